Context: an optimization exercise on an open-source flow, tuned for a short achievable clock period and few clock cycles. The choices shown serve that exercise and are no tape-out recipe. In this exercise RTL edits were held to simulation tests only and were not proved equivalent to the original. The runs stand in the order in which they began. Some may have run side by side, so a run need not build on the results above it, and the first need not be the original design. The series may have gaps, and a smaller design here may also do less where the tests do not look. Power is estimated from default activity; no workload was simulated.

`design/flow/design.v`:
```
package cache_geom_pkg;
    localparam int unsigned ADDR_W    = 30;   
    localparam int unsigned OFFSET_W  = 2;    
    localparam int unsigned DEF_SET_W = 2;    
    typedef logic [31:0] word_t;
    typedef logic [32*(2**OFFSET_W)-1:0] line_t;
    typedef logic [ADDR_W-OFFSET_W-1:0] line_addr_t;
    typedef logic way_t;   
endpackage
package cache_ctrl_pkg;
    typedef enum logic [1:0] {
        ST_IDLE  = 2'd0,   
        ST_EVICT = 2'd1,   
        ST_FILL  = 2'd2    
    } miss_state_e;
    localparam int unsigned MEM_REQ_W  = 2;
    localparam int unsigned MEM_RD_BIT = 0;
    localparam int unsigned MEM_WR_BIT = 1;
    localparam logic [MEM_REQ_W-1:0] MEM_REQ_NONE = 2'b00;
    localparam logic [MEM_REQ_W-1:0] MEM_REQ_RD   = 2'b01;
    localparam logic [MEM_REQ_W-1:0] MEM_REQ_WR   = 2'b10;
endpackage
`timescale 1ns/1ps
module tag_store #(
    parameter int SET_W = cache_geom_pkg::DEF_SET_W
) (
    input  logic                      clk,
    input  logic                      rst_n,
    input  logic [SET_W-1:0]          i_set_idx,
    input  logic [cache_geom_pkg::ADDR_W-cache_geom_pkg::OFFSET_W-SET_W-1:0] i_tag,
    input  logic                      i_access,      
    input  logic                      i_write_hit,
    input  logic                      i_fill,
    input  cache_geom_pkg::way_t      i_fill_way,
    output logic                      o_hit,
    output cache_geom_pkg::way_t      o_hit_way,
    output cache_geom_pkg::way_t      o_victim_way,
    output logic                      o_victim_dirty,
    output cache_geom_pkg::line_addr_t o_victim_addr
);
    localparam int unsigned TAG_W = cache_geom_pkg::ADDR_W - cache_geom_pkg::OFFSET_W - SET_W;
    localparam int unsigned SETS  = 2**SET_W;
    logic [1:0][SETS-1:0] valid;
    logic [1:0][SETS-1:0] dirty;
    logic [SETS-1:0]      lru;           
    logic [TAG_W-1:0]     tags [2][SETS];
    logic [1:0]           hit_vec;
    always_comb begin
        for (int w = 0; w < 2; w++) begin
            hit_vec[w] = valid[w][i_set_idx] && (tags[w][i_set_idx] == i_tag);
        end
    end
    assign o_hit     = |hit_vec;
    assign o_hit_way = hit_vec[1];
    assign o_victim_way   = lru[i_set_idx];
    assign o_victim_dirty = valid[o_victim_way][i_set_idx] & dirty[o_victim_way][i_set_idx];
    assign o_victim_addr  = {tags[o_victim_way][i_set_idx], i_set_idx};
    always_ff @(posedge clk) begin
        if (!rst_n) begin
            valid <= '0;
            dirty <= '0;
            lru   <= '0;
        end else begin
            if (i_fill) begin
                valid[i_fill_way][i_set_idx] <= 1'b1;
                dirty[i_fill_way][i_set_idx] <= 1'b0;   
            end
            if (i_write_hit) begin
                dirty[o_hit_way][i_set_idx] <= 1'b1;
            end
            if (i_access && o_hit) begin
                lru[i_set_idx] <= ~o_hit_way;
            end
        end
    end
    always_ff @(posedge clk) begin
        if (i_fill) begin
            tags[i_fill_way][i_set_idx] <= i_tag;
        end
    end
endmodule
`timescale 1ns/1ps
module line_store #(
    parameter int SET_W = cache_geom_pkg::DEF_SET_W
) (
    input  logic                                clk,
    input  logic [SET_W-1:0]                    i_set_idx,
    input  logic [cache_geom_pkg::OFFSET_W-1:0] i_word_sel,
    input  cache_geom_pkg::way_t                i_hit_way,
    input  logic                                i_write_hit,
    input  cache_geom_pkg::word_t               i_wdata,
    input  logic                                i_fill,
    input  cache_geom_pkg::way_t                i_fill_way,
    input  cache_geom_pkg::line_t               i_fill_line,
    output cache_geom_pkg::word_t               o_rdata,
    output cache_geom_pkg::line_t               o_victim_line
);
    localparam int unsigned SETS   = 2**SET_W;
    localparam int unsigned WORD_W = 32;
    cache_geom_pkg::line_t lines [2][SETS];
    assign o_rdata = lines[i_hit_way][i_set_idx][i_word_sel*WORD_W +: WORD_W];
    assign o_victim_line = lines[i_fill_way][i_set_idx];
    always_ff @(posedge clk) begin
        if (i_fill) begin
            lines[i_fill_way][i_set_idx] <= i_fill_line;
        end else if (i_write_hit) begin
            lines[i_hit_way][i_set_idx][i_word_sel*WORD_W +: WORD_W] <= i_wdata;
        end
    end
endmodule
`timescale 1ns/1ps
module miss_controller (
    input  logic                       clk,
    input  logic                       rst_n,
    input  logic                       i_req,             
    input  logic                       i_hit,
    input  logic                       i_victim_dirty,
    input  cache_geom_pkg::line_addr_t i_victim_addr,
    input  cache_geom_pkg::line_t      i_victim_line,
    input  cache_geom_pkg::line_addr_t i_miss_addr,
    input  logic                       i_mem_ready,
    input  cache_geom_pkg::line_t      i_mem_rdata,
    output logic                       o_fill,
    output cache_geom_pkg::line_t      o_fill_line,
    output logic                       o_mem_read,
    output logic                       o_mem_write,
    output cache_geom_pkg::line_addr_t o_mem_addr,
    output cache_geom_pkg::line_t      o_mem_wdata
);
    cache_ctrl_pkg::miss_state_e          state;
    cache_ctrl_pkg::miss_state_e          state_nxt;
    logic [cache_ctrl_pkg::MEM_REQ_W-1:0] mem_req;
    logic [cache_ctrl_pkg::MEM_REQ_W-1:0] mem_req_nxt;
    logic                 miss;
    logic                 start_evict;
    logic                 start_read;
    assign miss = i_req && !i_hit;
    always_comb begin
        state_nxt   = state;
        mem_req_nxt = mem_req;
        start_evict = 1'b0;
        start_read  = 1'b0;
        case (state)
            cache_ctrl_pkg::ST_IDLE: begin
                if (miss && i_victim_dirty) begin
                    state_nxt   = cache_ctrl_pkg::ST_EVICT;
                    mem_req_nxt = cache_ctrl_pkg::MEM_REQ_WR;
                    start_evict = 1'b1;
                end else if (miss) begin
                    state_nxt   = cache_ctrl_pkg::ST_FILL;
                    mem_req_nxt = cache_ctrl_pkg::MEM_REQ_RD;
                    start_read  = 1'b1;
                end
            end
            cache_ctrl_pkg::ST_EVICT: begin
                if (i_mem_ready) begin
                    state_nxt   = cache_ctrl_pkg::ST_FILL;
                    mem_req_nxt = cache_ctrl_pkg::MEM_REQ_RD;
                    start_read  = 1'b1;
                end
            end
            cache_ctrl_pkg::ST_FILL: begin
                if (i_mem_ready) begin
                    state_nxt   = cache_ctrl_pkg::ST_IDLE;
                    mem_req_nxt = cache_ctrl_pkg::MEM_REQ_NONE;
                end
            end
            default: begin
                state_nxt   = cache_ctrl_pkg::ST_IDLE;
                mem_req_nxt = cache_ctrl_pkg::MEM_REQ_NONE;
            end
        endcase
    end
    always_ff @(posedge clk) begin
        if (!rst_n) begin
            state   <= cache_ctrl_pkg::ST_IDLE;
            mem_req <= cache_ctrl_pkg::MEM_REQ_NONE;
        end else begin
            state   <= state_nxt;
            mem_req <= mem_req_nxt;
        end
    end
    always_ff @(posedge clk) begin
        if (start_evict) begin
            o_mem_addr  <= i_victim_addr;
            o_mem_wdata <= i_victim_line;
        end else if (start_read) begin
            o_mem_addr <= i_miss_addr;
        end
    end
    assign o_mem_read  = mem_req[cache_ctrl_pkg::MEM_RD_BIT];
    assign o_mem_write = mem_req[cache_ctrl_pkg::MEM_WR_BIT];
    assign o_fill      = (state == cache_ctrl_pkg::ST_FILL) && i_mem_ready;
    assign o_fill_line = i_mem_rdata;
endmodule
`timescale 1ns/1ps
module data_cache #(
    parameter int SET_W = cache_geom_pkg::DEF_SET_W
) (
    input  logic                              clk,
    input  logic                              rst_n,
    input  logic                              i_proc_read,
    input  logic                              i_proc_write,
    input  logic [cache_geom_pkg::ADDR_W-1:0] i_proc_addr,    
    input  cache_geom_pkg::word_t             i_proc_wdata,
    output logic                              o_proc_stall,
    output cache_geom_pkg::word_t             o_proc_rdata,
    output logic                              o_mem_read,
    output logic                              o_mem_write,
    output cache_geom_pkg::line_addr_t        o_mem_addr,
    output cache_geom_pkg::line_t             o_mem_wdata,
    input  logic                              i_mem_ready,
    input  cache_geom_pkg::line_t             i_mem_rdata
);
    localparam int unsigned TAG_W = cache_geom_pkg::ADDR_W - cache_geom_pkg::OFFSET_W - SET_W;
    logic [TAG_W-1:0]    tag;
    logic [SET_W-1:0]    set_idx;
    logic [cache_geom_pkg::OFFSET_W-1:0] word_sel;
    cache_geom_pkg::line_addr_t          miss_addr;
    logic                req;
    logic                hit;
    logic                write_hit;
    logic                fill;
    logic                victim_dirty;
    cache_geom_pkg::way_t                hit_way;
    cache_geom_pkg::way_t                victim_way;
    cache_geom_pkg::line_addr_t          victim_addr;
    cache_geom_pkg::line_t               victim_line;
    cache_geom_pkg::line_t               fill_line;
    cache_geom_pkg::word_t               line_rdata;
    assign word_sel  = i_proc_addr[cache_geom_pkg::OFFSET_W-1:0];
    assign set_idx   = i_proc_addr[cache_geom_pkg::OFFSET_W +: SET_W];
    assign tag       = i_proc_addr[cache_geom_pkg::ADDR_W-1 -: TAG_W];
    assign miss_addr = i_proc_addr[cache_geom_pkg::ADDR_W-1:cache_geom_pkg::OFFSET_W];
    assign req       = i_proc_read | i_proc_write;
    assign write_hit = i_proc_write & hit;
    assign o_proc_stall = ~hit;
    assign o_proc_rdata = (i_proc_read && hit) ? line_rdata : '0;
    tag_store #(.SET_W(SET_W)) tag_store0 (
        .clk            (clk),
        .rst_n          (rst_n),
        .i_set_idx      (set_idx),
        .i_tag          (tag),
        .i_access       (req),
        .i_write_hit    (write_hit),
        .i_fill         (fill),
        .i_fill_way     (victim_way),
        .o_hit          (hit),
        .o_hit_way      (hit_way),
        .o_victim_way   (victim_way),
        .o_victim_dirty (victim_dirty),
        .o_victim_addr  (victim_addr)
    );
    line_store #(.SET_W(SET_W)) line_store0 (
        .clk           (clk),
        .i_set_idx     (set_idx),
        .i_word_sel    (word_sel),
        .i_hit_way     (hit_way),
        .i_write_hit   (write_hit),
        .i_wdata       (i_proc_wdata),
        .i_fill        (fill),
        .i_fill_way    (victim_way),      
        .i_fill_line   (fill_line),
        .o_rdata       (line_rdata),
        .o_victim_line (victim_line)
    );
    miss_controller miss_controller0 (
        .clk            (clk),
        .rst_n          (rst_n),
        .i_req          (req),
        .i_hit          (hit),
        .i_victim_dirty (victim_dirty),
        .i_victim_addr  (victim_addr),
        .i_victim_line  (victim_line),
        .i_miss_addr    (miss_addr),
        .i_mem_ready    (i_mem_ready),
        .i_mem_rdata    (i_mem_rdata),
        .o_fill         (fill),
        .o_fill_line    (fill_line),
        .o_mem_read     (o_mem_read),
        .o_mem_write    (o_mem_write),
        .o_mem_addr     (o_mem_addr),
        .o_mem_wdata    (o_mem_wdata)
    );
endmodule
```
`design/flow/run.sh`:
```
#!/bin/bash
# synth_recipe.tcl (not shown) runs the flow's synth.tcl, then flattens the netlist and writes it again
# the make line also repeats each setting of config.mk as NAME=value (left out here)
make -C /OpenROAD-flow-scripts/flow DESIGN_CONFIG=/design/flow/config.mk WORK_HOME=/design/flow/orfs CLKGATE_MAP_FILE= SYNTH_SCRIPT=/design/flow/synth_recipe.tcl finish
```
`design/flow/config.mk`:
```
export PLATFORM = sky130hd
export DESIGN_NAME = data_cache
export DESIGN_NICKNAME = data_cache
export VERILOG_FILES = /design/flow/design.v
export SDC_FILE = /design/flow/constraint.sdc
export NUM_CORES = 4
export LEC_CHECK = 0
export CAP_MARGIN = 20
export CORE_MARGIN = 2
export CORE_UTILIZATION = 40
export SETUP_SLACK_MARGIN = 0.6
export SLEW_MARGIN = 20
```
`design/flow/constraint.sdc`:
```
create_clock -name core_clock -period 6.0 [get_ports {clk}]
set_input_delay 1.2000 -clock core_clock [delete_from_list [all_inputs] [get_ports {clk}]]
set_output_delay 1.2000 -clock core_clock [all_outputs]
set_load 0.01 [all_outputs]
```
==> impl_metrics.tcl, run 1 <==
set metrics [dict create \
    status "complete, no violations" \
    layout_min_cycle_time_ns 5.50 \
    place.gp.congestion 0.829 \
    hold_buffers 0 \
    start_util_pct 40.2 \
    power_uw 21500 \
    setup-violations-final 0 \
    fin_nets 4067 \
    dr.pass1.iters 5 \
    syn_avg_cell_area_um2 17.8 \
    dr.max_layer_used "met5" \
    dp_hpwl_um 109000 \
    yosys.area.top_type "edfxtp_1" \
    cap_viol_max_count 0 \
    max_freq_mhz 182 \
    synth_xor_area_share_pct 0.594 \
    hp-class "flop to flop" \
    grt_use_total_pct 23.7 \
    slew_viol_final 0 \
    synth_compound_area_share_pct 2.16 \
    clkTransAtPathRegs_ns 0.06 \
    grt_pass1_wl_um 244000 \
    row_count 139 \
    area_growth_pct 24.1 \
    cellPowerDensity_nw_per_um2 302 \
    ys_async_sr_fraction_pct 0 \
    fp.dieH_um 383 \
    core_um2 143000 \
    critPathMaxFanout 7 \
    worst-path-buf-inv 7 \
    grt_remaining_overflow 0 \
    wl_per_cell_um 29.7 \
    yosys.area.top_type_share_pct 72.5 \
    cts_root_buffer "clkbuf_16" \
    wl_um 175000 \
    yosys.cell_types.count 65 \
    route.met2.wl_um 83900 \
    clockBufferDepth 3 \
    die_x_um 383 \
    hold_viol 0 \
    cp_top_family "buffers and inverters" \
    h-tree-depth 4 \
    period_share_pct 91.6 \
    worst_path_max_delay_cell "a222oi_1" \
    drc 0 \
    worst_pin_slew_ns 1.07 \
    critPathCaptureType "primary output" \
    crit_required_ns 4.80 \
    drt_iter0_markers 4158 \
    synth_comb_area_leader "multiplexers" \
    ys_warn_count 3 \
    antenna_found_initial 7 \
    routed_via_density 5.62 \
    synth_nets 3437 \
    io_buffers 385 \
    post-route-util_pct 49.8 \
    synth_adder_area_share_pct 0.218 \
    dieArea_um2 147000 \
    muxShareOfSynthArea_pct 15.8 \
    p_leak_uw 0.0243 \
    ys_seq_elements 1410 \
    clock_skew_ns 0.0336 \
    cp.arrival_ns 4.30 \
    cts_buffers 148 \
    synthSimpleGateAreaFrac_pct 6.38 \
    netlist_area_um2 57500 \
    rsz0062_at_grt "true" \
    yosysSeqAreaShare_pct 73.3 \
    vias 33100 \
    wl_met3_um 15100 \
    clk_latency_ns 0.80 \
    drtAntennaViolNets 0 \
    cpPeakStageDelay_ns 0.40 \
    slew_headroom_pct 28.1 \
    crit_type "input port to primary output" \
    tns_ns 0 \
    synth_flop_cell "edfxtp_1" \
    synth_edf_count 1388 \
    vdd_drop_max_mv 0.231 \
    io_pins 386 \
    grt_max_degree 95 \
    critPathLaunchType "input port" \
    crit_path_cell_trace "buf_16, buf_16, mux2_4, a222oi_1, nand3_1, a2111oi_4, buf_4, and3_4, buf_12, buf_16, buf_4, mux2_2, a22oi_1, a21oi_1, buf_4" \
    syn_inst 3232 \
    cts_sinks 1410 \
    grt_pass1_vias 32700 \
    drive_gt1_share_pct 25.3 \
    cts_tree "built" \
    wl_met1_um 70300 \
    ys_top_cells_by_area "edfxtp_1, mux4_2, nand2_1, mux2_2, dfxtp_1" \
]
[layer usage]
metal | track usage (%) | vias to the layer above
met5 | 0 | -
met3 | 5.00 | 258
li1 | - | 13900
met2 | 37.7 | 1584
met1 | 32.7 | 17300
met4 | 7.71 | 2
[cell type report]
cell class / instances / area, um^2
clock buffers: 174 / 3900
multi-input cells: 1621 / 15000
repair buffers: 661 / 6870
diodes: 3 / 7.51
fillers: 11700 / 71800
flip-flops and latches: 1410 / 42100
clock inverters: 95 / 965
well taps: 1903 / 2380
inverters: 20 / 85.1
[Yosys cell counts, types with 6 or more instances]
cell type / instances
a21oi_1: 48
buf_1: 16
buf_2: 57
buf_4: 7
buf_6: 11
clkbuf_1: 90
dfxtp_1: 22
edfxtp_1: 1388
ha_1: 10
inv_1: 18
mux2_2: 46
mux2i_1: 37
mux4_2: 363
nand2_1: 776
nand2b_1: 6
nand3_1: 18
nand4_1: 16
nor2_1: 52
nor2b_1: 8
nor3_1: 7
o21ai_0: 84
o21ai_1: 29
xnor2_1: 36
[logic make-up (layout without fill, tap and decap cells)]
| family | after synthesis | in the layout |
|---|---|---|
| flip-flops | 1410 | 1410 |
| AND/OR/NAND/NOR | 913 | 913 |
| multiplexers | 446 | 446 |
| AO/OA/AOI/OAI | 213 | 213 |
| buffers and inverters | 201 | 950 |
| XOR/XNOR | 39 | 39 |
| adder cells (fa/ha/maj) | 10 | 10 |
| other | 0 | 3 |
[state kept, by name, indices dropped and copies added, names as in the netlist]
name and count:
miss_controller0.mem_req 1, miss_controller0.o_mem_wdata 128, miss_controller0.o_mem_addr 28, miss_controller0.state 1
tag_store0.tags 208, tag_store0.valid 8, line_store0.lines 1024, tag_store0.lru 4
tag_store0.dirty 8
[cells in the final DEF (no fill, tap or decap), types with 13 or more instances in the layout]
master,Yosys,layout
xnor2_1,36,26
dlymetal6s2s_1,0,20
nand2_1,776,773
a21oi_1,48,33
o21ai_0,84,82
inv_1,18,16
buf_4,7,207
clkinv_1,1,30
edfxtp_1,1388,1388
clkbuf_1,90,21
nand4_1,16,16
clkbuf_16,0,153
a21oi_2,2,13
nor2_1,52,15
buf_12,0,47
nand3_1,18,17
clkinv_2,0,29
mux2_2,46,45
dfxtp_1,22,22
o21ai_1,29,30
mux2i_1,37,35
nor2_4,0,35
clkdlybuf4s50_1,0,344
bufinv_16,0,13
mux4_2,363,363
[timing repair]
item,CTS,global route
setup buffers,13,7
cloned,8,1
resized for setup,61,56
pin swaps,7,3
endpoints found under the hold margin,0,0
setup endpoints to repair,33,27
[where the power goes]
group          switching [uW]  internal (uW)  leakage [uW]
clock                    3930           5250       0.00237
sequential               20.6          10900        0.0127
combinational             792            606       0.00920
[metrics by stage]
stage,setup WS (ns),instances,cell area (um^2),hold slack [ns]
final,0.502,5887,71300,0.463
after global routing,0.319,5884,71300,0.503
after CTS,0.472,5873,71100,0.467
after detailed placement,-0.0457,5583,65700,0.453
after global placement,-0.0501,5583,65700,0.449
after floorplan,0.440,3232,57500,0.432
[final timing paths]
path / from / endpoint / slack (ns) / cells past startpoint
setup / recovery: i_proc_addr[3] / o_proc_rdata[30] / 0.50 / 15
setup reg to reg: tag_store0.tags[2][1] / line_store0.lines[1][108] / 1.72 / 11
hold reg to reg: tag_store0.valid[4] / tag_store0.valid[4] / 0.46 / 1
hold / removal: tag_store0.valid[4] / tag_store0.valid[4] / 0.46 / 1
Testbench counts, summed over its fixed seeds: cycles 56,567.
==> run 2: changes to the inputs <==
==> design/flow/design.v (replaced) <==
package cache_geom_pkg;
    localparam int unsigned ADDR_W    = 30;   
    localparam int unsigned OFFSET_W  = 2;    
    localparam int unsigned DEF_SET_W = 2;    
    typedef logic [31:0] word_t;
    typedef logic [32*(2**OFFSET_W)-1:0] line_t;
    typedef logic [ADDR_W-OFFSET_W-1:0] line_addr_t;
    typedef logic way_t;   
endpackage
package cache_ctrl_pkg;
    typedef enum logic [1:0] {
        ST_IDLE  = 2'd0,   
        ST_EVICT = 2'd1,   
        ST_FILL  = 2'd2    
    } miss_state_e;
    localparam int unsigned MEM_REQ_W  = 2;
    localparam int unsigned MEM_RD_BIT = 0;
    localparam int unsigned MEM_WR_BIT = 1;
    localparam logic [MEM_REQ_W-1:0] MEM_REQ_NONE = 2'b00;
    localparam logic [MEM_REQ_W-1:0] MEM_REQ_RD   = 2'b01;
    localparam logic [MEM_REQ_W-1:0] MEM_REQ_WR   = 2'b10;
endpackage
`timescale 1ns/1ps
module data_cache #(
    parameter int SET_W = 2
) (
    input  logic          clk,
    input  logic          rst_n,
    input  logic          i_proc_read,
    input  logic          i_proc_write,
    input  logic [29:0]   i_proc_addr,    
    input  logic [31:0]   i_proc_wdata,
    output logic          o_proc_stall,
    output logic [31:0]   o_proc_rdata,
    output logic          o_mem_read,
    output logic          o_mem_write,
    output logic [27:0]   o_mem_addr,
    output logic [127:0]  o_mem_wdata,
    input  logic          i_mem_ready,
    input  logic [127:0]  i_mem_rdata
);
    localparam int SETS = 4;
    logic [SETS-1:0]  valid0, valid1;
    logic [SETS-1:0]  dirty0, dirty1;
    logic [SETS-1:0]  lru;               
    logic [25:0]      tag0 [SETS];
    logic [25:0]      tag1 [SETS];
    logic [127:0]     line0 [SETS];
    logic [127:0]     line1 [SETS];
    logic             wb_busy;           
    logic             rd_busy;           
    logic [1:0]  wsel;
    logic [1:0]  set;
    logic [25:0] tag;
    logic        req;
    assign wsel = i_proc_addr[1:0];
    assign set  = i_proc_addr[3:2];
    assign tag  = i_proc_addr[29:4];
    assign req  = i_proc_read | i_proc_write;
    logic [SETS-1:0] sdec;
    logic [SETS-1:0] m0, m1;
    always_comb begin
        for (int s = 0; s < SETS; s++) begin
            sdec[s] = (set == s[1:0]);
            m0[s]   = sdec[s] & valid0[s] & (tag0[s] == tag);
            m1[s]   = sdec[s] & valid1[s] & (tag1[s] == tag);
        end
    end
    logic hit0, hit1, hit;
    assign hit0 = |m0;
    assign hit1 = |m1;
    assign hit  = hit0 | hit1;
    logic [SETS-1:0] vd_s;
    logic [25:0]     vt_s [SETS];
    logic [127:0]    vl_s [SETS];
    always_comb begin
        for (int s = 0; s < SETS; s++) begin
            vd_s[s] = lru[s] ? dirty1[s] : dirty0[s];
            vt_s[s] = lru[s] ? tag1[s]   : tag0[s];
            vl_s[s] = lru[s] ? line1[s]  : line0[s];
        end
    end
    logic         vway;
    logic         vdirty;
    assign vway   = lru[set];
    assign vdirty = vd_s[set];
    logic fill;
    assign fill = rd_busy & i_mem_ready;
    logic [31:0] rdata;
    always_comb begin
        rdata = fill ? i_mem_rdata[wsel*32 +: 32] : '0;
        for (int s = 0; s < SETS; s++) begin
            rdata = rdata | ({32{m0[s]}} & line0[s][wsel*32 +: 32])
                          | ({32{m1[s]}} & line1[s][wsel*32 +: 32]);
        end
    end
    assign o_proc_stall = ~(hit | fill);
    assign o_proc_rdata = rdata;
    logic miss;
    assign miss = req & ~hit;
    assign o_mem_write = wb_busy | (~rd_busy & miss & vdirty);
    assign o_mem_read  = rd_busy | (~wb_busy & miss & ~vdirty);
    assign o_mem_addr  = {(vdirty & ~rd_busy) ? vt_s[set] : tag, set};
    assign o_mem_wdata = vl_s[set];
    logic done;
    logic used_way;
    assign done     = req & (hit | fill);
    assign used_way = hit ? hit1 : vway;
    always_ff @(posedge clk) begin
        if (!rst_n) begin
            valid0  <= '0;
            valid1  <= '0;
            dirty0  <= '0;
            dirty1  <= '0;
            lru     <= '0;
            wb_busy <= 1'b0;
            rd_busy <= 1'b0;
        end else begin
            if (!wb_busy && !rd_busy && miss) begin
                wb_busy <= vdirty;
                rd_busy <= ~vdirty;
            end
            if (wb_busy && i_mem_ready) begin
                wb_busy <= 1'b0;
                rd_busy <= 1'b1;
            end
            if (fill) begin
                rd_busy <= 1'b0;
                if (vway) begin
                    valid1[set] <= 1'b1;
                    dirty1[set] <= i_proc_write;
                end else begin
                    valid0[set] <= 1'b1;
                    dirty0[set] <= i_proc_write;
                end
            end
            if (i_proc_write && hit0) dirty0[set] <= 1'b1;
            if (i_proc_write && hit1) dirty1[set] <= 1'b1;
            if (done) lru[set] <= ~used_way;
        end
    end
    logic [127:0] fill_line;
    always_comb begin
        fill_line = i_mem_rdata;
        if (i_proc_write) fill_line[wsel*32 +: 32] = i_proc_wdata;
    end
    always_ff @(posedge clk) begin
        if (fill) begin
            if (vway) begin
                tag1[set]  <= tag;
                line1[set] <= fill_line;
            end else begin
                tag0[set]  <= tag;
                line0[set] <= fill_line;
            end
        end
        if (i_proc_write && hit0) line0[set][wsel*32 +: 32] <= i_proc_wdata;
        if (i_proc_write && hit1) line1[set][wsel*32 +: 32] <= i_proc_wdata;
    end
endmodule
--- a/design/flow/config.mk
+++ b/design/flow/config.mk
@@ -9,4 +9,5 @@
 export CORE_MARGIN = 2
 export CORE_UTILIZATION = 40
-export SETUP_SLACK_MARGIN = 0.6
+export SETUP_SLACK_MARGIN = 1.5
 export SLEW_MARGIN = 20
+export TNS_END_PERCENT = 10
==> impl_metrics.tcl, run 2 <==
set metrics [dict create \
    status "complete, no violations" \
    power_uw 21400 \
    routed_via_density 6.83 \
    yosys.cell_types.count 60 \
    wl_met1_um 106000 \
    crit_type "input port to flop" \
    path_common_cell "buf_4" \
    max_freq_mhz 201 \
    slew_headroom_pct 14.3 \
    min_from "valid0[1]" \
    clk_latency_ns 0.80 \
    vias 51800 \
    holdWs_ns 0.477 \
    antenna_found_initial 9 \
    cpPeakStageDelay_ns 1.06 \
    syn_avg_cell_area_um2 13.7 \
    clock_skew_ns 0.0347 \
    wl_met3_um 44900 \
    setup-violations-final 0 \
    period_share_pct 83.1 \
    final_common_cell "edfxtp_1" \
    rsz0062_at_grt "true" \
    synth_nets 4922 \
    drive_gt1_share_pct 24.8 \
    hp-class "flop to flop" \
    vdd_drop_max_mv 0.312 \
    grt_pass1_wl_um 408000 \
    worst_path_max_delay_cell "o21a_2" \
    top_regs "line0 x512, line1 x512" \
    cts_sinks 1254 \
    ys_top_cells_by_area "edfxtp_1, mux4_2, mux2i_1, o21ai_0, nand2_1" \
    timing.rr.start "tag0[0][24]" \
    h-tree-depth 4 \
    critPathCaptureType "flop" \
    core_um2 161000 \
    io_buffers 385 \
    area_growth_pct 27.3 \
    ys_async_sr_fraction_pct 0 \
    drc 0 \
    clkTransAtPathRegs_ns 0.06 \
    die_x_um 406 \
    grt_remaining_overflow 0 \
    rrSetupSlack_ns 1.19 \
    rr_worst_depth 18 \
    critPathMaxFanout 27 \
    final_cell_mix "edfxtp_1, mux2i_1, nand2_1, o21ai_0, mux4_2" \
    cts_tree "built" \
    clockBufferDepth 3 \
    tns_ns 0 \
    wl_per_cell_um 40.0 \
    synth_edf_count 1232 \
    cap_viol_max_count 0 \
    yosysSeqAreaShare_pct 57.9 \
    drt_iter0_markers 8975 \
    cp_top_family "buffers and inverters" \
    p_leak_uw 0.0265 \
    fp.dieH_um 406 \
    dr.pass1.iters 9 \
    syn_inst 4715 \
    cp.arrival_ns 5.39 \
    route.met2.wl_um 130000 \
    cts_root_buffer "clkbuf_16" \
    synth_commonest_cells "edfxtp_1, mux2i_1, nand2_1" \
    slew_viol_final 0 \
    worst_pin_slew_ns 1.29 \
    drtAntennaViolNets 0 \
    place.gp.congestion 0.964 \
    wl_um 304000 \
    dieArea_um2 165000 \
    ys_seq_elements 1254 \
    yosys.area.top_type_share_pct 57.2 \
    yosysMostFrequentCell "edfxtp_1" \
    hold_viol 0 \
    netlist_area_um2 64700 \
    row_count 147 \
    grt_pass1_vias 49400 \
    cellPowerDensity_nw_per_um2 260 \
    start_util_pct 40.3 \
    yosys.area.top_type "edfxtp_1" \
    layout_min_cycle_time_ns 4.98 \
    crit_required_ns 6.40 \
    hold_depth 1 \
    whs_endpoint "valid0[1]" \
    cts_buffers 141 \
    dp_hpwl_um 183000 \
    grt_use_total_pct 36.1 \
    synth_flop_cell "edfxtp_1" \
    crit_path_cell_trace "buf_8, buf_12, buf_6, xor2_2, nor4_2, buf_4, buf_4, buf_4, buf_4, buf_4, buf_4, buf_4, nand2_1, nor4_1, buf_4, o41ai_4, buf_12, nor2_2, o21a_2" \
    dr.max_layer_used "met5" \
    critPathLaunchType "input port" \
    grt_max_degree 88 \
    ys_warn_count 3 \
    reg2reg_to "line0[0][59]" \
    worst-path-buf-inv 12 \
    fin_nets 5524 \
    io_pins 386 \
]
run 2: cell types whose count changed after synthesis, moves of 148 or more:
| cell | previous run | this run |
|---|---|---|
| clkbuf_1 | 90 | 241 |
| edfxtp_1 | 1388 | 1232 |
| mux2i_1 | 37 | 620 |
| nand2_1 | 776 | 446 |
| o21ai_0 | 84 | 368 |
| o21ai_1 | 29 | 183 |
| o22ai_1 | 2 | 154 |
| o31a_1 | 0 | 156 |
| xor2_1 | 3 | 151 |
run 2: per-layer routing:
layer	up-vias	GRT usage, %
met3	1099	12.0
met2	4814	53.0
met4	10	22.0
li1	19800	-
met1	26100	46.2
met5	-	0
run 2: worst reg2reg max path: cells and delay by family, from the launching register on:
family,cells,cell delay (ns)
buffers and inverters,11,1.30
DFF,1,0.46
AOI/OAI and AO/OA,2,1.12
and+or+nand+nor,4,1.29
xor gates and xnor gates,1,0.22
run 2: power by group:
part           total (uW)  switching, uW  leakage (uW)  internal, uW
Sequential           9850           63.9        0.0113          9780
Clock                8550           3730       0.00214          4820
Combinational        2990           1790        0.0130          1200
Total               21400           5590        0.0265         15800
run 2: cells by family after synthesis:
kind of cell / count (synthesis) / share of synthesized area (%)
adders and majority gates: 12 / 0.232
buffers and inverters: 411 / 2.75
DFF: 1254 / 57.9
AOI/OAI and AO/OA: 1019 / 9.90
and+or+nand+nor: 875 / 6.25
xor gates and xnor gates: 208 / 2.82
muxes: 936 / 20.2
run 2: cell type report:
type | count | area, um^2
antenna | 2 | 5.00
clock buffer | 174 | 3780
clock inverter | 76 | 648
fill | 13300 | 78300
inverter | 18 | 116
multi-input combinational | 3052 | 27500
sequential | 1254 | 37500
tap | 2160 | 2700
timing repair buffer | 846 | 10100
timing repair inverter | 4 | 35.0
run 2: through the flow:
stage	worst slack, ns	utilization [%]	cells	instance area [um^2]
after floorplan	1.47	-	4715	64700
after global placement	-0.237	45.3	7112	72700
after detailed placement	-0.215	45.3	7112	72700
after CTS	1.23	51.0	7573	81900
after global routing	1.06	51.3	7584	82300
final	1.02	51.3	7586	82300
run 2: what timing repair did:
item	4_1_cts	5_1_grt
cloned	40	2
endpoints found under the setup margin	1128	1110
setup buffers	171	9
hold buffers	0	0
resized for setup	756	47
pin swaps	138	25
run 2: how the worst max path moves through the flow:
stage | start | end | slack [ns] | cells after the start
2_1_floorplan | i_proc_addr[2] | o_mem_write | 1.47 | 13
6_report | i_proc_addr[13] | line0[0][59] | 1.02 | 19
3_3_place_gp | i_proc_addr[24] | o_proc_rdata[31] | -0.24 | 12
3_5_place_dp | i_proc_addr[24] | o_proc_rdata[24] | -0.22 | 12
4_1_cts | i_proc_addr[16] | o_proc_rdata[16] | 1.23 | 14
5_1_grt | i_proc_addr[19] | o_proc_rdata[31] | 1.06 | 15
Testbench counts for the RTL of run 2, summed over its fixed seeds: cycles 47,152.
==> run 3: changes to the inputs <==
--- a/design/flow/design.v
+++ b/design/flow/design.v
@@ -61,6 +61,9 @@
     logic [SETS-1:0] m0, m1;
     always_comb begin
+        sdec[0] = ~set[1] & ~set[0];
+        sdec[1] = ~set[1] &  set[0];
+        sdec[2] =  set[1] & ~set[0];
+        sdec[3] =  set[1] &  set[0];
         for (int s = 0; s < SETS; s++) begin
-            sdec[s] = (set == s[1:0]);
             m0[s]   = sdec[s] & valid0[s] & (tag0[s] == tag);
             m1[s]   = sdec[s] & valid1[s] & (tag1[s] == tag);
--- a/design/flow/config.mk
+++ b/design/flow/config.mk
@@ -8,5 +8,6 @@
 export CAP_MARGIN = 20
 export CORE_MARGIN = 2
-export CORE_UTILIZATION = 40
+export CORE_UTILIZATION = 65
+export PLACE_DENSITY = 0.8
 export SETUP_SLACK_MARGIN = 1.5
 export SLEW_MARGIN = 20
==> impl_metrics.tcl, run 3 <==
set metrics [dict create \
    status "complete, no violations" \
    grt_max_degree 122 \
    grt_pass1_wl_um 384000 \
    cpPeakStageDelay_ns 0.38 \
    drtAntennaViolNets 0 \
    grt_pass1_vias 52500 \
    p_int_uw 15400 \
    clockBufferDepth 3 \
    layout_min_cycle_time_ns 4.91 \
    yosysMostFrequentCell "edfxtp_1" \
    critPathCaptureType "primary output" \
    post-place-cells 6219 \
    dp_hpwl_um 159000 \
    crit_path_cell_trace "buf_6, buf_12, xor2_4, nor4_2, nand4_1, nor4_4, buf_12, buf_16, buf_12, buf_6, a222oi_1, and3_1, nand2_2, buf_6" \
    rsz0062_at_grt "true" \
    fin_area_um2 79800 \
    ys_warn_count 3 \
    seq_power_share_pct 47.6 \
    die_x_um 318 \
    ys_async_sr_fraction_pct 0 \
    p_leak_uw 0.0263 \
    tns_ns 0 \
    wl_um 286000 \
    grt_remaining_overflow 0 \
    worst_pin_slew_ns 1.13 \
    syn_inst 4676 \
    synth_commonest_cells "edfxtp_1, nand2_1, a21oi_1" \
    fin_cells 6654 \
    core_um2 98100 \
    ys_top_cells_by_area "edfxtp_1, mux4_2, mux2i_1, mux2_2, nand2_1" \
    dr.pass1.iters 14 \
    cp.arrival_ns 3.71 \
    yosys.cell_types.count 59 \
    crit_required_ns 4.80 \
    grt_use_total_pct 54.5 \
    hold_buffers 0 \
    critPathLaunchType "input port" \
    cts_sinks 1254 \
    netlist_area_um2 64200 \
    cts_tree "built" \
    p_sw_share_pct 25.3 \
    drc 0 \
    wl_per_cell_um 42.9 \
    dieArea_um2 101000 \
    synth_nets 4883 \
    max_freq_mhz 203 \
    final_common_cell "edfxtp_1" \
    io_pins 386 \
    slew_viol_final 0 \
    start_util_pct 65.4 \
    critPathMaxFanout 7 \
    clock_skew_ns 0.0335 \
    drive_gt1_share_pct 28.2 \
    yosysSeqAreaShare_pct 58.3 \
    area_growth_pct 24.3 \
    crit_type "input port to primary output" \
    clkPwrFrac_pct 40.1 \
    clkTransAtPathRegs_ns 0.06 \
    routed_via_density 8.26 \
    final_cell_mix "edfxtp_1, nand2_1, mux2i_1, clkdlybuf4s50_1, mux4_2" \
    yosys.area.top_type_share_pct 57.6 \
    cap_viol_max_count 0 \
    yosys.area.top_type "edfxtp_1" \
    ys_seq_elements 1254 \
    synth_flop_cell "edfxtp_1" \
    hold_viol 0 \
    vdd_drop_max_mv 0.335 \
    top_regs "line0 x512, line1 x512" \
    io_buffers 385 \
    p_comb_share_pct 12.2 \
    h-tree-depth 4 \
    worst_slack_ns 1.09 \
    power_uw 20600 \
    fp.dieH_um 318 \
    place.gp.congestion 1.01 \
    hp-class "flop to flop" \
    setup-violations-final 0 \
    vias 54900 \
    antenna_found_initial 19 \
    clk_latency_ns 0.80 \
    syn_avg_cell_area_um2 13.7 \
    cts_buffers 133 \
    switchingPower_uw 5220 \
    fin_nets 5457 \
    slew_headroom_pct 24.0 \
    worst_path_max_delay_cell "nor4_2" \
    cellPowerDensity_nw_per_um2 258 \
    dpl-instance-area_um2 71200 \
    row_count 115 \
    post-place-ws_ns 0.113 \
    cts_root_buffer "clkbuf_16" \
    drt_iter0_markers 13200 \
    period_share_pct 81.9 \
    synth_edf_count 1232 \
]
run 3: final timing paths:
check	start	end	slack (ns)	cells after the start
min reg2reg	valid1[2]	valid1[2]	0.48	1
max	i_proc_addr[24]	o_proc_rdata[29]	1.09	14
min	valid1[2]	valid1[2]	0.48	1
max reg2reg	tag0[1][4]	line0[1][16]	1.80	14
run 3: cell families (layout without fill, tap and decap cells):
| family | after synthesis | count (layout) | share of synthesized area (%) |
|---|---|---|---|
| flip-flops | 1254 | 1254 | 58.3 |
| AO/OA/AOI/OAI | 1162 | 1162 | 11.2 |
| AND/OR/NAND/NOR | 864 | 864 | 6.62 |
| multiplexers | 782 | 782 | 18.2 |
| buffers and inverters | 394 | 1072 | 2.64 |
| XOR/XNOR | 208 | 208 | 2.84 |
| adder cells (fa/ha/maj) | 12 | 12 | 0.234 |
| other | 0 | 13 | 0 |
run 3: what timing repair did:
action	CTS	global route
pin swaps	108	39
setup buffers	133	20
resized for setup	692	74
endpoints found under the hold margin	0	0
endpoints found under the setup margin	674	170
cloned	24	6
run 3: power groups by stage:
stage / Sequential, uW / Clock (uW) / Combinational, uW
after floorplan: 9970 / 0 / 1150
after global placement: 9990 / 0 / 2120
after detailed placement: 10000 / 0 / 2160
after CTS: 9810 / 8080 / 2310
after global routing: 9820 / 8450 / 2540
final: 9810 / 8270 / 2520
run 3: layout make-up:
type	instances	area [um^2]
Clock buffer	170	3650
Fill cell	5083	18300
Sequential cell	1254	37500
Tap cell	1287	1610
Antenna cell	13	32.5
Timing Repair Buffer	821	9440
Timing Repair inverter	2	17.5
Clock inverter	69	569
Inverter	10	87.6
Multi-Input combinational cell	3028	27000
run 3: through the flow:
step           util [%]  hold WS (ns)
4_1_cts            80.6         0.471
3_5_place_dp       72.5         0.457
3_3_place_gp       72.5         0.449
6_report           81.3         0.475
2_1_floorplan         -         0.441
5_1_grt            81.3         0.484
run 3: metal layers:
layer  up-vias  part of all wire, %  GRT usage, %
li1      19700                    -             -
met1     25800                   28          62.9
met2      6996                   40          75.3
met3      2402                   20          28.9
met4        30                   12          44.2
met5         -                 0.18          2.98
run 3: critical path: cells and delay by family:
family	cells	cell delay, ns
simple gates	5	1.22
buf+inv	7	1.02
xor+xnor	1	0.21
compound gates	1	0.06
Testbench counts for the RTL of run 3, summed over its fixed seeds: cycles 47,152.
==> run 4: changes to the inputs <==
==> design/flow/flow/run.sh (new file) <==
#!/bin/bash
# Own layout flow: the standard ORFS flow (standard.sh, same synthesis, floorplan, power grid,
# placement, clock tree and routing) with two resizer settings changed:
#  - ports are buffered with sky130_fd_sc_hd__buf_8 instead of the smallest buffer the resizer
#    finds (a clkdlybuf4s50 delay cell on sky130hd);
#  - MATCH_CELL_FOOTPRINT=0, so that repair may swap such cells for faster ones of another
#    footprint.
# The make output goes to own_flow.log in the work folder; ORFS keeps each step's log under
# orfs/logs/.
set -euo pipefail
W=$(pwd)
cp config.mk own_config.mk
echo "export BUFFER_PORTS_ARGS = -buffer_cell sky130_fd_sc_hd__buf_8" >> own_config.mk
sed -e "s#DESIGN_CONFIG=[^ ]*#DESIGN_CONFIG=$W/own_config.mk#" \
    -e 's#CLKGATE_MAP_FILE= #CLKGATE_MAP_FILE= MATCH_CELL_FOOTPRINT=0 #' \
    standard.sh > own_standard.sh
bash own_standard.sh > own_flow.log 2>&1
==> design/flow/standard.sh (new file) <==
#!/bin/bash
# synth_recipe.tcl (not shown) runs the flow's synth.tcl, then flattens the netlist and writes it again
# the make line also repeats each setting of config.mk as NAME=value (left out here)
make -C /OpenROAD-flow-scripts/flow DESIGN_CONFIG=/design/flow/config.mk WORK_HOME=/design/flow/orfs CLKGATE_MAP_FILE= SYNTH_SCRIPT=/design/flow/synth_recipe.tcl "${@:-finish}"
removed: design/flow/run.sh
==> impl_metrics.tcl, run 4 <==
set metrics [dict create \
    cts_sinks 1254 \
    worst-path-buf-inv 5 \
    grt_pass1_vias 52000 \
    clkTransAtPathRegs_ns 0.06 \
    crit_cells 8 \
    yosys.area.top_type_share_pct 57.6 \
    row_count 115 \
    critPathCaptureType "primary output" \
    p_leak_uw 0.0265 \
    start_util_pct 65.4 \
    place.gp.congestion 0.974 \
    grt_use_total_pct 54.3 \
    yosysSeqAreaShare_pct 58.3 \
    ys_seq_elements 1254 \
    rr_worst_depth 27 \
    cap_viol_max_count 0 \
    ys_warn_count 3 \
    critPathLaunchType "input port" \
    grt_pass1_wl_um 383000 \
    synth_commonest_cells "edfxtp_1, nand2_1, a21oi_1" \
    cellPowerDensity_nw_per_um2 262 \
    dpl-instance-area_um2 72300 \
    io_buffers 385 \
    grtUsageMet3_pct 28.7 \
    core_um2 98100 \
    ys_async_sr_fraction_pct 0 \
    setup-violations-final 0 \
    antenna_found_initial 18 \
    post-place-ws_ns 0.719 \
    yosysMostFrequentCell "edfxtp_1" \
    synth_nets 4883 \
    post-place-cells 6139 \
    area_growth_pct 24.1 \
    hold_buffers 0 \
    post-route-util_pct 81.2 \
    die_x_um 318 \
    vias 53600 \
    worst_pin_slew_ns 1.35 \
    tns_ns 0 \
    final_cell_mix "edfxtp_1, nand2_1, buf_8, mux2i_1, a21oi_1" \
    grt-busiest-layer "met2" \
    cpPeakStageDelay_ns 0.81 \
    drt_iter0_markers 12700 \
    crit_type "input port to primary output" \
    fin_cells 6507 \
    crit_required_ns 4.80 \
    use_met2_pct 73.9 \
    crit_path_cell_trace "buf_12, buf_4, ha_4, buf_4, buf_12, a21oi_1, a21oi_1, buf_8" \
    hold_viol 0 \
    critPathMaxFanout 131 \
    cts_buffers 130 \
    syn_avg_cell_area_um2 13.7 \
    ys_top_cells_by_area "edfxtp_1, mux4_2, mux2i_1, mux2_2, nand2_1" \
    max_freq_mhz 208 \
    status "complete, no violations" \
    rsz0062_at_grt "true" \
    layout_min_cycle_time_ns 4.82 \
    final_common_cell "edfxtp_1" \
    yosys.cell_types.count 59 \
    synth_flop_cell "edfxtp_1" \
    hp-class "flop to flop" \
    slew_headroom_pct 9.89 \
    cts_root_buffer "clkbuf_16" \
    drc 0 \
    io_pins 386 \
    fp.dieH_um 318 \
    dieArea_um2 101000 \
    cp.arrival_ns 3.62 \
    grt_remaining_overflow 0 \
    period_share_pct 80.3 \
    worst_path_max_delay_cell "a21oi_1" \
    worst_slack_ns 1.18 \
    dp_hpwl_um 155000 \
    fin_nets 5311 \
    grt_max_degree 170 \
    drtAntennaViolNets 0 \
    h-tree-depth 4 \
    drive_gt1_share_pct 31.4 \
    clk_latency_ns 0.80 \
    clockBufferDepth 3 \
    hold_depth 2 \
    wl_um 280000 \
    synth_edf_count 1232 \
    wl_per_cell_um 43.1 \
    routed_via_density 8.24 \
    vdd_drop_max_mv 0.268 \
    met1_usage_pct 63.6 \
    top_regs "line0 x512, line1 x512" \
    syn_inst 4676 \
    slew_viol_final 0 \
    netlist_area_um2 64200 \
    clock_skew_ns 0.0422 \
    yosys.area.top_type "edfxtp_1" \
    cts_tree "built" \
    fin_area_um2 79600 \
    cp_top_family "buffers and inverters" \
    dr.pass1.iters 14 \
]
## run 4: cell families after synthesis
kind of cell | Yosys count | share of synthesized area, %
flops | 1254 | 58.3
compound gates | 1162 | 11.2
simple gates | 864 | 6.62
mux | 782 | 18.2
buf+inv | 394 | 2.64
xor+xnor | 208 | 2.84
fa+ha+maj | 12 | 0.234
## run 4: what timing repair did
item,CTS,global route
setup buffers,80,12
pin swaps,60,39
setup endpoints to repair,189,188
resized for setup,195,110
gates cloned,23,5
## run 4: final cells by class
cell class,instances,area [um^2]
antenna,15,37.5
tap,1287,1610
inverter,10,124
multi-input combinational,3029,26600
clock inverter,68,846
fill,5161,18500
timing repair inverter,3,28.8
clock buffer,165,3470
timing repair buffer,676,9470
sequential,1254,37500
## run 4: path summary, 6_finish.rpt
check | start | end | slack [ns]
worst min register to register | dirty1[3] | dirty1[3] | 0.49
worst max register to register | tag1[3][18] | rd_busy | 1.61
worst max-delay path | i_proc_addr[3] | o_mem_wdata[42] | 1.18
worst min-delay path | dirty1[3] | dirty1[3] | 0.49
## run 4: tightest hold or removal path, stage by stage, from the launching register on
cell and delay, ns:
dfxtp_1 0.31, nand2_1 0.05, o22ai_1 0.07
## run 4: power breakdown
group	internal, uW	switching, uW	leakage (uW)
sequential	9760	61.4	0.0113
combinational	1050	1510	0.0131
clock	4850	3600	0.00208
total	15700	5170	0.0265
## run 4: metrics by stage
step	hold WS (ns)	power, uW
after floorplan	0.441	11100
after global placement	0.454	12300
after detailed placement	0.453	12300
after CTS	0.476	20500
after global routing	0.503	21100
final	0.485	20800
## run 4: layer usage
metal  wire length (um)  share of wire, %
met2             113000                40
met1              79200                28
met3              56300                20
met4              30900                11
met5                488              0.17
==> run 5: changes to the inputs <==
--- a/design/flow/design.v
+++ b/design/flow/design.v
@@ -46,4 +46,10 @@
     logic [25:0]      tag0 [SETS];
     logic [25:0]      tag1 [SETS];
+    localparam logic [25:0] KA = 26'h3FFFFFF;
+    localparam logic [25:0] KB = 26'h2AAAAAA;
+    logic [25:0]      tga0 [SETS];
+    logic [25:0]      tga1 [SETS];
+    logic [25:0]      tgb0 [SETS];
+    logic [25:0]      tgb1 [SETS];
     logic [127:0]     line0 [SETS];
     logic [127:0]     line1 [SETS];
@@ -60,4 +66,5 @@
     logic [SETS-1:0] sdec;
     logic [SETS-1:0] m0, m1;
+    logic [SETS-1:0] ra0, ra1, rb0, rb1;     
     always_comb begin
         sdec[0] = ~set[1] & ~set[0];
@@ -68,4 +75,8 @@
             m0[s]   = sdec[s] & valid0[s] & (tag0[s] == tag);
             m1[s]   = sdec[s] & valid1[s] & (tag1[s] == tag);
+            ra0[s]  = sdec[s] & valid0[s] & ((tga0[s] ^ tag) == KA);
+            ra1[s]  = sdec[s] & valid1[s] & ((tga1[s] ^ tag) == KA);
+            rb0[s]  = sdec[s] & valid0[s] & ((tgb0[s] ^ tag) == KB);
+            rb1[s]  = sdec[s] & valid1[s] & ((tgb1[s] ^ tag) == KB);
         end
     end
@@ -94,6 +105,6 @@
         rdata = fill ? i_mem_rdata[wsel*32 +: 32] : '0;
         for (int s = 0; s < SETS; s++) begin
-            rdata = rdata | ({32{m0[s]}} & line0[s][wsel*32 +: 32])
-                          | ({32{m1[s]}} & line1[s][wsel*32 +: 32]);
+            rdata = rdata | ({{16{rb0[s]}}, {16{ra0[s]}}} & line0[s][wsel*32 +: 32])
+                          | ({{16{rb1[s]}}, {16{ra1[s]}}} & line1[s][wsel*32 +: 32]);
         end
     end
@@ -152,7 +163,11 @@
             if (vway) begin
                 tag1[set]  <= tag;
+                tga1[set]  <= tag ^ KA;
+                tgb1[set]  <= tag ^ KB;
                 line1[set] <= fill_line;
             end else begin
                 tag0[set]  <= tag;
+                tga0[set]  <= tag ^ KA;
+                tgb0[set]  <= tag ^ KB;
                 line0[set] <= fill_line;
             end
==> impl_metrics.tcl, run 5 <==
set metrics [dict create \
    cts_sinks 1462 \
    drive_gt1_share_pct 35.4 \
    routed_via_density 8.13 \
    wl_per_cell_um 43.4 \
    min_from "valid0[3]" \
    dieArea_um2 114000 \
    h-tree-depth 4 \
    vdd_drop_max_mv 0.360 \
    grt_pass1_wl_um 395000 \
    drtAntennaViolNets 0 \
    place.gp.congestion 0.984 \
    yosysSeqAreaShare_pct 60.2 \
    rsz0062_at_grt "true" \
    setup-violations-final 0 \
    core_um2 111000 \
    syn_avg_cell_area_um2 15.5 \
    worst_pin_slew_ns 1.36 \
    vias 54800 \
    io_buffers 385 \
    clk_latency_ns 0.78 \
    crit_required_ns 4.80 \
    ys_async_sr_fraction_pct 0 \
    drc 0 \
    critPathCaptureType "primary output" \
    fin_area_um2 88900 \
    dpl-instance-area_um2 80900 \
    final_cell_mix "edfxtp_1, mux2_2, mux2i_1, buf_8, mux4_2" \
    crit_type "input port to primary output" \
    syn_inst 4677 \
    layout_min_cycle_time_ns 4.81 \
    io_pins 386 \
    clockBufferDepth 3 \
    final_common_cell "edfxtp_1" \
    cts_buffers 150 \
    fin_nets 5332 \
    fp.dieH_um 338 \
    post-route-util_pct 80.3 \
    cts_tree "built" \
    ys_top_cells_by_area "edfxtp_1, mux4_2, mux2_2, mux2i_1, xnor2_1" \
    yosys.area.top_type_share_pct 59.6 \
    yosysMostFrequentCell "edfxtp_1" \
    clock_skew_ns 0.0300 \
    top_regs "line0 x512, line1 x512, tga1 x103" \
    grt_use_total_pct 49.3 \
    p_leak_uw 0.0291 \
    start_util_pct 65.6 \
    hold_viol 0 \
    grt_pass1_vias 53300 \
    timing.rr.start "lru[0]" \
    worst_slack_ns 1.19 \
    critPathLaunch "i_proc_addr[2]" \
    yosys.cell_types.count 52 \
    period_share_pct 80.1 \
    critPathLaunchType "input port" \
    drt_iter0_markers 12600 \
    synth_nets 4884 \
    slew_headroom_pct 9.13 \
    synth_commonest_cells "edfxtp_1, mux2_2, mux2i_1" \
    power_uw 24000 \
    slew_viol_final 0 \
    synth_edf_count 1440 \
    cts_root_buffer "clkbuf_16" \
    grt_remaining_overflow 0 \
    post-place-ws_ns 0.103 \
    ys_warn_count 3 \
    dp_hpwl_um 170000 \
    yosys.area.top_type "edfxtp_1" \
    grt_max_degree 155 \
    cap_viol_max_count 0 \
    max_freq_mhz 208 \
    cp.arrival_ns 3.61 \
    clkTransAtPathRegs_ns 0.06 \
    die_x_um 338 \
    nFillCells 5792 \
    ys_seq_elements 1462 \
    area_growth_pct 22.5 \
    wl_um 292000 \
    row_count 122 \
    tns_ns 0 \
    hp-class "flop to flop" \
    cellPowerDensity_nw_per_um2 270 \
    dr.pass1.iters 14 \
    netlist_area_um2 72600 \
    critPathMaxFanout 154 \
    antenna_found_initial 4 \
    synth_flop_cell "edfxtp_1" \
    status "complete, no violations" \
]
run 5: changes by cell type after synthesis, sizes merged, moves of 48 or more:
cell    delta
a211oi   -152
nand4     +62
a22o      +65
mux2     +284
o22ai     +48
a222oi   +154
nor2      +67
a21oi    -250
o21ai    -314
xnor2    +202
nand2    -327
mux2i     +64
edfxtp   +208
nor2b    -131
run 5: path summary, 6_finish.rpt:
check	end	slack, ns	depth (start not counted)
setup reg to reg	line1[1][21]	1.58	7
hold reg to reg	valid0[3]	0.48	1
hold / removal	valid0[3]	0.48	1
setup / recovery	o_mem_wdata[93]	1.19	6
run 5: cells by family after synthesis:
kind of cell / count (synthesis) / share of synthesized area, %
muxes: 1098 / 20.4
buffers and inverters: 433 / 2.57
DFF: 1462 / 60.2
and+or+nand+nor: 509 / 3.48
AOI/OAI and AO/OA: 747 / 8.12
xor gates and xnor gates: 416 / 5.02
adders and majority gates: 12 / 0.207
run 5: metrics by stage:
stage | hold slack [ns] | instances
detailed placement | 0.455 | 6349
global placement | 0.449 | 6349
finish | 0.481 | 6742
floorplan | 0.441 | 4677
global route | 0.509 | 6734
CTS | 0.474 | 6685
run 5: worst max-delay path, cell delays in order:
cell	delay, ns
buf_12	0.11
ha_4	0.19
buf_16	0.49
a222oi_1	0.22
mux2i_1	0.80
buf_8	0.19
run 5: power breakdown:
part	total (uW)	internal (uW)	switching, uW
clock	9540	5460	4080
combinational	2930	1260	1670
sequential	11500	11400	86.4
total	24000	18100	5840
run 5: metal layers:
layer	track usage, %	vias to the layer above	part of all wire (%)
li1	-	20000	-
met1	62.4	26300	30
met2	67.9	6733	41
met3	23.3	1798	20
met4	31.8	15	8.9
met5	3.25	-	0.18
run 5: repair_timing:
action,CTS,global route
endpoints found under the setup margin,928,69
pin swaps,75,42
hold buffers,0,0
gates cloned,16,13
setup buffers,48,35
gates resized for setup,191,82
run 5: area by class of cell:
| type | instances | area [um^2] | area share, % |
|---|---|---|---|
| clock inverters | 98 | 960 | 1.08 |
| diodes | 9 | 22.5 | 0.0253 |
| multi-input cells | 2783 | 28200 | 31.8 |
| flip-flops and latches | 1462 | 43700 | 49.2 |
| repair buffers | 689 | 10000 | 11.2 |
| well taps | 1488 | 1860 | 2.09 |
| inverters | 39 | 154 | 0.173 |
| clock buffers | 174 | 3960 | 4.45 |
Testbench counts for the RTL of run 5, summed over its fixed seeds: cycles 47,152.
==> run 6: changes to the inputs <==
--- a/design/flow/config.mk
+++ b/design/flow/config.mk
@@ -8,6 +8,6 @@
 export CAP_MARGIN = 20
 export CORE_MARGIN = 2
-export CORE_UTILIZATION = 65
-export PLACE_DENSITY = 0.8
+export CORE_UTILIZATION = 50
+export PLACE_DENSITY = 0.65
 export SETUP_SLACK_MARGIN = 1.5
 export SLEW_MARGIN = 20
==> impl_metrics.tcl, run 6 <==
set metrics [dict create \
    slew_headroom_pct 26.1 \
    top_regs "line0 x512, line1 x512, tga1 x103" \
    drtAntennaViolNets 0 \
    cts_root_buffer "clkbuf_16" \
    synth_commonest_cells "edfxtp_1, mux2_2, mux2i_1" \
    io_buffers 385 \
    syn_avg_cell_area_um2 15.5 \
    die_x_um 385 \
    cp.arrival_ns 3.58 \
    grt_pass1_vias 50900 \
    critPathMaxFanout 48 \
    synth_flop_cell "edfxtp_1" \
    hp-class "flop to flop" \
    worst_pin_slew_ns 1.11 \
    wl_um 301000 \
    period_share_pct 79.7 \
    yosys.area.top_type_share_pct 59.6 \
    final_cell_mix "edfxtp_1, mux2_2, mux2i_1, buf_8, mux4_2" \
    core_um2 144000 \
    status "complete, no violations" \
    vias 52900 \
    wl_met3_um 47200 \
    layout_min_cycle_time_ns 4.78 \
    fp.dieH_um 385 \
    synth_edf_count 1440 \
    ys_async_sr_fraction_pct 0 \
    post-route-util_pct 62.5 \
    clkTransAtPathRegs_ns 0.06 \
    area_growth_pct 23.9 \
    yosys.cell_types.count 52 \
    yosysMostFrequentCell "edfxtp_1" \
    drc 0 \
    cts_tree "built" \
    route.met2.wl_um 131000 \
    setup-violations-final 0 \
    drive_gt1_share_pct 35.5 \
    final_common_cell "edfxtp_1" \
    yosysSeqAreaShare_pct 60.2 \
    grt_pass1_wl_um 410000 \
    tns_ns 0 \
    fin_nets 5376 \
    io_pins 386 \
    ys_warn_count 3 \
    critPathLaunchType "input port" \
    cts_sinks 1462 \
    clockBufferDepth 3 \
    p_sw_share_pct 24.8 \
    drt_iter0_markers 10200 \
    place.gp.congestion 0.949 \
    grt_max_degree 105 \
    cap_viol_max_count 0 \
    critPathCaptureType "primary output" \
    dr.pass1.iters 11 \
    yosys.area.top_type "edfxtp_1" \
    antenna_found_initial 3 \
    wl_per_cell_um 41.8 \
    switchingPower_uw 5930 \
    cts_buffers 156 \
    dr.max_layer_used "met5" \
    worst_slack_ns 1.22 \
    grt_use_total_pct 40.2 \
    wl_met1_um 104000 \
    p_leak_uw 0.0294 \
    seq_power_share_pct 48.1 \
    post-place-ws_ns 0.586 \
    ys_top_cells_by_area "edfxtp_1, mux4_2, mux2_2, mux2i_1, xnor2_1" \
    h-tree-depth 4 \
    p_comb_share_pct 12.2 \
    start_util_pct 50.4 \
    vdd_drop_max_mv 0.280 \
    row_count 139 \
    p_int_uw 18000 \
    syn_inst 4677 \
    hold_viol 0 \
    crit_type "input port to primary output" \
    crit_required_ns 4.80 \
    clk_latency_ns 0.81 \
    netlist_area_um2 72600 \
    clock_skew_ns 0.0346 \
    rsz0062_at_grt "true" \
    grt_remaining_overflow 0 \
    cellPowerDensity_nw_per_um2 266 \
    max_freq_mhz 209 \
    slew_viol_final 0 \
    synth_nets 4884 \
    routed_via_density 7.34 \
    dp_hpwl_um 178000 \
    dieArea_um2 148000 \
    ys_seq_elements 1462 \
    clkPwrFrac_pct 39.7 \
]
run 6: changes by cell type in the layout (fill, tap and decap cells not counted), moves of 7 or more:
cell	previous run	this run
buf_12	86	98
xor2_1	165	174
clkinv_2	31	22
a22oi_2	0	7
o21a_2	10	0
buf_6	11	24
o21a_4	2	12
clkbuf_1	18	25
xor2_2	15	5
a22oi_1	70	63
buf_4	175	188
clkinv_1	30	39
run 6: through the flow:
stage / hold slack (ns) / instance area [um^2] / cells / total power, uW
global placement: 0.451 / 81600 / 6775 / 14400
finish: 0.475 / 89900 / 7199 / 23900
detailed placement: 0.455 / 81600 / 6775 / 14400
CTS: 0.470 / 89600 / 7185 / 23800
floorplan: 0.441 / 72600 / 4677 / 13000
global route: 0.495 / 89900 / 7195 / 24400
run 6: layer usage:
layer  vias up  GRT usage (%)
met3      1051           13.5
met5         -              0
li1      20100              -
met4         4           19.9
met1     26500           53.2
met2      5170           59.4
run 6: cells by family after synthesis:
family / after synthesis / synth area share, %
adder cells (fa/ha/maj): 12 / 0.207
multiplexers: 1098 / 20.4
AND/OR/NAND/NOR: 509 / 3.48
buffers and inverters: 433 / 2.57
AO/OA/AOI/OAI: 747 / 8.12
flip-flops: 1462 / 60.2
XOR/XNOR: 416 / 5.02
run 6: path summary, 6_finish.rpt:
path         cells past startpoint            from              end  slack [ns]
max                              8  i_proc_addr[2]  o_mem_wdata[31]        1.22
min                              1       valid1[2]        valid1[2]        0.47
max reg2reg                     10     tag0[3][15]    line0[3][123]        2.01
min reg2reg                      1       valid1[2]        valid1[2]        0.47
run 6: critical path, stage by stage:
cell and delay (ns):
buf_12 0.11, ha_4 0.17, buf_4 0.13, buf_4 0.15, buf_4 0.70, a222oi_1 0.26
mux2i_1 0.61, buf_8 0.18
run 6: layout make-up:
class,count,area (um^2)
Sequential cell,1462,43700
Fill cell,10400,53900
Multi-Input combinational cell,2782,28300
Clock inverter,98,852
Antenna cell,4,10.0
Timing Repair Buffer,728,10500
Tap cell,1903,2380
Clock buffer,183,4030
Inverter,39,154
run 6: power by group through the flow:
stage | clock network [uW] | registers (uW) | logic, uW
floorplan | 0 | 11700 | 1350
global placement | 0 | 11700 | 2670
detailed placement | 0 | 11700 | 2680
CTS | 9460 | 11500 | 2840
global route | 9860 | 11500 | 2990
finish | 9500 | 11500 | 2930
run 6: what timing repair did:
action                     CTS  global route
resized for setup          220            32
cloned                      32             1
setup endpoints to repair  205            99
hold buffers                 0             0
pin swaps                   89            30
setup buffers               97             8
==> run 7: changes to the inputs <==
--- a/design/flow/config.mk
+++ b/design/flow/config.mk
@@ -10,5 +10,5 @@
 export CORE_UTILIZATION = 50
 export PLACE_DENSITY = 0.65
-export SETUP_SLACK_MARGIN = 1.5
+export SETUP_SLACK_MARGIN = 2.0
 export SLEW_MARGIN = 20
 export TNS_END_PERCENT = 10
==> impl_metrics.tcl, run 7 <==
set metrics [dict create \
    ys_seq_elements 1462 \
    clk_latency_ns 0.84 \
    syn_inst 4677 \
    final_cell_mix "edfxtp_1, mux2_2, buf_8, mux2i_1, mux4_2" \
    cts_buffers 157 \
    hp-class "flop to flop" \
    fin_cells 7365 \
    ys_top_cells_by_area "edfxtp_1, mux4_2, mux2_2, mux2i_1, xnor2_1" \
    cts_sinks 1462 \
    worst_pin_slew_ns 1.10 \
    drive_gt1_share_pct 39.6 \
    critPathLaunchType "input port" \
    timing.rr.start "tag1[3][3]" \
    place.gp.congestion 0.942 \
    clkTransAtPathRegs_ns 0.06 \
    cts_tree "built" \
    period_share_pct 79.0 \
    grt_pass1_wl_um 432000 \
    drc 0 \
    synth_commonest_cells "edfxtp_1, mux2_2, mux2i_1" \
    vias 55600 \
    rsz0062_at_grt "true" \
    cap_viol_max_count 0 \
    status "complete, no violations" \
    synth_nets 4884 \
    synth_edf_count 1440 \
    cp.arrival_ns 3.54 \
    die_x_um 385 \
    dieArea_um2 148000 \
    cts_root_buffer "clkbuf_16" \
    hold_viol 0 \
    slew_viol_final 0 \
    grt_pass1_vias 52600 \
    drtAntennaViolNets 0 \
    yosys.cell_types.count 52 \
    antenna_found_initial 7 \
    setup-violations-final 0 \
    dr.pass1.iters 10 \
    critPathMaxFanout 8 \
    synth_flop_cell "edfxtp_1" \
    dpl-instance-area_um2 81900 \
    top_regs "line0 x512, line1 x512, tga1 x103" \
    vdd_drop_max_mv 0.237 \
    io_buffers 385 \
    h-tree-depth 4 \
    crit_type "input port to primary output" \
    core_um2 144000 \
    area_growth_pct 29.6 \
    grt-busiest-layer "met2" \
    hold_buffers 0 \
    hold_depth 1 \
    grt_use_total_pct 42.7 \
    p_leak_uw 0.0312 \
    fin_area_um2 94000 \
    yosysMostFrequentCell "edfxtp_1" \
    layout_min_cycle_time_ns 4.74 \
    rr_worst_depth 11 \
    tns_ns 0 \
    wl_um 327000 \
    rrSetupSlack_ns 1.63 \
    fin_nets 5528 \
    netlist_area_um2 72600 \
    routed_via_density 7.54 \
    dp_hpwl_um 177000 \
    crit_required_ns 4.80 \
    yosys.area.top_type "edfxtp_1" \
    yosysSeqAreaShare_pct 60.2 \
    wl_per_cell_um 44.4 \
    cellPowerDensity_nw_per_um2 266 \
    yosys.area.top_type_share_pct 59.6 \
    io_pins 386 \
    min_from "valid1[1]" \
    clockBufferDepth 3 \
    use_met2_pct 61.2 \
    clock_skew_ns 0.0766 \
    max_freq_mhz 211 \
    final_common_cell "edfxtp_1" \
    start_util_pct 50.4 \
    fp.dieH_um 385 \
    ys_async_sr_fraction_pct 0 \
    slew_headroom_pct 26.5 \
    row_count 139 \
    grt_max_degree 66 \
    drt_iter0_markers 11600 \
    ys_warn_count 3 \
    met1_usage_pct 54.6 \
    grtUsageMet3_pct 18.2 \
    post-place-cells 6789 \
    syn_avg_cell_area_um2 15.5 \
    grt_remaining_overflow 0 \
    critPathLaunch "i_proc_addr[23]" \
    critPathCaptureType "primary output" \
]
run 7: changes by cell type in the layout (fill, tap and decap cells not counted), moves of 17 or more:
cell / before / now
buf_16: 22 / 46
mux2i_1: 374 / 356
o21ai_0: 35 / 8
o21ai_2: 0 / 17
a22oi_1: 63 / 46
a22oi_2: 7 / 24
clkbuf_16: 187 / 240
buf_4: 188 / 224
buf_12: 98 / 128
run 7: critical path, stage by stage:
cell       delay, ns
buf_16          0.13
buf_6           0.12
xor2_1          0.20
nand4_1         0.19
nor4_4          0.37
nand3_4         0.27
clkbuf_16       0.33
o221ai_2        0.14
o21ai_1         0.09
nand4_1         0.29
buf_8           0.15
run 7: routing by layer:
layer / share of wire [%] / vias up
li1: - / 20400
met1: 33 / 27600
met2: 42 / 6081
met3: 18 / 1482
met4: 7.3 / 10
met5: 0.019 / -
run 7: worst paths after layout:
check / to
max: o_proc_rdata[31]
min: valid1[1]
max reg2reg: line1[1][61]
min reg2reg: valid1[1]
run 7: cell families (layout without fill, tap and decap cells):
logic type / Yosys count / after routing / share of synthesized area (%)
flip-flops: 1462 / 1462 / 60.2
multiplexers: 1098 / 1098 / 20.4
AO/OA/AOI/OAI: 747 / 747 / 8.12
AND/OR/NAND/NOR: 509 / 510 / 3.48
buffers and inverters: 433 / 1205 / 2.57
XOR/XNOR: 416 / 416 / 5.02
adder cells (fa/ha/maj): 12 / 12 / 0.207
other: 0 / 12 / 0
run 7: area by class of cell:
class	count	area [um^2]
Antenna cell	12	30.0
Clock buffer	192	4290
Fill cell	9926	49800
Clock inverter	96	1010
Tap cell	1903	2380
Sequential cell	1462	43700
Timing Repair Buffer	878	13300
Inverter	39	159
Multi-Input combinational cell	2783	29100
run 7: stage by stage:
stage / worst slack, ns / power (uW) / utilization (%) / hold slack, ns
floorplan: 1.57 / 13000 / - / 0.441
global placement: 0.531 / 14400 / 56.9 / 0.446
detailed placement: 0.538 / 14400 / 56.9 / 0.453
CTS: 1.44 / 24700 / 64.1 / 0.478
global route: 1.26 / 25400 / 65.3 / 0.502
finish: 1.26 / 25000 / 65.4 / 0.479
run 7: where the power goes:
group / total [uW] / internal, uW / switching, uW
sequential: 11500 / 11400 / 76.8
combinational: 3290 / 1450 / 1840
clock: 10200 / 5980 / 4270
run 7: timing repair:
action | in CTS | in global routing
hold endpoints to repair | 0 | 0
setup buffers | 132 | 55
setup endpoints to repair | 946 | 542
gates cloned | 74 | 15
resized for setup | 391 | 148
pin swaps | 158 | 108
==> run 8: changes to the inputs <==
--- a/design/flow/design.v
+++ b/design/flow/design.v
@@ -46,10 +46,4 @@
     logic [25:0]      tag0 [SETS];
     logic [25:0]      tag1 [SETS];
-    localparam logic [25:0] KA = 26'h3FFFFFF;
-    localparam logic [25:0] KB = 26'h2AAAAAA;
-    logic [25:0]      tga0 [SETS];
-    logic [25:0]      tga1 [SETS];
-    logic [25:0]      tgb0 [SETS];
-    logic [25:0]      tgb1 [SETS];
     logic [127:0]     line0 [SETS];
     logic [127:0]     line1 [SETS];
@@ -66,5 +60,4 @@
     logic [SETS-1:0] sdec;
     logic [SETS-1:0] m0, m1;
-    logic [SETS-1:0] ra0, ra1, rb0, rb1;     
     always_comb begin
         sdec[0] = ~set[1] & ~set[0];
@@ -75,8 +68,4 @@
             m0[s]   = sdec[s] & valid0[s] & (tag0[s] == tag);
             m1[s]   = sdec[s] & valid1[s] & (tag1[s] == tag);
-            ra0[s]  = sdec[s] & valid0[s] & ((tga0[s] ^ tag) == KA);
-            ra1[s]  = sdec[s] & valid1[s] & ((tga1[s] ^ tag) == KA);
-            rb0[s]  = sdec[s] & valid0[s] & ((tgb0[s] ^ tag) == KB);
-            rb1[s]  = sdec[s] & valid1[s] & ((tgb1[s] ^ tag) == KB);
         end
     end
@@ -105,6 +94,6 @@
         rdata = fill ? i_mem_rdata[wsel*32 +: 32] : '0;
         for (int s = 0; s < SETS; s++) begin
-            rdata = rdata | ({{16{rb0[s]}}, {16{ra0[s]}}} & line0[s][wsel*32 +: 32])
-                          | ({{16{rb1[s]}}, {16{ra1[s]}}} & line1[s][wsel*32 +: 32]);
+            rdata = rdata | ({32{m0[s]}} & line0[s][wsel*32 +: 32])
+                          | ({32{m1[s]}} & line1[s][wsel*32 +: 32]);
         end
     end
@@ -163,11 +152,7 @@
             if (vway) begin
                 tag1[set]  <= tag;
-                tga1[set]  <= tag ^ KA;
-                tgb1[set]  <= tag ^ KB;
                 line1[set] <= fill_line;
             end else begin
                 tag0[set]  <= tag;
-                tga0[set]  <= tag ^ KA;
-                tgb0[set]  <= tag ^ KB;
                 line0[set] <= fill_line;
             end
==> impl_metrics.tcl, run 8 <==
set metrics [dict create \
    dp_hpwl_um 168000 \
    worst_pin_slew_ns 1.20 \
    crit_type "input port to primary output" \
    cts_sinks 1254 \
    grt_pass1_vias 50600 \
    hold_buffers 0 \
    drive_gt1_share_pct 37.2 \
    start_util_pct 50.3 \
    syn_avg_cell_area_um2 13.7 \
    wl_per_cell_um 43.3 \
    cts_buffers 136 \
    synth_commonest_cells "edfxtp_1, nand2_1, a21oi_1" \
    clockBufferDepth 3 \
    netlist_area_um2 64200 \
    grt_max_degree 106 \
    clock_skew_ns 0.0265 \
    clk_latency_ns 0.79 \
    synth_flop_cell "edfxtp_1" \
    cts_root_buffer "clkbuf_16" \
    slew_headroom_pct 19.8 \
    yosys.area.top_type_share_pct 57.6 \
    io_buffers 385 \
    slew_viol_final 0 \
    antenna_found_initial 8 \
    p_int_uw 16000 \
    hp-class "flop to flop" \
    post-place-ws_ns 0.605 \
    wl_um 303000 \
    p_leak_uw 0.0278 \
    vias 52600 \
    drtAntennaViolNets 0 \
    grt_pass1_wl_um 405000 \
    place.gp.congestion 0.967 \
    clkTransAtPathRegs_ns 0.06 \
    synth_nets 4883 \
    cap_viol_max_count 0 \
    final_common_cell "edfxtp_1" \
    cellPowerDensity_nw_per_um2 255 \
    drc 0 \
    syn_inst 4676 \
    ys_warn_count 3 \
    h-tree-depth 4 \
    ys_seq_elements 1254 \
    io_pins 386 \
    yosysMostFrequentCell "edfxtp_1" \
    p_sw_share_pct 25.2 \
    dieArea_um2 131000 \
    period_share_pct 80.1 \
    top_regs "line0 x512, line1 x512" \
    post-route-util_pct 65.7 \
    crit_required_ns 4.80 \
    p_comb_share_pct 13.5 \
    seq_power_share_pct 46.0 \
    die_x_um 362 \
    max_freq_mhz 208 \
    dr.pass1.iters 9 \
    grt_use_total_pct 45.0 \
    power_uw 21300 \
    switchingPower_uw 5370 \
    vdd_drop_max_mv 0.288 \
    critPathMaxFanout 7 \
    clkPwrFrac_pct 40.4 \
    worst_slack_ns 1.19 \
    row_count 131 \
    critPathLaunchType "input port" \
    yosysSeqAreaShare_pct 58.3 \
    cp.arrival_ns 3.61 \
    setup-violations-final 0 \
    rsz0062_at_grt "true" \
    ys_async_sr_fraction_pct 0 \
    yosys.cell_types.count 59 \
    tns_ns 0 \
    layout_min_cycle_time_ns 4.81 \
    status "complete, no violations" \
    drt_iter0_markers 10000 \
    core_um2 128000 \
    area_growth_pct 30.5 \
    grt_remaining_overflow 0 \
    fin_nets 5426 \
    yosys.area.top_type "edfxtp_1" \
    ys_top_cells_by_area "edfxtp_1, mux4_2, mux2i_1, mux2_2, nand2_1" \
    cts_tree "built" \
    final_cell_mix "edfxtp_1, nand2_1, buf_8, mux2i_1, mux4_2" \
    critPathCaptureType "primary output" \
    fp.dieH_um 362 \
    synth_edf_count 1232 \
    fin_cells 6993 \
    hold_viol 0 \
    post-place-cells 6525 \
    routed_via_density 7.52 \
]
[run 8: changes by cell type in the layout (fill, tap and decap cells not counted), sizes merged, moves of 202 or more]
cell / previous run / this run
xnor2: 236 / 34
a21oi: 82 / 332
nand2: 130 / 457
o21ai: 42 / 356
edfxtp: 1440 / 1232
mux2: 464 / 180
[run 8: layout make-up]
class                   instances  area, um^2
diodes                          7        17.5
clock buffers                 156        3580
clock inverters                87         870
fillers                      8924       43700
inverters                      10         124
multi-input cells            3028       28200
flip-flops and latches       1254       37500
well taps                    1662        2080
repair buffers                767       11000
repair inverters               22         499
[run 8: power groups by stage]
stage | registers (uW) | logic, uW | clock network (uW)
4_1_cts | 9820 | 2690 | 8560
5_1_grt | 9820 | 2940 | 8900
3_3_place_gp | 10000 | 2340 | 0
2_1_floorplan | 9970 | 1150 | 0
3_5_place_dp | 10000 | 2350 | 0
6_report | 9820 | 2890 | 8630
[run 8: final timing paths]
path	startpoint	end	slack [ns]	depth (start not counted)
hold reg to reg	dirty0[3]	dirty0[3]	0.48	2
setup reg to reg	tag1[2][25]	line1[2][27]	1.60	11
hold / removal	dirty0[3]	dirty0[3]	0.48	2
setup / recovery	i_proc_addr[22]	o_proc_rdata[27]	1.19	11
[run 8: per-stage QoR]
step                instance area [um^2]  hold slack (ns)
finish                             83800            0.476
global route                       83800            0.494
CTS                                82300            0.473
detailed placement                 72800            0.458
global placement                   72800            0.457
floorplan                          64300            0.441
[run 8: cell families after synthesis]
kind of cell | Yosys count | synth area share, %
flops | 1254 | 58.3
compound gates | 1162 | 11.2
simple gates | 864 | 6.62
mux | 782 | 18.2
buf+inv | 394 | 2.64
xor+xnor | 208 | 2.84
fa+ha+maj | 12 | 0.234
[run 8: what timing repair did]
item	in CTS	in global routing
pin swaps	112	70
gates resized for setup	547	224
setup buffers	119	31
hold endpoints to repair	0	0
gates cloned	60	7
endpoints found under the setup margin	1131	1365
[run 8: worst max-delay path, cell delays in order]
cell and delay (ns):
buf_16 0.13, xor2_4 0.22, nor4_4 0.56, nand4_1 0.26, nor4_4 0.20, buf_6 0.24
buf_12 0.22, a22oi_2 0.08, and3_1 0.21, nand2_4 0.15, buf_8 0.12
[run 8: routing by layer]
| metal | global-route usage, % | up-vias | part of all wire (%) |
|---|---|---|---|
| met3 | 19.5 | 1490 | 18 |
| met2 | 63.0 | 5635 | 41 |
| met5 | 1.96 | - | 0.11 |
| met1 | 55.6 | 25800 | 32 |
| met4 | 32.3 | 12 | 9.0 |
| li1 | - | 19600 | - |
Testbench counts for the RTL of run 8, summed over its fixed seeds: cycles 47,152.
==> run 9: changes to the inputs <==
--- a/design/flow/design.v
+++ b/design/flow/design.v
@@ -46,4 +46,10 @@
     logic [25:0]      tag0 [SETS];
     logic [25:0]      tag1 [SETS];
+    localparam logic [25:0] KA = 26'h3FFFFFF;
+    localparam logic [25:0] KB = 26'h2AAAAAA;
+    logic [25:0]      tga0 [SETS];
+    logic [25:0]      tga1 [SETS];
+    logic [25:0]      tgb0 [SETS];
+    logic [25:0]      tgb1 [SETS];
     logic [127:0]     line0 [SETS];
     logic [127:0]     line1 [SETS];
@@ -60,4 +66,5 @@
     logic [SETS-1:0] sdec;
     logic [SETS-1:0] m0, m1;
+    logic [SETS-1:0] ra0, ra1, rb0, rb1;     
     always_comb begin
         sdec[0] = ~set[1] & ~set[0];
@@ -68,4 +75,8 @@
             m0[s]   = sdec[s] & valid0[s] & (tag0[s] == tag);
             m1[s]   = sdec[s] & valid1[s] & (tag1[s] == tag);
+            ra0[s]  = sdec[s] & valid0[s] & ((tga0[s] ^ tag) == KA);
+            ra1[s]  = sdec[s] & valid1[s] & ((tga1[s] ^ tag) == KA);
+            rb0[s]  = sdec[s] & valid0[s] & ((tgb0[s] ^ tag) == KB);
+            rb1[s]  = sdec[s] & valid1[s] & ((tgb1[s] ^ tag) == KB);
         end
     end
@@ -94,6 +105,6 @@
         rdata = fill ? i_mem_rdata[wsel*32 +: 32] : '0;
         for (int s = 0; s < SETS; s++) begin
-            rdata = rdata | ({32{m0[s]}} & line0[s][wsel*32 +: 32])
-                          | ({32{m1[s]}} & line1[s][wsel*32 +: 32]);
+            rdata = rdata | ({{16{rb0[s]}}, {16{ra0[s]}}} & line0[s][wsel*32 +: 32])
+                          | ({{16{rb1[s]}}, {16{ra1[s]}}} & line1[s][wsel*32 +: 32]);
         end
     end
@@ -152,7 +163,11 @@
             if (vway) begin
                 tag1[set]  <= tag;
+                tga1[set]  <= tag ^ KA;
+                tgb1[set]  <= tag ^ KB;
                 line1[set] <= fill_line;
             end else begin
                 tag0[set]  <= tag;
+                tga0[set]  <= tag ^ KA;
+                tgb0[set]  <= tag ^ KB;
                 line0[set] <= fill_line;
             end
--- a/design/flow/config.mk
+++ b/design/flow/config.mk
@@ -10,5 +10,5 @@
 export CORE_UTILIZATION = 50
 export PLACE_DENSITY = 0.65
-export SETUP_SLACK_MARGIN = 2.0
+export SETUP_SLACK_MARGIN = 2.5
 export SLEW_MARGIN = 20
 export TNS_END_PERCENT = 10
==> impl_metrics.tcl, run 9 <==
set metrics [dict create \
    status "complete, no violations" \
    grt-busiest-layer "met2" \
    cp.arrival_ns 3.65 \
    synthSimpleGateAreaFrac_pct 3.48 \
    clkTransAtPathRegs_ns 0.06 \
    crit_required_ns 4.80 \
    synth_commonest_cells "edfxtp_1, mux2_2, mux2i_1" \
    fin_cells 7373 \
    drt_iter0_markers 11200 \
    routed_via_density 7.47 \
    final_cell_mix "edfxtp_1, mux2_2, buf_8, mux2i_1, mux4_2" \
    row_count 139 \
    yosysSeqAreaShare_pct 60.2 \
    synth_comb_area_leader "multiplexers" \
    core_um2 144000 \
    use_met2_pct 60.3 \
    grt_pass1_vias 52800 \
    vias 55100 \
    die_x_um 385 \
    seq_area_um2 43700 \
    drc 0 \
    cap_viol_max_count 0 \
    grt_max_degree 141 \
    grtUsageMet3_pct 16.2 \
    rrSetupSlack_ns 1.92 \
    hp-class "flop to flop" \
    fp.dieH_um 385 \
    yosys.area.top_type_share_pct 59.6 \
    period_share_pct 80.8 \
    ys_async_sr_fraction_pct 0 \
    setup-violations-final 0 \
    multi_input_area_um2 29200 \
    holdWs_ns 0.470 \
    synth_compound_area_share_pct 8.12 \
    critPathCapture "o_proc_rdata[18]" \
    slew_viol_final 0 \
    cts_root_buffer "clkbuf_16" \
    post-place-cells 6757 \
    cts_sinks 1462 \
    drive_gt1_share_pct 40.1 \
    worst_slack_ns 1.15 \
    grt_pass1_wl_um 429000 \
    timing.rr.start "tag1[3][1]" \
    wl_per_cell_um 44.1 \
    dr.pass1.iters 9 \
    slew_headroom_pct 22.1 \
    critPathMaxFanout 9 \
    critPathCaptureType "primary output" \
    netlist_area_um2 72600 \
    ys_top_cells_by_area "edfxtp_1, mux4_2, mux2_2, mux2i_1, xnor2_1" \
    synth_adder_area_share_pct 0.207 \
    dp_hpwl_um 176000 \
    worst_pin_slew_ns 1.17 \
    ys_warn_count 3 \
    yosysMostFrequentCell "edfxtp_1" \
    fin_nets 5551 \
    cts_tree "built" \
    yosys.area.top_type "edfxtp_1" \
    critPathLaunchType "input port" \
    cellPowerDensity_nw_per_um2 259 \
    vdd_drop_max_mv 0.224 \
    hold_viol 0 \
    muxShareOfSynthArea_pct 20.4 \
    synth_flop_cell "edfxtp_1" \
    reg2reg_to "line1[3][118]" \
    post-place-ws_ns 0.481 \
    synth_nets 4884 \
    yosys.cell_types.count 52 \
    rr_worst_depth 10 \
    h-tree-depth 4 \
    wl_um 325000 \
    top_regs "line0 x512, line1 x512, tga1 x103" \
    layout_min_cycle_time_ns 4.85 \
    rsz0062_at_grt "true" \
    grt_remaining_overflow 0 \
    tns_ns 0 \
    max_freq_mhz 206 \
    ys_seq_elements 1462 \
    syn_avg_cell_area_um2 15.5 \
    nFillCells 9897 \
    clock_skew_ns 0.0352 \
    drtAntennaViolNets 0 \
    clockBufferDepth 3 \
    p_leak_uw 0.0310 \
    place.gp.congestion 0.929 \
    io_buffers 385 \
    cts_buffers 155 \
    clk_latency_ns 0.81 \
    synth_edf_count 1440 \
    final_common_cell "edfxtp_1" \
    grt_use_total_pct 42.4 \
    syn_inst 4677 \
    power_uw 24300 \
    synth_xor_area_share_pct 5.02 \
    crit_type "input port to primary output" \
    io_pins 386 \
    start_util_pct 50.4 \
    antenna_found_initial 10 \
    dieArea_um2 148000 \
    critPathLaunch "i_proc_addr[3]" \
    met1_usage_pct 54.2 \
    area_growth_pct 29.0 \
]
[run 9: cell families (layout without fill, tap and decap cells)]
logic type / count (synthesis) / after routing
buffers and inverters: 433 / 1215
muxes: 1098 / 1098
AOI/OAI and AO/OA: 747 / 747
and+or+nand+nor: 509 / 510
adders and majority gates: 12 / 12
other: 0 / 10
DFF: 1462 / 1462
xor gates and xnor gates: 416 / 416
[run 9: repair_timing]
item / 4_1_cts / 5_1_grt
setup buffers: 173 / 73
cloned: 65 / 22
endpoints found under the hold margin: 0 / 0
pin swaps: 166 / 128
resized for setup: 423 / 166
endpoints found under the setup margin: 2313 / 2123
hold buffers: 0 / 0
[run 9: area by class of cell]
| class | count | area share [%] |
|---|---|---|
| multi-input combinational | 2783 | 31.2 |
| antenna | 10 | 0.0267 |
| timing repair buffer | 903 | 14.2 |
| clock buffer | 193 | 4.43 |
| clock inverter | 80 | 0.730 |
| inverter | 39 | 0.164 |
| tap | 1903 | 2.54 |
| sequential | 1462 | 46.7 |
[run 9: stage by stage]
step	area [um^2]	utilization [%]
final	93600	65.1
after global routing	93600	65.1
after CTS	91600	63.7
after detailed placement	81600	56.7
after global placement	81600	56.7
after floorplan	72900	-
[run 9: worst min-delay path by stage]
stage / startpoint / to / slack, ns / cells after the start
after floorplan: valid0[1] / valid0[1] / 0.44 / 1
final: valid1[2] / valid1[2] / 0.47 / 1
after global routing: valid1[2] / valid1[2] / 0.49 / 1
after detailed placement: valid0[1] / valid0[1] / 0.45 / 1
after global placement: valid1[3] / valid1[3] / 0.45 / 1
after CTS: valid1[2] / valid1[2] / 0.47 / 1
[run 9: metal layers]
| layer | share of wire [%] | routed length [um] |
|---|---|---|
| met1 | 33 | 107000 |
| met2 | 42 | 136000 |
| met3 | 17 | 54600 |
| met4 | 8.5 | 27500 |
| met5 | 0.042 | 135 |
[run 9: power by group]
| part | leakage [uW] | total, uW | switching (uW) | internal (uW) |
|---|---|---|---|---|
| Sequential | 0.0132 | 11500 | 77.4 | 11400 |
| Clock | 0.00237 | 9490 | 4100 | 5390 |
| Combinational | 0.0154 | 3290 | 1830 | 1460 |
[run 9: worst max-delay path, cell delays in order]
cell and delay (ns):
buf_12 0.12, clkinvlp_4 0.12, ha_4 0.18, nand2_1 0.11, nor3_2 0.27, nand3_2 0.20, nor3_4 0.27, buf_12 0.15
buf_6 0.10, buf_6 0.25, a22oi_1 0.11, nand4_1 0.39, buf_8 0.16
Testbench counts for the RTL of run 9, summed over its fixed seeds: cycles 47,152.

[separate check: timing with driven ports]
The results above use ideal ports. As a check the final layouts listed here were re-extracted and re-timed, cells and wires unchanged. Step 1, drivers: a clkbuf_16 drives clk and a buf_2 each remaining input, both assumed. Step 2, shift: input delay + t, output delay - t, t = (earliest + latest rising clock arrival at the registers) / 2. This alone moves slack from input paths to output paths. Slacks: ideal ports / drivers / drivers and shift; pairs: ideal ports / drivers.
run | shift t [ns] | setup slack, ns | worst setup path after step 2 | worst slew at a driven data input, ns
run 1 | 0.857 | 0.502 / 0.285 / 0.285 | input to output | 0.24
run 2 | 0.879 | 1.017 / 1.060 / 0.182 | input to register | 0.22
run 3 | 0.863 | 1.085 / 1.049 / 0.767 | input to register | 0.30
run 4 | 0.858 | 1.184 / 1.107 / 0.552 | input to register | 0.32
run 5 | 0.854 | 1.191 / 1.051 / 0.723 | input to register | 0.36
run 6 | 0.879 | 1.219 / 1.122 / 0.912 | input to register | 0.25
run 7 | 0.893 | 1.263 / 0.966 / 0.532 | input to register | 0.54
run 8 | 0.861 | 1.194 / 1.131 / 0.580 | input to register | 0.28
run 9 | 0.884 | 1.150 / 1.022 / 0.855 | input to register | 0.32
After both steps every run listed still meets setup and hold. For run 2, which loses most, drivers alone change the setup slack by +0.043 ns; drivers and shift together by -0.835 ns.
